From an optimization exercise on the open Yosys and OpenROAD flow, aimed at small area; shortcuts taken in it are not production practice. Where RTL was checked, it was by simulation tests only, not by an equivalence proof against the original. The runs stand in the order in which they began. Some may have run side by side, so a run need not build on the results above it, and the first need not be the original design. Not every run is shown, and edits may drop behaviour that the tests do not exercise. Function not checked in run 3: the RTL went through the layout flow alone. The flow treats the clock pin as an ideal source, which a real chip does not have.

$ cat flow/run.sh
#!/bin/bash
# synth_recipe.tcl (not shown) runs the flow's synth.tcl, then flattens the netlist and writes it again
# the make line also repeats each setting of config.mk as NAME=value (left out here)
make -C /OpenROAD-flow-scripts/flow DESIGN_CONFIG=/design/flow/config.mk WORK_HOME=/design/flow/orfs CLKGATE_MAP_FILE= SYNTH_SCRIPT=/design/flow/synth_recipe.tcl finish
$ cat flow/config.mk
export PLATFORM = sky130hd
export DESIGN_NAME = pong_node_top
export DESIGN_NICKNAME = pong_node_top
export VERILOG_FILES = /design/flow/design.v
export SDC_FILE = /design/flow/constraint.sdc
export NUM_CORES = 4
export LEC_CHECK = 0
export CAP_MARGIN = 20
export CORE_MARGIN = 2
export CORE_UTILIZATION = 40
export SLEW_MARGIN = 20
$ cat flow/constraint.sdc
create_clock -name core_clock -period 100.0 [get_ports {clk_25MHZ}]
set_input_delay 20.0000 -clock core_clock [delete_from_list [all_inputs] [get_ports {clk_25MHZ}]]
set_output_delay 20.0000 -clock core_clock [all_outputs]
set_load 0.01 [all_outputs]
$ cat flow/design.v
`default_nettype none
package pong_pkg;
    typedef struct packed {
        logic [9:0]        x;
        logic [9:0]        y;
        logic signed [7:0] vy;
        logic [1:0]        grav;    
        logic              fast;    
    } ball_state_t;
    typedef struct packed {
        ball_state_t ball;
        logic        win;
    } handoff_t;
    typedef enum logic [2:0] {
        idle,
        wait_link,
        win_flag,
        running_right,
        running_left,
        stop,
        send_ball
    } game_state_t;
    localparam logic [7:0] addr_in_y_hi   = 8'h00;    
    localparam logic [7:0] addr_in_y_lo   = 8'h04;
    localparam logic [7:0] addr_in_vy     = 8'h08;
    localparam logic [7:0] addr_in_grav   = 8'h0C;
    localparam logic [7:0] addr_in_speed  = 8'h10;
    localparam logic [7:0] addr_in_win    = 8'h14;
    localparam logic [7:0] addr_commit    = 8'h18;
    localparam logic [7:0] addr_ack       = 8'h1C;
    localparam logic [7:0] addr_out_y_hi  = 8'h20;
    localparam logic [7:0] addr_out_y_lo  = 8'h24;
    localparam logic [7:0] addr_out_vy    = 8'h28;
    localparam logic [7:0] addr_out_grav  = 8'h2C;
    localparam logic [7:0] addr_out_speed = 8'h30;
    localparam logic [7:0] addr_status    = 8'h34;
    localparam logic [9:0] serve_y     = 10'd220;
    localparam logic [9:0] return_x    = 10'd620;
    localparam logic [9:0] step_x      = 10'd10;
    localparam logic [9:0] edge_margin = 10'd20;
endpackage
`default_nettype wire
`timescale 1ns/1ps
`default_nettype none
import pong_pkg::*;
module game_controller
#(
    parameter int STEP_BASE = 270000
) (
    input  logic        clk_25MHZ,
    input  logic        reset,
    input  logic        upscale,
    input  logic        game_start,
    input  logic        collision,
    input  logic [9:0]  est_speed,
    input  pong_pkg::handoff_t    incoming,
    input  logic        slave_done,
    input  logic        master_done,
    output pong_pkg::ball_state_t ball,
    output logic        moving_left,
    output logic        moving_right,
    output logic        game_over,
    output logic        you_win,
    output logic        send_trigger,
    output logic        clear_done,
    output logic [7:0]  status_led
);
    localparam int pw = $clog2(STEP_BASE + 1);
    localparam logic [pw-1:0] period_base = pw'(STEP_BASE);
    localparam logic [pw-1:0] period_half = pw'(STEP_BASE / 2);
    localparam logic [30:0] serve_ball = {10'd0, serve_y, 8'hFD, 2'd0, 1'b1};   
    pong_pkg::game_state_t   state, state_next;
    pong_pkg::ball_state_t   ball_next, loaded_ball;
    logic [pw-1:0] move_cnt, move_cnt_next;
    logic [pw-1:0] period, period_next, loaded_period;
    logic          game_over_next, you_win_next, send_trigger_next, clear_done_next;
    logic [9:0]    x_edge, x_return, y_max, safe_speed;
    logic          move_due;
    function automatic pong_pkg::ball_state_t move_ball(input pong_pkg::ball_state_t b, input logic left,
                                              input logic [9:0] ymax);
        pong_pkg::ball_state_t       n;
        logic signed [11:0] y_sum;
        n = b;
        if (left)
            n.x = (b.x > step_x) ? b.x - step_x : 10'd0;
        else
            n.x = b.x + step_x;
        if (b.grav == 2'd3) begin
            n.vy   = b.vy + 8'sd1;
            n.grav = 2'd0;
        end else begin
            n.grav = b.grav + 2'd1;
        end
        y_sum = $signed({2'b00, b.y}) + $signed({{4{b.vy[7]}}, b.vy});   
        if (y_sum >= $signed({2'b00, ymax})) begin
            n.y  = ymax;
            n.vy = -n.vy;
        end else if (y_sum <= 12'sd0) begin
            n.y  = 10'd0;
            n.vy = -n.vy;
        end else begin
            n.y = y_sum[9:0];
        end
        move_ball = n;
    endfunction
    assign y_max      = upscale ? 10'd479 : 10'd239;
    assign x_edge     = (upscale ? 10'd640 : 10'd320) - edge_margin;
    assign x_return   = upscale ? return_x : return_x - 10'd320;
    assign safe_speed = (est_speed == 10'd0) ? 10'd1 : est_speed;
    assign move_due   = move_cnt >= period;
    assign moving_left  = (state == running_left);
    assign moving_right = (state == running_right);
    assign status_led   = 8'd1 << state;
    always_comb begin
        loaded_ball   = incoming.ball;
        loaded_ball.x = x_return;
    end
    assign loaded_period = incoming.ball.fast ? period_base : period_half;
    always_ff @(posedge clk_25MHZ or posedge reset) begin
        if (reset) begin
            state        <= idle;
            ball         <= serve_ball;
            move_cnt     <= '0;
            period       <= period_base;
            game_over    <= 1'b0;
            you_win      <= 1'b0;
            send_trigger <= 1'b0;
            clear_done   <= 1'b0;
        end else begin
            state        <= state_next;
            ball         <= ball_next;
            move_cnt     <= move_cnt_next;
            period       <= period_next;
            game_over    <= game_over_next;
            you_win      <= you_win_next;
            send_trigger <= send_trigger_next;
            clear_done   <= clear_done_next;
        end
    end
    always_comb begin
        state_next        = state;
        ball_next         = ball;
        move_cnt_next     = move_cnt;
        period_next       = period;
        game_over_next    = 1'b0;
        you_win_next      = you_win;
        send_trigger_next = 1'b0;
        clear_done_next   = 1'b0;
        case (state)
            idle: begin
                ball_next     = serve_ball;
                period_next   = period_base;
                move_cnt_next = '0;
                if (slave_done && !you_win) begin
                    ball_next   = loaded_ball;
                    period_next = loaded_period;
                    state_next  = wait_link;
                end else if (game_start) begin
                    you_win_next = 1'b0;
                    state_next   = running_right;
                end
            end
            wait_link: begin
                clear_done_next = 1'b1;    
                state_next      = you_win ? idle : running_left;
            end
            win_flag: begin
                if (slave_done) begin
                    you_win_next = incoming.win;
                    if (!incoming.win) begin
                        ball_next     = loaded_ball;
                        period_next   = loaded_period;
                        move_cnt_next = '0;
                    end
                    state_next = wait_link;
                end
            end
            running_right: begin
                if (ball.x >= x_edge) begin
                    state_next        = send_ball;
                    send_trigger_next = 1'b1;    
                    move_cnt_next     = '0;
                end else if (move_due) begin
                    ball_next     = move_ball(ball, 1'b0, y_max);
                    move_cnt_next = '0;
                end else begin
                    move_cnt_next = move_cnt + 1'b1;
                end
            end
            running_left: begin
                if (collision) begin
                    state_next     = running_right;
                    move_cnt_next  = '0;
                    period_next    = pw'(STEP_BASE / int'(safe_speed));
                    ball_next.fast = (safe_speed == 10'd1);
                end else if (ball.x == 10'd0) begin
                    state_next = stop;
                end else if (move_due) begin
                    ball_next     = move_ball(ball, 1'b1, y_max);
                    move_cnt_next = '0;
                end else begin
                    move_cnt_next = move_cnt + 1'b1;
                end
            end
            stop: begin
                game_over_next = !game_start;
                if (game_start) begin
                    ball_next     = serve_ball;
                    period_next   = period_base;
                    move_cnt_next = '0;
                    state_next    = running_right;
                end
            end
            send_ball: begin
                if (master_done)
                    state_next = win_flag;
                else if (game_start)
                    state_next = idle;
            end
            default: state_next = idle;
        endcase
    end
endmodule
`default_nettype wire
`timescale 1ns/1ps
`default_nettype none
import pong_pkg::*;
module paddle_tracker
#(
    parameter int PADDLE_H      = 40,
    parameter int SAMPLE_CYCLES = 250000
) (
    input  logic        clk_25MHZ,
    input  logic        reset,
    input  logic [9:0]  paddle_y,
    input  pong_pkg::ball_state_t ball,
    input  logic        moving_left,
    output logic        collision,
    output logic [9:0]  est_speed
);
    localparam int cw = $clog2(SAMPLE_CYCLES + 1);
    logic [cw-1:0] sample_cnt;
    logic [9:0]    prev_y;
    logic [9:0]    delta_y;
    logic [10:0]   paddle_bottom;
    logic          hit;
    assign paddle_bottom = {1'b0, paddle_y} + 11'(PADDLE_H);
    assign hit = moving_left
              && (ball.x <= step_x)
              && (ball.y >= paddle_y)
              && ({1'b0, ball.y} <= paddle_bottom);
    assign delta_y = (paddle_y >= prev_y) ? paddle_y - prev_y : prev_y - paddle_y;
    always_ff @(posedge clk_25MHZ or posedge reset) begin
        if (reset) begin
            collision <= 1'b0;
        end else begin
            collision <= hit;
        end
    end
    always_ff @(posedge clk_25MHZ or posedge reset) begin
        if (reset) begin
            sample_cnt <= '0;
            prev_y     <= '0;
            est_speed  <= '0;
        end else if (sample_cnt == cw'(SAMPLE_CYCLES - 1)) begin
            sample_cnt <= '0;
            prev_y     <= paddle_y;
            est_speed  <= delta_y;
        end else begin
            sample_cnt <= sample_cnt + 1'b1;
        end
    end
endmodule
`default_nettype wire
`timescale 1ns/1ps
`default_nettype none
import pong_pkg::*;
module ball_link_regs
(
    input  logic        clk_25MHZ,
    input  logic        reset,
    input  logic [7:0]  awaddr,
    input  logic        awvalid,
    output logic        awready,
    input  logic [31:0] wdata,
    input  logic [3:0]  wstrb,
    input  logic        wvalid,
    output logic        wready,
    output logic [1:0]  bresp,
    output logic        bvalid,
    input  logic        bready,
    input  logic [7:0]  araddr,
    input  logic        arvalid,
    output logic        arready,
    output logic [31:0] rdata,
    output logic [1:0]  rresp,
    output logic        rvalid,
    input  logic        rready,
    input  pong_pkg::ball_state_t outgoing,
    input  logic        send_trigger,
    input  logic        clear_done,
    output pong_pkg::handoff_t    incoming,
    output logic        slave_done,
    output logic        master_done,
    output logic        send_pending
);
    logic [9:0]  in_y;
    logic [7:0]  in_vy;
    logic [1:0]  in_grav;
    logic        in_fast;
    logic        in_win;
    logic [9:0]  out_y;
    logic [7:0]  out_vy;
    logic [1:0]  out_grav;
    logic        out_fast;
    logic        wr_fire, wr_byte, rd_fire;
    logic        commit_wr, ack_wr;
    logic [31:0] rd_word;
    assign wr_fire = awvalid && wvalid && !bvalid;
    assign awready = wr_fire;
    assign wready  = wr_fire;
    assign wr_byte = wr_fire && wstrb[0];    
    assign bresp   = 2'b00;
    assign arready = !rvalid;
    assign rd_fire = arvalid && !rvalid;
    assign rresp   = 2'b00;
    assign commit_wr = wr_fire && (awaddr == addr_commit);
    assign ack_wr    = wr_fire && (awaddr == addr_ack);
    always_ff @(posedge clk_25MHZ or posedge reset) begin
        if (reset) begin
            bvalid <= 1'b0;
            rvalid <= 1'b0;
        end else begin
            if (bvalid && bready)
                bvalid <= 1'b0;
            else if (wr_fire)
                bvalid <= 1'b1;
            if (rvalid && rready)
                rvalid <= 1'b0;
            else if (rd_fire)
                rvalid <= 1'b1;
        end
    end
    always_ff @(posedge clk_25MHZ) begin
        if (rd_fire)
            rdata <= rd_word;
    end
    always_ff @(posedge clk_25MHZ) begin
        if (wr_byte) begin
            case (awaddr)
                addr_in_y_hi:  in_y[9:8] <= wdata[7:6];
                addr_in_y_lo:  in_y[7:0] <= wdata[7:0];
                addr_in_vy:    in_vy     <= wdata[7:0];
                addr_in_grav:  in_grav   <= wdata[1:0];
                addr_in_speed: in_fast   <= wdata[0];
                addr_in_win:   in_win    <= wdata[0];
                default: ;    
            endcase
        end
    end
    always_ff @(posedge clk_25MHZ) begin
        if (send_trigger) begin
            out_y    <= outgoing.y;
            out_vy   <= outgoing.vy;
            out_grav <= outgoing.grav;
            out_fast <= outgoing.fast;
        end
    end
    always_ff @(posedge clk_25MHZ or posedge reset) begin
        if (reset) begin
            slave_done   <= 1'b0;
            master_done  <= 1'b0;
            send_pending <= 1'b0;
        end else begin
            master_done <= ack_wr;    
            if (commit_wr)
                slave_done <= 1'b1;
            else if (clear_done)
                slave_done <= 1'b0;
            if (send_trigger)
                send_pending <= 1'b1;
            else if (ack_wr)
                send_pending <= 1'b0;
        end
    end
    always_comb begin
        rd_word = '0;
        case (araddr)
            addr_in_y_hi:   rd_word[7:6] = in_y[9:8];
            addr_in_y_lo:   rd_word[7:0] = in_y[7:0];
            addr_in_vy:     rd_word[7:0] = in_vy;
            addr_in_grav:   rd_word[1:0] = in_grav;
            addr_in_speed:  rd_word[0]   = in_fast;
            addr_in_win:    rd_word[0]   = in_win;
            addr_commit:    rd_word[0]   = slave_done;
            addr_out_y_hi:  rd_word[7:6] = out_y[9:8];
            addr_out_y_lo:  rd_word[7:0] = out_y[7:0];
            addr_out_vy:    rd_word[7:0] = out_vy;
            addr_out_grav:  rd_word[1:0] = out_grav;
            addr_out_speed: rd_word[0]   = out_fast;
            addr_status:    rd_word[0]   = send_pending;
            default:        rd_word      = '0;
        endcase
    end
    always_comb begin
        incoming           = '0;    
        incoming.ball.y    = in_y;
        incoming.ball.vy   = in_vy;
        incoming.ball.grav = in_grav;
        incoming.ball.fast = in_fast;
        incoming.win       = in_win;
    end
endmodule
`default_nettype wire
`timescale 1ns/1ps
`default_nettype none
import pong_pkg::*;
module pong_node_top
#(
    parameter int STEP_BASE     = 6000,
    parameter int PADDLE_H      = 40,
    parameter int SAMPLE_CYCLES = 5000
) (
    input  logic        clk_25MHZ,
    input  logic        reset,
    input  logic        upscale,
    input  logic        game_start,
    input  logic [9:0]  paddle_y,
    input  logic [7:0]  awaddr,
    input  logic        awvalid,
    output logic        awready,
    input  logic [31:0] wdata,
    input  logic [3:0]  wstrb,
    input  logic        wvalid,
    output logic        wready,
    output logic [1:0]  bresp,
    output logic        bvalid,
    input  logic        bready,
    input  logic [7:0]  araddr,
    input  logic        arvalid,
    output logic        arready,
    output logic [31:0] rdata,
    output logic [1:0]  rresp,
    output logic        rvalid,
    input  logic        rready,
    output logic [9:0]  ball_x,
    output logic [9:0]  ball_y,
    output logic        moving_left,
    output logic        moving_right,
    output logic        game_over,
    output logic        you_win,
    output logic        send_pending,
    output logic [7:0]  status_led
);
    pong_pkg::ball_state_t ball;
    pong_pkg::handoff_t    incoming;
    logic        collision;
    logic [9:0]  est_speed;
    logic        send_trigger, clear_done;
    logic        slave_done, master_done;
    assign ball_x = ball.x;
    assign ball_y = ball.y;
    game_controller #(
        .STEP_BASE(STEP_BASE)
    ) u_ctrl (
        .clk_25MHZ, .reset, .upscale, .game_start, .collision, .est_speed,
        .incoming, .slave_done, .master_done, .ball, .moving_left, .moving_right,
        .game_over, .you_win, .send_trigger, .clear_done, .status_led
    );
    paddle_tracker #(
        .PADDLE_H(PADDLE_H),
        .SAMPLE_CYCLES(SAMPLE_CYCLES)
    ) u_tracker (
        .clk_25MHZ, .reset, .paddle_y, .ball, .moving_left, .collision, .est_speed
    );
    ball_link_regs u_link (
        .clk_25MHZ, .reset,
        .awaddr, .awvalid, .awready, .wdata, .wstrb, .wvalid, .wready,
        .bresp, .bvalid, .bready, .araddr, .arvalid, .arready,
        .rdata, .rresp, .rvalid, .rready,
        .outgoing(ball), .send_trigger, .clear_done,
        .incoming, .slave_done, .master_done, .send_pending
    );
endmodule
`default_nettype wire
==> results.toml, run 1 <==
[drt]
totalWireLength_mm = 97.4
num_vias = 33000
drtIter0Drc = 2558
ant_nets = 0
post_drt_wl_per_cell_um = 17.8
drc_errors = 0
drt-vias-per-instance = 6.02
drtPass1Iterations = 6

[global_route]
grt_pass1_vias = 30500
grt_start_max_net_pins = 63
grt_usage_pct = 22.2
overflow = 0
grt_first_pass_wirelength_mm = 159
antenna_found_initial = 2

[critical_path]
start_kind = "register"
path_max_fanout = 33
critPathCaptureType = "register"
worstPathRequired_ns = 100.17
critPathKind = "register to register"
worst_ep_arrival_time_ns = 91.95
worst_path_most_repeated_cell = "o21ai_0"
max_stage_delay_ns = 0.76
cpMaxStageDelayCell = "or4_1"

[die]
start_util_pct = 40.5
die_w_um = 290
rows = 104
dieArea_um2 = 84100
die_h_um = 290
pin_count = 145
coreArea_um2 = 80800

[logic_synthesis]
yosysMostFrequentCell = "nor2_1"
async_flop_share_pct = 66.7
synthDistinctLibCells = 133
synth_top_cells_by_count = "409 x nor2_1, 351 x nand2_1, 329 x a21oi_1"
avgSynthCellArea_um2 = 7.38
synthCells = 4435
synth-main-ff-cell = "dfrtp_1"
ys_seq_elements = 153
synth-edff-count = 51
yosys_warnings = 3
synth_area_leader_cell = "ha_1"
yosys-top-cells-area = "ha_1 12%, dfrtp_1 6.3%, a21oi_1 5.0%"
ys_seq_area_share_pct = 12.6
synth_top_area_share_pct = 12.3
syn-cell-area_um2 = 32700

[clock_network]
cts_buffer_depth = 2
h-tree-depth = 4
hold_buffers = 0
clk_latency_ns = 0.45
cts.sinks = 153
root_buffer = "clkbuf_16"
cts_tree = "built"
cts_buffers = 17
clkTransAtPathRegs_ns = 0.07

[cells_and_area]
final.fill_count = 8343
register_area_um2 = 4110
num_antenna_cells = 0
final_nets = 4805
synthToLayoutAreaGrowth_pct = 7.02
multi_input_area_um2 = 27100
drive_gt1_share_pct = 7.62

[sta]
max_slew.worst_pin.slew_ns = 1.06
slew_headroom_pct = 29.1
finalMaxSlewViolations = 0
skew_ns = 0.0183
hold_viol_final = 0
setup_viol = 0
period_needed_ns = 91.78
finalSetupTns_ns = 0
min_period_over_period_pct = 91.8
max_freq_ghz = 0.0109

[job]
maxCapViolCount = 0

[placement]
hpwl_mm = 75.7
gp_congestion = 0.885
port_buffers = 88

[worst_hold_path]
hold_path.class = "register to register"

[status]
outcome = "complete, no violations"
==> worst max-delay path: cells and delay by family (launching register included) <==
kind | cells | cell delay (ns)
fa+ha+maj | 31 | 10.05
flops | 1 | 0.54
mux | 5 | 1.64
simple gates | 136 | 29.74
buf+inv | 17 | 4.15
compound gates | 210 | 45.11
==> layer usage <==
layer	up-vias	global-route usage, %	wire (um)
met5	-	0	0
li1	16600	-	-
met1	15500	30.9	47000
met4	0	4.40	1410
met3	88	1.61	4350
met2	831	37.7	44600
==> per-stage QoR <==
step	worst slack [ns]	hold slack, ns	cells	area, um^2	utilization, %
2_1_floorplan	17.70	0.413	4463	32800	-
4_1_cts	5.72	0.456	5479	34900	43.2
3_5_place_dp	6.04	0.446	5447	34400	42.5
5_1_grt	-0.0494	0.469	5482	35000	43.3
6_report	8.22	0.459	5482	35000	43.3
3_3_place_gp	6.78	0.452	5447	34400	42.5
==> registers in the layout, indices dropped and copies added (netlist names), 2 cells and up <==
name                  flops
u_ctrl.ball              30
u_ctrl.move_cnt          13
u_ctrl.period            13
u_tracker.sample_cnt     13
u_link.in_y              10
u_link.out_y             10
u_tracker.est_speed      10
u_tracker.prev_y         10
u_link.in_vy              8
u_link.out_vy             8
u_link.rdata              8
u_ctrl.state              3
u_link.in_grav            2
u_link.out_grav           2
==> layout make-up <==
type                            instances  share of cell area, %
Clock inverter                         13                  0.364
Multi-Input combinational cell       3923                   77.4
Sequential cell                       153                   11.7
Timing Repair Buffer                  137                   3.56
Clock buffer                           19                   1.26
Tap cell                             1060                   3.79
Inverter                              177                   1.90
==> kinds of logic (layout without fill, tap and decap cells) <==
kind of cell | count (synthesis) | after routing | share of synthesized area [%]
DFF | 153 | 153 | 12.6
xor gates and xnor gates | 280 | 280 | 7.64
and+or+nand+nor | 1631 | 1631 | 25.7
muxes | 144 | 144 | 4.85
AOI/OAI and AO/OA | 1514 | 1514 | 31.6
adders and majority gates | 325 | 325 | 12.5
other | 1 | 29 | 0.0115
buffers and inverters | 387 | 346 | 5.21
==> placed cells by master (no fill, tap or decap), types with 111 or more instances in the layout <==
cell / instances
a21o_1: 147
nor2_1: 406
a21oi_1: 327
xnor2_1: 164
inv_1: 172
ha_1: 322
o21ai_0: 318
xor2_1: 111
nand2_1: 349
o21a_1: 112
nor3_1: 144
nand3_1: 131
==> path summary, 6_finish.rpt <==
| check | startpoint | to | slack (ns) | cells past startpoint |
|---|---|---|---|---|
| worst min-delay path | u_ctrl.clear_done | u_link.slave_done | 0.46 | 1 |
| min in group asynchronous | reset | u_link.rvalid | 19.96 | 2 |
| worst max-delay path | u_tracker.est_speed[9] | u_ctrl.period[0] | 8.22 | 399 |
| worst min register to register | u_ctrl.clear_done | u_link.slave_done | 0.46 | 1 |
| worst max register to register | u_tracker.est_speed[9] | u_ctrl.period[0] | 8.22 | 399 |
| max in group asynchronous | reset | u_tracker.est_speed[8] | 78.80 | 3 |
==> repair_timing <==
item	in CTS	in global routing
endpoints found under the setup margin	0	2
setup buffers	0	3
gates resized for setup	0	15
Power of run 1 is not shown: the default activity estimate is doubtful for this run.
==> run 2: changes to the inputs <==
==> flow/design.v (replaced) <==
`default_nettype none
package pong_pkg;
    typedef struct packed {
        logic [9:0]        x;
        logic [9:0]        y;
        logic signed [7:0] vy;
        logic [1:0]        grav;    
        logic              fast;    
    } ball_state_t;
    typedef struct packed {
        ball_state_t ball;
        logic        win;
    } handoff_t;
    typedef enum logic [2:0] {
        idle,
        wait_link,
        win_flag,
        running_right,
        running_left,
        stop,
        send_ball
    } game_state_t;
    localparam logic [7:0] addr_in_y_hi   = 8'h00;    
    localparam logic [7:0] addr_in_y_lo   = 8'h04;
    localparam logic [7:0] addr_in_vy     = 8'h08;
    localparam logic [7:0] addr_in_grav   = 8'h0C;
    localparam logic [7:0] addr_in_speed  = 8'h10;
    localparam logic [7:0] addr_in_win    = 8'h14;
    localparam logic [7:0] addr_commit    = 8'h18;
    localparam logic [7:0] addr_ack       = 8'h1C;
    localparam logic [7:0] addr_out_y_hi  = 8'h20;
    localparam logic [7:0] addr_out_y_lo  = 8'h24;
    localparam logic [7:0] addr_out_vy    = 8'h28;
    localparam logic [7:0] addr_out_grav  = 8'h2C;
    localparam logic [7:0] addr_out_speed = 8'h30;
    localparam logic [7:0] addr_status    = 8'h34;
    localparam logic [9:0] serve_y     = 10'd220;
    localparam logic [9:0] return_x    = 10'd620;
    localparam logic [9:0] step_x      = 10'd10;
    localparam logic [9:0] edge_margin = 10'd20;
endpackage
`default_nettype wire
`timescale 1ns/1ps
`default_nettype none
import pong_pkg::*;
module game_controller
#(
    parameter int STEP_BASE = 270000
) (
    input  logic        clk_25MHZ,
    input  logic        reset,
    input  logic        upscale,
    input  logic        game_start,
    input  logic        collision,
    input  logic [9:0]  est_speed,
    input  logic [9:0]  in_y,
    input  logic [7:0]  in_vy,
    input  logic [1:0]  in_grav,
    input  logic        in_fast,
    input  logic        in_win,
    input  logic        slave_done,
    input  logic        master_done,
    output logic [5:0]  ball_k,        
    output logic [9:0]  ball_y,
    output logic [7:0]  ball_vy,
    output logic [1:0]  ball_grav,
    output logic        ball_fast,
    output logic        moving_left,
    output logic        moving_right,
    output logic        game_over,
    output logic        you_win,
    output logic        send_trigger,
    output logic        clear_done,
    output logic [7:0]  status_led
);
    localparam int aw = $clog2(STEP_BASE + 1024 + 1);
    localparam logic [aw-1:0] acc_base = aw'((1 << aw) - 1 - STEP_BASE);
    pong_pkg::game_state_t state, state_next;
    logic [aw-1:0] acc, acc_sum;
    logic          acc_carry;
    logic [9:0]    div, safe_speed;
    logic          move_due, at_edge, at_wall, load, serve, move, counting;
    logic          you_win_next;
    logic [5:0]    k_return;
    logic [9:0]    y_max, y_next;
    logic [7:0]    vy_next;
    logic signed [11:0] y_sum;
    logic          clamp_hi, clamp_lo, clamp, vy_inc;
    assign y_max      = upscale ? 10'd479 : 10'd239;
    assign k_return   = upscale ? 6'd62 : 6'd30;
    assign at_edge    = upscale ? (ball_k >= 6'd62) : (ball_k >= 6'd30);
    assign at_wall    = (ball_k == 6'd0);
    assign safe_speed = {est_speed[9:1], est_speed[0] | (est_speed[9:1] == 9'd0)};
    assign {acc_carry, acc_sum} = {1'b0, acc} + {1'b0, aw'(div)};
    assign move_due = acc_carry;
    assign ball_fast = (div == 10'd1);
    assign moving_left  = (state == running_left);
    assign moving_right = (state == running_right);
    assign status_led   = 8'd1 << state;
    assign vy_inc   = (ball_grav == 2'd3);
    assign y_sum    = $signed({2'b00, ball_y}) + $signed({{4{ball_vy[7]}}, ball_vy});
    assign clamp_hi = (y_sum >= $signed({2'b00, y_max}));
    assign clamp_lo = (y_sum <= 12'sd0);
    assign clamp    = clamp_hi | clamp_lo;
    assign y_next   = clamp_hi ? y_max : clamp_lo ? 10'd0 : y_sum[9:0];
    assign vy_next  = (ball_vy ^ {8{clamp}}) + {7'd0, clamp ^ vy_inc};
    always_comb begin
        state_next   = state;
        you_win_next = you_win;
        load     = 1'b0;
        serve    = 1'b0;
        move     = 1'b0;
        counting = 1'b0;
        case (state)
            idle: begin
                serve = 1'b1;
                if (slave_done && !you_win) begin
                    load       = 1'b1;
                    state_next = wait_link;
                end else if (game_start) begin
                    you_win_next = 1'b0;
                    state_next   = running_right;
                end
            end
            wait_link: state_next = you_win ? idle : running_left;
            win_flag: begin
                if (slave_done) begin
                    you_win_next = in_win;
                    load         = !in_win;
                    state_next   = wait_link;
                end
            end
            running_right: begin
                if (at_edge)
                    state_next = send_ball;
                else if (move_due)
                    move = 1'b1;
                else
                    counting = 1'b1;
            end
            running_left: begin
                if (collision)
                    state_next = running_right;
                else if (at_wall)
                    state_next = stop;
                else if (move_due)
                    move = 1'b1;
                else
                    counting = 1'b1;
            end
            stop: begin
                if (game_start) begin
                    serve      = 1'b1;
                    state_next = running_right;
                end
            end
            send_ball: begin
                if (master_done)
                    state_next = win_flag;
                else if (game_start)
                    state_next = idle;
            end
            default: state_next = idle;
        endcase
    end
    always_ff @(posedge clk_25MHZ or posedge reset) begin
        if (reset) begin
            state        <= idle;
            ball_k       <= '0;
            ball_y       <= serve_y;
            game_over    <= 1'b0;
            you_win      <= 1'b0;
            send_trigger <= 1'b0;
        end else begin
            state        <= state_next;
            game_over    <= (state == stop) && !game_start;
            you_win      <= you_win_next;
            send_trigger <= (state == running_right) && at_edge;
            if (load) begin
                ball_k    <= k_return;
                ball_y    <= in_y;
            end else if (serve) begin
                ball_k    <= '0;
                ball_y    <= serve_y;
            end else if (move) begin
                ball_k    <= moving_left ? ball_k - 1'b1 : ball_k + 1'b1;
                ball_y    <= y_next;
            end
        end
    end
    always_ff @(posedge clk_25MHZ) begin
        if (load) begin
            ball_vy   <= in_vy;
            ball_grav <= in_grav;
        end else if (serve) begin
            ball_vy   <= 8'hFD;
            ball_grav <= 2'd0;
        end else if (move) begin
            ball_vy   <= vy_next;
            ball_grav <= ball_grav + 1'b1;
        end
        clear_done <= (state == wait_link);
        acc        <= counting ? acc_sum : acc_base;
        if (load)
            div <= in_fast ? 10'd1 : 10'd2;
        else if (serve)
            div <= 10'd1;
        else if (moving_left && collision)
            div <= safe_speed;
    end
endmodule
`default_nettype wire
`timescale 1ns/1ps
`default_nettype none
import pong_pkg::*;
module paddle_tracker
#(
    parameter int PADDLE_H      = 40,
    parameter int SAMPLE_CYCLES = 250000
) (
    input  logic        clk_25MHZ,
    input  logic        reset,
    input  logic [9:0]  paddle_y,
    input  logic [5:0]  ball_k,
    input  logic [9:0]  ball_y,
    input  logic        moving_left,
    output logic        collision,
    output logic [9:0]  est_speed
);
    logic [12:0]   sample_cnt;
    logic [9:0]    prev_y;
    logic [10:0]   rel, diff;
    logic [9:0]    delta_y;
    logic          hit;
    assign rel = {1'b0, ball_y} - {1'b0, paddle_y};
    assign hit = moving_left && (ball_k[5:1] == 5'd0)
              && !rel[10] && (rel[9:0] <= 10'(PADDLE_H));
    assign diff    = {1'b0, paddle_y} - {1'b0, prev_y};
    assign delta_y = (diff[9:0] ^ {10{diff[10]}}) + {9'd0, diff[10]};
    always_ff @(posedge clk_25MHZ) begin
        collision <= hit;
    end
    function automatic logic [12:0] lfsr_after(input int n);
        logic [12:0] s;
        s = '0;
        for (int i = 0; i < n; i++)
            s = {s[11:0], ~(s[12] ^ s[11] ^ s[10] ^ s[7])};
        lfsr_after = s;
    endfunction
    localparam logic [12:0] lfsr_end = lfsr_after(SAMPLE_CYCLES - 1);
    always_ff @(posedge clk_25MHZ or posedge reset) begin
        if (reset)
            sample_cnt <= '0;
        else if (sample_cnt == lfsr_end)
            sample_cnt <= '0;
        else
            sample_cnt <= {sample_cnt[11:0], ~(sample_cnt[12] ^ sample_cnt[11] ^ sample_cnt[10] ^ sample_cnt[7])};
    end
    always_ff @(posedge clk_25MHZ) begin
        if (sample_cnt == lfsr_end) begin
            prev_y    <= paddle_y;
            est_speed <= delta_y;
        end
    end
endmodule
`default_nettype wire
`timescale 1ns/1ps
`default_nettype none
import pong_pkg::*;
module ball_link_regs
(
    input  logic        clk_25MHZ,
    input  logic        reset,
    input  logic [7:0]  awaddr,
    input  logic        awvalid,
    output logic        awready,
    input  logic [31:0] wdata,
    input  logic [3:0]  wstrb,
    input  logic        wvalid,
    output logic        wready,
    output logic [1:0]  bresp,
    output logic        bvalid,
    input  logic        bready,
    input  logic [7:0]  araddr,
    input  logic        arvalid,
    output logic        arready,
    output logic [31:0] rdata,
    output logic [1:0]  rresp,
    output logic        rvalid,
    input  logic        rready,
    input  logic [9:0]  ball_y,
    input  logic [7:0]  ball_vy,
    input  logic [1:0]  ball_grav,
    input  logic        ball_fast,
    input  logic        send_trigger,
    input  logic        clear_done,
    output logic [9:0]  in_y,
    output logic [7:0]  in_vy,
    output logic [1:0]  in_grav,
    output logic        in_fast,
    output logic        in_win,
    output logic        slave_done,
    output logic        master_done,
    output logic        send_pending
);
    logic [9:0]  out_y;
    logic [7:0]  out_vy;
    logic [1:0]  out_grav;
    logic        out_fast;
    logic        wr_fire, wr_byte;
    logic        commit_wr, ack_wr;
    logic [7:0]  rd_byte;
    logic [7:0]  rdata_q;
    assign wr_fire = awvalid && wvalid && !bvalid;
    assign awready = wr_fire;
    assign wready  = wr_fire;
    assign wr_byte = wr_fire && wstrb[0];    
    assign bresp   = 2'b00;
    assign arready = !rvalid;
    assign rresp   = 2'b00;
    assign commit_wr = wr_fire && (awaddr == addr_commit);
    assign ack_wr    = wr_fire && (awaddr == addr_ack);
    always_ff @(posedge clk_25MHZ or posedge reset) begin
        if (reset) begin
            bvalid <= 1'b0;
            rvalid <= 1'b0;
        end else begin
            if (bvalid && bready)
                bvalid <= 1'b0;
            else if (wr_fire)
                bvalid <= 1'b1;
            if (rvalid && rready)
                rvalid <= 1'b0;
            else if (arvalid)
                rvalid <= 1'b1;
        end
    end
    always_ff @(posedge clk_25MHZ) begin
        if (!rvalid)
            rdata_q <= rd_byte;
    end
    assign rdata = {24'd0, rdata_q};
    always_ff @(posedge clk_25MHZ) begin
        if (wr_byte) begin
            case (awaddr)
                addr_in_y_hi:  in_y[9:8] <= wdata[7:6];
                addr_in_y_lo:  in_y[7:0] <= wdata[7:0];
                addr_in_vy:    in_vy     <= wdata[7:0];
                addr_in_grav:  in_grav   <= wdata[1:0];
                addr_in_speed: in_fast   <= wdata[0];
                addr_in_win:   in_win    <= wdata[0];
                default: ;    
            endcase
        end
    end
    always_ff @(posedge clk_25MHZ) begin
        if (send_trigger) begin
            out_y    <= ball_y;
            out_vy   <= ball_vy;
            out_grav <= ball_grav;
            out_fast <= ball_fast;
        end
    end
    always_ff @(posedge clk_25MHZ) begin
        master_done <= ack_wr;    
    end
    always_ff @(posedge clk_25MHZ or posedge reset) begin
        if (reset) begin
            slave_done   <= 1'b0;
            send_pending <= 1'b0;
        end else begin
            if (commit_wr)
                slave_done <= 1'b1;
            else if (clear_done)
                slave_done <= 1'b0;
            if (send_trigger)
                send_pending <= 1'b1;
            else if (ack_wr)
                send_pending <= 1'b0;
        end
    end
    always_comb begin
        rd_byte = '0;
        case (araddr)
            addr_in_y_hi:   rd_byte[7:6] = in_y[9:8];
            addr_in_y_lo:   rd_byte      = in_y[7:0];
            addr_in_vy:     rd_byte      = in_vy;
            addr_in_grav:   rd_byte[1:0] = in_grav;
            addr_in_speed:  rd_byte[0]   = in_fast;
            addr_in_win:    rd_byte[0]   = in_win;
            addr_commit:    rd_byte[0]   = slave_done;
            addr_out_y_hi:  rd_byte[7:6] = out_y[9:8];
            addr_out_y_lo:  rd_byte      = out_y[7:0];
            addr_out_vy:    rd_byte      = out_vy;
            addr_out_grav:  rd_byte[1:0] = out_grav;
            addr_out_speed: rd_byte[0]   = out_fast;
            addr_status:    rd_byte[0]   = send_pending;
            default:        rd_byte      = '0;
        endcase
    end
endmodule
`default_nettype wire
`timescale 1ns/1ps
`default_nettype none
import pong_pkg::*;
module pong_node_top
#(
    parameter int STEP_BASE     = 6000,
    parameter int PADDLE_H      = 40,
    parameter int SAMPLE_CYCLES = 5000
) (
    input  logic        clk_25MHZ,
    input  logic        reset,
    input  logic        upscale,
    input  logic        game_start,
    input  logic [9:0]  paddle_y,
    input  logic [7:0]  awaddr,
    input  logic        awvalid,
    output logic        awready,
    input  logic [31:0] wdata,
    input  logic [3:0]  wstrb,
    input  logic        wvalid,
    output logic        wready,
    output logic [1:0]  bresp,
    output logic        bvalid,
    input  logic        bready,
    input  logic [7:0]  araddr,
    input  logic        arvalid,
    output logic        arready,
    output logic [31:0] rdata,
    output logic [1:0]  rresp,
    output logic        rvalid,
    input  logic        rready,
    output logic [9:0]  ball_x,
    output logic [9:0]  ball_y,
    output logic        moving_left,
    output logic        moving_right,
    output logic        game_over,
    output logic        you_win,
    output logic        send_pending,
    output logic [7:0]  status_led
);
    logic [5:0]  ball_k;
    logic [7:0]  ball_vy;
    logic [1:0]  ball_grav;
    logic        ball_fast;
    logic [9:0]  in_y;
    logic [7:0]  in_vy;
    logic [1:0]  in_grav;
    logic        in_fast, in_win;
    logic        collision;
    logic [9:0]  est_speed;
    logic        send_trigger, clear_done;
    logic        slave_done, master_done;
    assign ball_x = {({1'b0, ball_k} + {3'b000, ball_k[5:2]}), ball_k[1:0], 1'b0};
    game_controller #(
        .STEP_BASE(STEP_BASE)
    ) u_ctrl (
        .clk_25MHZ, .reset, .upscale, .game_start, .collision, .est_speed,
        .in_y, .in_vy, .in_grav, .in_fast, .in_win,
        .slave_done, .master_done,
        .ball_k, .ball_y, .ball_vy, .ball_grav, .ball_fast,
        .moving_left, .moving_right,
        .game_over, .you_win, .send_trigger, .clear_done, .status_led
    );
    paddle_tracker #(
        .PADDLE_H(PADDLE_H),
        .SAMPLE_CYCLES(SAMPLE_CYCLES)
    ) u_tracker (
        .clk_25MHZ, .reset, .paddle_y, .ball_k, .ball_y, .moving_left, .collision, .est_speed
    );
    ball_link_regs u_link (
        .clk_25MHZ, .reset,
        .awaddr, .awvalid, .awready, .wdata, .wstrb, .wvalid, .wready,
        .bresp, .bvalid, .bready, .araddr, .arvalid, .arready,
        .rdata, .rresp, .rvalid, .rready,
        .ball_y, .ball_vy, .ball_grav, .ball_fast, .send_trigger, .clear_done,
        .in_y, .in_vy, .in_grav, .in_fast, .in_win,
        .slave_done, .master_done, .send_pending
    );
endmodule
`default_nettype wire
==> run 2 against run 1 <==
  * Cell area shrank 70%
  * Final cell count shrank 77%
  * Critical path depth shrank 395
  * Fmax grew 120%
  * Core utilization grew 4.6 points
  * Register-to-register slack gained 87 ns
  * Count of clock-buffer cells in the layout shrank 1
  * First-iteration DRC count shrank 88%
  * Die area shrank 72%
  * Via count shrank 80%
  * Global-route usage shrank 4.2 points
  * Flip-flop and latch count shrank 7
  * Critical path type is now input pin to primary output
  * Highest routed layer unchanged
==> results.toml, run 2 <==
[global_route]
grt_usage_pct = 18.0
grt_pass1_vias = 6200
antenna_found_initial = 0
grt_start_max_net_pins = 40
overflow = 0
grt_first_pass_wirelength_mm = 33.3

[logic_synthesis]
ys_seq_elements = 146
synthMuxAreaShare_pct = 1.23
synth_area_leader_cell = "edfxtp_1"
yosys_warnings = 3
synthCells = 859
synth_top_cells_by_count = "91 x edfxtp_1, 70 x nand2_1, 64 x a21oi_1"
synth-main-ff-cell = "edfxtp_1"
yosys.area_share.xor_xnor_pct = 5.68
yosys-top-cells-area = "edfxtp_1 31%, dfrtp_1 9.6%, ha_1 7.9%"
syn-cell-area_um2 = 8830
ys_seq_area_share_pct = 45.7
synth_comb_area_leader = "compound AO/OA/AOI/OAI gates"
synth_top_area_share_pct = 31.0
synth_compound_area_share_pct = 16.5
yosysMostFrequentCell = "edfxtp_1"
synth-adder-area-share_pct = 9.41
yosys.area_share.simple_pct = 15.2
synthDistinctLibCells = 86
avgSynthCellArea_um2 = 10.3
synth-edff-count = 91
async_flop_share_pct = 26.7

[die]
rows = 54
die_w_um = 153
die_h_um = 153
start_util_pct = 40.6
dieArea_um2 = 23300
pin_count = 145
coreArea_um2 = 21800

[clock_network]
h-tree-depth = 4
cts_setup_buffers = 0
hold_buffers = 0
cts_buffers = 17
cts.repair.resized = 0
cts_tree = "built"
clk_latency_ns = 0.43
clkTransAtPathRegs_ns = 0.07
cts_buffer_depth = 2
cts.sinks = 146
root_buffer = "clkbuf_16"

[critical_path]
cpMaxStageDelayCell = "clkdlybuf4s50_1"
worst_ep_arrival_time_ns = 21.18
critPathCaptureType = "primary output"
crit_buf_inv = 3
crit_family = "buffers and inverters"
ff2ff_path_depth = 19
worst_path_most_repeated_cell = "clkdlybuf4s50_1"
cp_cell_sequence = "clkdlybuf4s50_1 -> nand3_1 -> inv_1 -> clkdlybuf4s50_1"
worst-path-stages = 4
max_stage_delay_ns = 0.53
worstPathRequired_ns = 80.00
start_kind = "input pin"
path_max_fanout = 3
critPathKind = "input pin to primary output"

[worst_hold_path]
whs_path_depth = 0
hold_path.class = "register to register"

[sta]
finalSetupTns_ns = 0
hold_viol_final = 0
rsz0062_at_grt = "no"
finalMaxSlewViolations = 0
slew_headroom_pct = 21.8
setup_viol = 0
max_freq_ghz = 0.0243
skew_ns = 0.0119
max_slew.worst_pin.slew_ns = 1.16
min_period_over_period_pct = 41.2
period_needed_ns = 41.18

[drt]
ant_nets = 0
drtPass1Iterations = 4
drt-vias-per-instance = 5.28
post_drt_wl_per_cell_um = 16.6
num_vias = 6530
totalWireLength_mm = 20.5
drtIter0Drc = 302
drc_errors = 0

[cells_and_area]
top_regs = "u_ctrl.acc x13, u_tracker.sample_cnt x13"
num_antenna_cells = 0
final_nets = 1077
drive_gt1_share_pct = 7.42
mostFrequentLayoutCell = "edfxtp_1"
multi_input_area_um2 = 4360
final.fill_count = 2030
layout_common_cells = "91 x edfxtp_1, 88 x clkdlybuf4s50_1, 70 x nand2_1"
synthToLayoutAreaGrowth_pct = 18.1
register_area_um2 = 4040

[placement]
hpwl_mm = 15.5
port_buffers = 88
gp_congestion = 0.857

[status]
outcome = "complete, no violations"

[job]
maxCapViolCount = 0
run 2: cell types whose count changed after synthesis, sizes merged, moves of 120 or more:
cell	delta
a21o	-130
a21oi	-264
ha	-266
inv	-120
nand2	-281
nand3	-123
nor2	-352
nor3	-132
o21ai	-299
xnor2	-132
run 2: worst paths after layout:
path	from	to	slack (ns)
worst max-delay path	awvalid	awready	58.82
worst min-delay path	u_tracker.sample_cnt[4]	u_tracker.sample_cnt[5]	0.37
worst max register to register	u_ctrl.ball_y[0]	u_ctrl.ball_vy[6]	94.95
worst min register to register	u_tracker.sample_cnt[4]	u_tracker.sample_cnt[5]	0.37
max in group asynchronous	reset	u_ctrl.ball_k[0]	79.33
min in group asynchronous	reset	u_tracker.sample_cnt[3]	20.09
run 2: area by class of cell:
cell class	instances	area share (%)
flip-flops and latches	146	38.7
multi-input cells	634	41.8
clock buffers	18	4.12
well taps	280	3.36
inverters	54	1.94
clock inverters	14	1.46
repair buffers	91	8.66
run 2: per-layer routing:
metal	part of all wire, %	GRT usage [%]
met1	49	26.3
met5	0	0
met3	6.0	4.47
met2	44	26.9
met4	0.84	4.45
run 2: kinds of logic after synthesis:
family,Yosys count
flops,146
xor+xnor,53
mux,9
buf+inv,107
other cells,1
compound gates,219
fa+ha+maj,63
simple gates,261
run 2: stage by stage:
step	hold slack [ns]	util [%]	instance area [um^2]	setup WS, ns	instances
2_1_floorplan	0.394	-	8930	59.67	887
3_3_place_gp	0.351	45.3	9850	58.80	1205
3_5_place_dp	0.357	45.3	9850	58.80	1205
4_1_cts	0.372	47.9	10400	58.80	1237
5_1_grt	0.381	47.9	10400	58.77	1237
6_report	0.374	47.9	10400	58.82	1237
Power of run 2 is not shown: the default activity estimate is doubtful for this run.
==> run 3: changes to the inputs <==
--- a/flow/design.v
+++ b/flow/design.v
@@ -42,6 +42,29 @@
 `default_nettype wire
 `timescale 1ns/1ps
 `default_nettype none
+module pong_add
+#(
+    parameter int W = 8
+) (
+    input  logic [W-1:0] a,
+    input  logic [W-1:0] b,
+    input  logic         ci,
+    output logic [W-1:0] s,
+    output logic         co
+);
+    logic [W:0] c;
+    always_comb begin
+        c[0] = ci;
+        for (int i = 0; i < W; i++) begin
+            s[i]   = a[i] ^ b[i] ^ c[i];
+            c[i+1] = (a[i] & b[i]) | (c[i] & (a[i] ^ b[i]));
+        end
+        co = c[W];
+    end
+endmodule
+`default_nettype wire
+`timescale 1ns/1ps
+`default_nettype none
 import pong_pkg::*;
 module game_controller
 #(
@@ -81,7 +104,7 @@
     logic [9:0]    div, safe_speed;
     logic          move_due, at_edge, at_wall, load, serve, move, counting;
     logic          you_win_next;
-    logic [5:0]    k_return;
+    logic [5:0]    k_return, k_step;
     logic [9:0]    y_max, y_next;
     logic [7:0]    vy_next;
     logic signed [11:0] y_sum;
@@ -90,20 +113,21 @@
     assign k_return   = upscale ? 6'd62 : 6'd30;
     assign at_edge    = upscale ? (ball_k >= 6'd62) : (ball_k >= 6'd30);
     assign at_wall    = (ball_k == 6'd0);
+    pong_add #(.W(6)) u_k_add (.a(ball_k), .b({{5{moving_left}}, 1'b1}), .ci(1'b0), .s(k_step), .co());
     assign safe_speed = {est_speed[9:1], est_speed[0] | (est_speed[9:1] == 9'd0)};
-    assign {acc_carry, acc_sum} = {1'b0, acc} + {1'b0, aw'(div)};
+    pong_add #(.W(aw)) u_acc_add (.a(acc), .b(aw'(div)), .ci(1'b0), .s(acc_sum), .co(acc_carry));
     assign move_due = acc_carry;
     assign ball_fast = (div == 10'd1);
     assign moving_left  = (state == running_left);
     assign moving_right = (state == running_right);
     assign status_led   = 8'd1 << state;
     assign vy_inc   = (ball_grav == 2'd3);
-    assign y_sum    = $signed({2'b00, ball_y}) + $signed({{4{ball_vy[7]}}, ball_vy});
+    pong_add #(.W(12)) u_y_add (.a({2'b00, ball_y}), .b({{4{ball_vy[7]}}, ball_vy}), .ci(1'b0), .s(y_sum), .co());
     assign clamp_hi = (y_sum >= $signed({2'b00, y_max}));
     assign clamp_lo = (y_sum <= 12'sd0);
     assign clamp    = clamp_hi | clamp_lo;
     assign y_next   = clamp_hi ? y_max : clamp_lo ? 10'd0 : y_sum[9:0];
-    assign vy_next  = (ball_vy ^ {8{clamp}}) + {7'd0, clamp ^ vy_inc};
+    pong_add #(.W(8)) u_vy_add (.a(ball_vy ^ {8{clamp}}), .b(8'd0), .ci(clamp ^ vy_inc), .s(vy_next), .co());
     always_comb begin
         state_next   = state;
         you_win_next = you_win;
@@ -183,7 +207,7 @@
                 ball_k    <= '0;
                 ball_y    <= serve_y;
             end else if (move) begin
-                ball_k    <= moving_left ? ball_k - 1'b1 : ball_k + 1'b1;
+                ball_k    <= k_step;
                 ball_y    <= y_next;
             end
         end
@@ -232,11 +256,11 @@
     logic [10:0]   rel, diff;
     logic [9:0]    delta_y;
     logic          hit;
-    assign rel = {1'b0, ball_y} - {1'b0, paddle_y};
+    pong_add #(.W(11)) u_rel (.a({1'b0, ball_y}), .b(~{1'b0, paddle_y}), .ci(1'b1), .s(rel), .co());
     assign hit = moving_left && (ball_k[5:1] == 5'd0)
               && !rel[10] && (rel[9:0] <= 10'(PADDLE_H));
-    assign diff    = {1'b0, paddle_y} - {1'b0, prev_y};
-    assign delta_y = (diff[9:0] ^ {10{diff[10]}}) + {9'd0, diff[10]};
+    pong_add #(.W(11)) u_diff (.a({1'b0, paddle_y}), .b(~{1'b0, prev_y}), .ci(1'b1), .s(diff), .co());
+    pong_add #(.W(10)) u_abs (.a(diff[9:0] ^ {10{diff[10]}}), .b(10'd0), .ci(diff[10]), .s(delta_y), .co());
     always_ff @(posedge clk_25MHZ) begin
         collision <= hit;
     end
@@ -452,7 +476,9 @@
     logic [9:0]  est_speed;
     logic        send_trigger, clear_done;
     logic        slave_done, master_done;
-    assign ball_x = {({1'b0, ball_k} + {3'b000, ball_k[5:2]}), ball_k[1:0], 1'b0};
+    logic [6:0] x_hi;
+    pong_add #(.W(7)) u_x (.a({1'b0, ball_k}), .b({3'b000, ball_k[5:2]}), .ci(1'b0), .s(x_hi), .co());
+    assign ball_x = {x_hi, ball_k[1:0], 1'b0};
     game_controller #(
         .STEP_BASE(STEP_BASE)
     ) u_ctrl (
--- a/flow/config.mk
+++ b/flow/config.mk
@@ -8,4 +8,7 @@
 export CAP_MARGIN = 20
 export CORE_MARGIN = 2
 export CORE_UTILIZATION = 40
+export CTS_BUF_LIST = sky130_fd_sc_hd__clkbuf_8
+export CTS_CLUSTER_DIAMETER = 100
+export CTS_CLUSTER_SIZE = 40
 export SLEW_MARGIN = 20
==> run 3 against run 2 <==
  * Sequential share of layout area is 4.8 points higher
  * Still clean
  * Highest routed layer unchanged
  * Critical path depth stayed put
  * Global-route usage fell by 0.080 points
  * Hold slack lost 0.0021 ns
  * Core utilization is 0.12 points lower
==> results.toml, run 3 <==
[status]
outcome = "complete, no violations"

[logic_synthesis]
synth-main-ff-cell = "edfxtp_1"
yosys.area_share.xor_xnor_pct = 2.89
ys_seq_area_share_pct = 51.2
yosys_warnings = 10
yosys.area_share.simple_pct = 11.5
synth_top_cells_by_count = "91 x edfxtp_1, 75 x inv_1, 43 x fa_1"
synth_area_leader_cell = "edfxtp_1"
synth-edff-count = 91
syn-cell-area_um2 = 7880
synth_top_area_share_pct = 34.7
synthMuxAreaShare_pct = 1.84
synthCells = 645
synth-adder-area-share_pct = 15.7
synth_comb_area_leader = "adder cells"
avgSynthCellArea_um2 = 12.2
ys_seq_elements = 146
async_flop_share_pct = 26.7
yosys-top-cells-area = "edfxtp_1 35%, fa_1 11%, dfrtp_1 11%"
synthDistinctLibCells = 69
yosysMostFrequentCell = "edfxtp_1"
synth_compound_area_share_pct = 8.72

[drt]
ant_nets = 0
drc_errors = 0
post_drt_wl_per_cell_um = 17.3
num_vias = 5128
totalWireLength_mm = 17.4
drtIter0Drc = 427
drt-vias-per-instance = 5.10
drtPass1Iterations = 5

[worst_hold_path]
whs_path_depth = 0
hold_path.class = "register to register"

[clock_network]
cts.sinks = 146
clk_latency_ns = 0.46
clkTransAtPathRegs_ns = 0.08
h-tree-depth = 4
hold_buffers = 0
cts_tree = "built"
cts.repair.resized = 0
cts_buffer_depth = 2
cts_setup_buffers = 0
root_buffer = "clkbuf_8"
cts_buffers = 17

[sta]
finalMaxSlewViolations = 0
period_needed_ns = 41.20
hold_viol_final = 0
setup_viol = 0
slew_headroom_pct = 35.9
skew_ns = 0.0147
rsz0062_at_grt = "no"
min_period_over_period_pct = 41.2
max_freq_ghz = 0.0243
max_slew.worst_pin.slew_ns = 0.962
finalSetupTns_ns = 0

[die]
coreArea_um2 = 19400
die_h_um = 144
die_w_um = 144
start_util_pct = 40.6
pin_count = 145
rows = 51
dieArea_um2 = 20800

[placement]
gp_congestion = 0.883
port_buffers = 88
hpwl_mm = 13.2

[job]
maxCapViolCount = 0

[critical_path]
worstPathRequired_ns = 80.00
reg2reg_to = "u_ctrl.ball_vy[7]"
worstReg2RegStart = "u_ctrl.ball_vy[0]"
path_max_fanout = 3
crit_end = "awready"
ff2ff_path_depth = 27
worst_ep_arrival_time_ns = 21.20
start_kind = "input pin"
critPathKind = "input pin to primary output"
startpoint = "wvalid"
r2r_slack_ns = 91.97
critPathCaptureType = "primary output"

[global_route]
grt_usage_pct = 17.9
overflow = 0
grt_first_pass_wirelength_mm = 27.8
grt_pass1_vias = 5151
grt_start_max_net_pins = 40
antenna_found_initial = 0

[cells_and_area]
num_antenna_cells = 0
synthToLayoutAreaGrowth_pct = 17.8
drive_gt1_share_pct = 8.10
final.fill_count = 1790
final_nets = 872
top_regs = "u_ctrl.acc x13, u_tracker.sample_cnt x13"
layout_common_cells = "91 x edfxtp_1, 88 x clkdlybuf4s50_1, 76 x inv_1"
mostFrequentLayoutCell = "edfxtp_1"
run 3: area by class of cell:
class | count | area (um^2) | share of cell area [%]
Clock buffer | 17 | 234 | 2.52
Clock inverter | 15 | 144 | 1.55
Inverter | 76 | 290 | 3.13
Multi-Input combinational cell | 393 | 3310 | 35.7
Sequential cell | 146 | 4040 | 43.5
Tap cell | 265 | 332 | 3.57
Timing Repair Buffer | 94 | 926 | 9.98
run 3: metrics by stage:
step / std cells / hold slack [ns] / instance area, um^2 / worst slack, ns / util [%]
final: 1006 / 0.372 / 9280 / 58.80 / 47.8
after global routing: 1006 / 0.380 / 9280 / 58.73 / 47.8
after CTS: 1006 / 0.374 / 9280 / 58.78 / 47.8
after detailed placement: 974 / 0.355 / 8900 / 58.79 / 45.9
after global placement: 974 / 0.353 / 8900 / 58.81 / 45.9
after floorplan: 673 / 0.394 / 7980 / 59.66 / -
run 3: worst min-delay path by stage:
stage / startpoint / to
6_report: u_tracker.sample_cnt[4] / u_tracker.sample_cnt[5]
2_1_floorplan: u_ctrl.clear_done / u_link.slave_done
3_5_place_dp: u_tracker.sample_cnt[4] / u_tracker.sample_cnt[5]
3_3_place_gp: u_tracker.sample_cnt[4] / u_tracker.sample_cnt[5]
4_1_cts: u_tracker.sample_cnt[4] / u_tracker.sample_cnt[5]
5_1_grt: u_tracker.sample_cnt[4] / u_tracker.sample_cnt[5]
run 3: kinds of logic after synthesis:
family,after synthesis
AO/OA/AOI/OAI,94
buffers and inverters,134
adder cells (fa/ha/maj),73
AND/OR/NAND/NOR,160
multiplexers,11
flip-flops,146
other,1
XOR/XNOR,26
run 3: routing by layer:
layer | wire [um] | share of wire, % | track usage (%) | vias up
li1 | - | - | - | 2355
met1 | 7740 | 44 | 24.4 | 2584
met2 | 8460 | 49 | 28.5 | 174
met3 | 983 | 5.6 | 4.14 | 15
met4 | 242 | 1.4 | 6.03 | 0
met5 | 0 | 0 | 0 | -
run 3: worst max-delay path, cell delays in order:
cell and delay (ns):
clkdlybuf4s50_1 0.46, nand3b_1 0.11, inv_1 0.10, clkdlybuf4s50_1 0.54
Power of run 3 is not shown: the default activity estimate is doubtful for this run.
==> run 4: changes to the inputs <==
--- a/flow/design.v
+++ b/flow/design.v
@@ -75,7 +75,8 @@
     input  logic        upscale,
     input  logic        game_start,
     input  logic        collision,
-    input  logic [9:0]  est_speed,
+    input  logic [9:0]  est_u,         
+    input  logic        est_c,
     input  logic [9:0]  in_y,
     input  logic [7:0]  in_vy,
     input  logic [1:0]  in_grav,
@@ -101,7 +102,8 @@
     pong_pkg::game_state_t state, state_next;
     logic [aw-1:0] acc, acc_sum;
     logic          acc_carry;
-    logic [9:0]    div, safe_speed;
+    logic [9:0]    div_u;
+    logic          div_c;
     logic          move_due, at_edge, at_wall, load, serve, move, counting;
     logic          you_win_next;
     logic [5:0]    k_return, k_step;
@@ -114,10 +116,9 @@
     assign at_edge    = upscale ? (ball_k >= 6'd62) : (ball_k >= 6'd30);
     assign at_wall    = (ball_k == 6'd0);
     pong_add #(.W(6)) u_k_add (.a(ball_k), .b({{5{moving_left}}, 1'b1}), .ci(1'b0), .s(k_step), .co());
-    assign safe_speed = {est_speed[9:1], est_speed[0] | (est_speed[9:1] == 9'd0)};
-    pong_add #(.W(aw)) u_acc_add (.a(acc), .b(aw'(div)), .ci(1'b0), .s(acc_sum), .co(acc_carry));
+    pong_add #(.W(aw)) u_acc_add (.a(acc), .b(aw'(div_u)), .ci(div_c), .s(acc_sum), .co(acc_carry));
     assign move_due = acc_carry;
-    assign ball_fast = (div == 10'd1);
+    assign ball_fast = (div_u[9:1] == 9'd0) && (div_u[0] != div_c);
     assign moving_left  = (state == running_left);
     assign moving_right = (state == running_right);
     assign status_led   = 8'd1 << state;
@@ -225,12 +226,16 @@
         end
         clear_done <= (state == wait_link);
         acc        <= counting ? acc_sum : acc_base;
-        if (load)
-            div <= in_fast ? 10'd1 : 10'd2;
-        else if (serve)
-            div <= 10'd1;
-        else if (moving_left && collision)
-            div <= safe_speed;
+        if (load) begin
+            div_u <= {9'd0, !in_fast};
+            div_c <= 1'b1;
+        end else if (serve) begin
+            div_u <= 10'd0;
+            div_c <= 1'b1;
+        end else if (moving_left && collision) begin
+            div_u <= est_u;
+            div_c <= est_c;
+        end
     end
 endmodule
 `default_nettype wire
@@ -249,18 +254,21 @@
     input  logic [9:0]  ball_y,
     input  logic        moving_left,
     output logic        collision,
-    output logic [9:0]  est_speed
+    output logic [9:0]  est_u,         
+    output logic        est_c
 );
     logic [12:0]   sample_cnt;
     logic [9:0]    prev_y;
     logic [10:0]   rel, diff;
-    logic [9:0]    delta_y;
+    logic [9:0]    delta_u;
+    logic          delta_c;
     logic          hit;
-    pong_add #(.W(11)) u_rel (.a({1'b0, ball_y}), .b(~{1'b0, paddle_y}), .ci(1'b1), .s(rel), .co());
+    pong_add #(.W(11)) u_rel (.a({1'b0, ball_y}), .b({1'b1, ~paddle_y}), .ci(1'b1), .s(rel), .co());
     assign hit = moving_left && (ball_k[5:1] == 5'd0)
               && !rel[10] && (rel[9:0] <= 10'(PADDLE_H));
-    pong_add #(.W(11)) u_diff (.a({1'b0, paddle_y}), .b(~{1'b0, prev_y}), .ci(1'b1), .s(diff), .co());
-    pong_add #(.W(10)) u_abs (.a(diff[9:0] ^ {10{diff[10]}}), .b(10'd0), .ci(diff[10]), .s(delta_y), .co());
+    pong_add #(.W(11)) u_diff (.a({1'b0, prev_y}), .b({1'b1, ~paddle_y}), .ci(1'b0), .s(diff), .co());
+    assign delta_u = diff[9:0] ^ {10{diff[10]}};
+    assign delta_c = !diff[10] || (delta_u == 10'd0);
     always_ff @(posedge clk_25MHZ) begin
         collision <= hit;
     end
@@ -283,7 +291,8 @@
     always_ff @(posedge clk_25MHZ) begin
         if (sample_cnt == lfsr_end) begin
             prev_y    <= paddle_y;
-            est_speed <= delta_y;
+            est_u     <= delta_u;
+            est_c     <= delta_c;
         end
     end
 endmodule
@@ -473,7 +482,8 @@
     logic [1:0]  in_grav;
     logic        in_fast, in_win;
     logic        collision;
-    logic [9:0]  est_speed;
+    logic [9:0]  est_u;
+    logic        est_c;
     logic        send_trigger, clear_done;
     logic        slave_done, master_done;
     logic [6:0] x_hi;
@@ -482,7 +492,7 @@
     game_controller #(
         .STEP_BASE(STEP_BASE)
     ) u_ctrl (
-        .clk_25MHZ, .reset, .upscale, .game_start, .collision, .est_speed,
+        .clk_25MHZ, .reset, .upscale, .game_start, .collision, .est_u, .est_c,
         .in_y, .in_vy, .in_grav, .in_fast, .in_win,
         .slave_done, .master_done,
         .ball_k, .ball_y, .ball_vy, .ball_grav, .ball_fast,
@@ -493,7 +503,7 @@
         .PADDLE_H(PADDLE_H),
         .SAMPLE_CYCLES(SAMPLE_CYCLES)
     ) u_tracker (
-        .clk_25MHZ, .reset, .paddle_y, .ball_k, .ball_y, .moving_left, .collision, .est_speed
+        .clk_25MHZ, .reset, .paddle_y, .ball_k, .ball_y, .moving_left, .collision, .est_u, .est_c
     );
     ball_link_regs u_link (
         .clk_25MHZ, .reset,
==> flow/flow/run.sh (new file) <==
#!/bin/bash
# The standard layout (standard.sh), with two changes to how it is made:
#  - the port buffers that global placement puts on every input and output
#    are the smallest buffer cell rather than the tool's default pick;
#  - clock tree synthesis uses clkbuf_8 and adds no dummy clock loads.
set -euo pipefail
export BUFFER_PORTS_ARGS="-buffer_cell sky130_fd_sc_hd__buf_1"
export CTS_ARGS="-sink_clustering_enable -repair_clock_nets -buf_list sky130_fd_sc_hd__clkbuf_8 -dont_use_dummy_load"
bash standard.sh finish > standard.log 2>&1
==> flow/standard.sh (new file) <==
#!/bin/bash
# synth_recipe.tcl (not shown) runs the flow's synth.tcl, then flattens the netlist and writes it again
# the make line also repeats each setting of config.mk as NAME=value (left out here)
make -C /OpenROAD-flow-scripts/flow DESIGN_CONFIG=/design/flow/config.mk WORK_HOME=/design/flow/orfs CLKGATE_MAP_FILE= SYNTH_SCRIPT=/design/flow/synth_recipe.tcl "${@:-finish}"
--- a/flow/config.mk
+++ b/flow/config.mk
@@ -8,7 +8,4 @@
 export CAP_MARGIN = 20
 export CORE_MARGIN = 2
 export CORE_UTILIZATION = 40
-export CTS_BUF_LIST = sky130_fd_sc_hd__clkbuf_8
-export CTS_CLUSTER_DIAMETER = 100
-export CTS_CLUSTER_SIZE = 40
 export SLEW_MARGIN = 20
removed: flow/run.sh
==> run 4 against run 3 <==
  * Still clean
  * Count of clock-buffer cells in the layout did not move
  * Setup slack better by 0.74 ns
  * Final cell count shrank 0.20%
  * Fmax grew 1.8%
  * Critical path type unchanged
  * Clock skew grew 0.0079 ns
  * Synthesized cell count is 3.1% higher
  * Via count is 1.4% lower
  * Flip-flop and latch count up 2
  * Critical path depth is the same
==> results.toml, run 4 <==
[logic_synthesis]
ys_seq_elements = 148
avgSynthCellArea_um2 = 11.7
synth_top_area_share_pct = 32.1
ys_seq_area_share_pct = 51.5
yosys-top-cells-area = "edfxtp_1 32%, fa_1 11%, dfrtp_1 11%"
synthDistinctLibCells = 69
synth-edff-count = 83
async_flop_share_pct = 26.4
synth_area_leader_cell = "edfxtp_1"
synth_top_cells_by_count = "83 x edfxtp_1, 67 x inv_1, 52 x nand2_1"
yosysMostFrequentCell = "edfxtp_1"
synth-main-ff-cell = "edfxtp_1"
syn-cell-area_um2 = 7760
synthCells = 665
yosys_warnings = 9

[clock_network]
cts_buffer_depth = 2
hold_buffers = 0
cts_setup_buffers = 0
cts.sinks = 148
cts_buffers = 17
root_buffer = "clkbuf_8"
clkTransAtPathRegs_ns = 0.07
cts.repair.resized = 0
clk_latency_ns = 0.45
h-tree-depth = 4
cts_tree = "built"

[placement]
hpwl_mm = 12.7
gp_congestion = 0.885
port_buffers = 88

[die]
pin_count = 145
die_w_um = 143
die_h_um = 143
start_util_pct = 41.1
rows = 50
dieArea_um2 = 20500
coreArea_um2 = 18900

[cells_and_area]
num_antenna_cells = 0
layout_common_cells = "88 x buf_1, 83 x edfxtp_1, 66 x inv_1"
mostFrequentLayoutCell = "buf_1"
synthToLayoutAreaGrowth_pct = 8.62
final_nets = 882
top_regs = "u_ctrl.acc x13, u_tracker.sample_cnt x13"
drive_gt1_share_pct = 5.11

[critical_path]
critPathCaptureType = "primary output"
cp_cell_sequence = "buf_1 -> nand3_1 -> inv_1 -> buf_1"
critPathKind = "input pin to primary output"
worst_ep_arrival_time_ns = 20.46
path_max_fanout = 4
start_kind = "input pin"
worstPathRequired_ns = 80.00
max_stage_delay_ns = 0.16
cpMaxStageDelayCell = "buf_1"
worst_path_most_repeated_cell = "buf_1"

[sta]
setup_viol = 0
finalMaxSlewViolations = 0
skew_ns = 0.0225
period_needed_ns = 40.46
hold_viol_final = 0
finalSetupTns_ns = 0
slew_headroom_pct = 35.6
rsz0062_at_grt = "no"
min_period_over_period_pct = 40.5
max_freq_ghz = 0.0247
max_slew.worst_pin.slew_ns = 0.964

[drt]
post_drt_wl_per_cell_um = 16.6
ant_nets = 0
totalWireLength_mm = 16.7
drc_errors = 0
drtIter0Drc = 347
drtPass1Iterations = 5
num_vias = 5058
drt-vias-per-instance = 5.04

[global_route]
grt_first_pass_wirelength_mm = 26.8
grt_usage_pct = 17.2
overflow = 0
antenna_found_initial = 0
grt_pass1_vias = 5266
grt_start_max_net_pins = 40

[status]
outcome = "complete, no violations"

[worst_hold_path]
hold_path.class = "register to register"

[job]
maxCapViolCount = 0
==> run 4: cell count changes in the layout (fill, tap and decap cells not counted), moves of 10 or more <==
cell             delta
dfxtp_1            +10
and2_1             -12
inv_1              -10
nand2_1            +27
clkdlybuf4s50_1    -88
buf_1              +88
a21oi_1            +14
==> run 4: path summary, 6_finish.rpt <==
path,start,end,slack (ns),cells after the start
setup / recovery,wvalid,awready,59.54,4
hold / removal,u_tracker.sample_cnt[9],u_tracker.sample_cnt[10],0.38,0
setup reg to reg,u_ctrl.ball_y[0],u_ctrl.ball_vy[7],91.98,27
hold reg to reg,u_tracker.sample_cnt[9],u_tracker.sample_cnt[10],0.38,0
max in group asynchronous,reset,u_ctrl.ball_y[6],79.94,3
min in group asynchronous,reset,u_link.rvalid,19.65,3
==> run 4: stage by stage <==
| stage | utilization (%) | cell area [um^2] | hold slack, ns | worst slack [ns] | cells |
|---|---|---|---|---|---|
| after floorplan | - | 7870 | 0.429 | 59.65 | 693 |
| after global placement | 43.4 | 8200 | 0.357 | 59.57 | 987 |
| after detailed placement | 43.4 | 8200 | 0.364 | 59.55 | 987 |
| after CTS | 44.6 | 8430 | 0.380 | 59.55 | 1004 |
| after global routing | 44.6 | 8430 | 0.391 | 59.48 | 1004 |
| final | 44.6 | 8430 | 0.378 | 59.54 | 1004 |
==> run 4: routing by layer <==
metal / up-vias / GRT usage (%) / wire length [um]
met2: 157 / 28.3 / 8150
met4: 0 / 7.17 / 426
met5: - / 0 / 0
met1: 2494 / 22.3 / 7220
li1: 2380 / - / -
met3: 27 / 3.63 / 882
==> run 4: kinds of logic after synthesis <==
kind of cell             count (synthesis)  synth area share (%)
XOR/XNOR                                27                  3.05
other                                    1                0.0483
flip-flops                             148                  51.5
AO/OA/AOI/OAI                          106                  9.37
AND/OR/NAND/NOR                        185                  12.5
multiplexers                             5                 0.661
buffers and inverters                  128                  8.17
adder cells (fa/ha/maj)                 65                  14.7
==> run 4: cell type report <==
class                           instances  area, um^2
Fill cell                            1814       10500
Sequential cell                       148        4000
Multi-Input combinational cell        417        3250
Timing Repair Buffer                   94         375
Tap cell                              260         325
Inverter                               68         255
Clock buffer                           17         234
==> run 4: worst max-delay path: cells and delay by family <==
kind / cells / cell delay, ns
simple gates: 1 / 0.12
buf+inv: 3 / 0.34
Power of run 4 is not shown: the default activity estimate is doubtful for this run.
==> run 5: changes to the inputs <==
--- a/flow/flow/run.sh
+++ b/flow/flow/run.sh
@@ -5,5 +5,6 @@
 #  - clock tree synthesis uses clkbuf_8 and adds no dummy clock loads.
 set -euo pipefail
 export BUFFER_PORTS_ARGS="-buffer_cell sky130_fd_sc_hd__buf_1"
+export SKIP_REPAIR_TIE_FANOUT=1
 export CTS_ARGS="-sink_clustering_enable -repair_clock_nets -buf_list sky130_fd_sc_hd__clkbuf_8 -dont_use_dummy_load"
 bash standard.sh finish > standard.log 2>&1
==> run 5 against run 4 <==
  * Still clean
  * Synthesized cell count stayed put
  * Die area is the same
  * Cell area is 1.2% lower
  * Setup slack got worse by 0.0060 ns
==> results.toml, run 5 <==
[status]
outcome = "complete, no violations"

[cells_and_area]
synthToLayoutAreaGrowth_pct = 7.37
final.fill_count = 1827
fin_util_pct = 44.1
top_regs = "u_ctrl.acc x13, u_tracker.sample_cnt x13"
mostFrequentLayoutCell = "buf_1"
num_antenna_cells = 0
drive_gt1_share_pct = 5.44
layout_common_cells = "88 x buf_1, 83 x edfxtp_1, 66 x inv_1"
final_nets = 855
stdcell_count = 977
register_area_um2 = 4000
multi_input_area_um2 = 3140

[global_route]
grt_pass1_vias = 5116
grt_start_max_net_pins = 40
grt_util_met2_pct = 27.4
grt_util_met3_pct = 4.47
grt_first_pass_wirelength_mm = 26.5
grt_util_met1_pct = 22.8
antenna_found_initial = 0
overflow = 0
busiest_layer = "met2"
grt_usage_pct = 17.0

[sta]
rsz0062_at_grt = "no"
period_needed_ns = 40.47
max_slew.worst_pin.slew_ns = 0.985
hold_viol_final = 0
slew_headroom_pct = 34.1
finalSetupTns_ns = 0
finalMaxSlewViolations = 0
max_freq_ghz = 0.0247
skew_ns = 0.0208
min_period_over_period_pct = 40.5
setup_viol = 0

[logic_synthesis]
yosysMostFrequentCell = "edfxtp_1"
synth_top_cells_by_count = "83 x edfxtp_1, 67 x inv_1, 52 x nand2_1"
synth_area_leader_cell = "edfxtp_1"
synth-edff-count = 83
yosys-top-cells-area = "edfxtp_1 32%, fa_1 11%, dfrtp_1 11%"
synthCells = 665
synth-main-ff-cell = "edfxtp_1"
yosys_warnings = 9
synth_top_area_share_pct = 32.1
ys_seq_area_share_pct = 51.5
async_flop_share_pct = 26.4
synthDistinctLibCells = 69
avgSynthCellArea_um2 = 11.7
syn-cell-area_um2 = 7760
ys_seq_elements = 148

[die]
coreArea_um2 = 18900
pin_count = 145
die_w_um = 143
rows = 50
dieArea_um2 = 20500
die_h_um = 143
start_util_pct = 41.1

[drt]
drt-vias-per-instance = 5.12
num_vias = 5006
drtIter0Drc = 341
totalWireLength_mm = 16.8
drtPass1Iterations = 5
drc_errors = 0
ant_nets = 0
post_drt_wl_per_cell_um = 17.2

[job]
maxCapViolCount = 0

[clock_network]
root_buffer = "clkbuf_8"
cts_buffer_depth = 2
hold_buffers = 0
cts_buffers = 17
clkTransAtPathRegs_ns = 0.07
h-tree-depth = 4
cts.repair.resized = 0
clk_latency_ns = 0.45
cts_setup_buffers = 0
cts_tree = "built"
cts.sinks = 148

[critical_path]
critPathKind = "input pin to primary output"
critPathCaptureType = "primary output"
cp_cell_sequence = "buf_1 -> nand3_1 -> inv_1 -> buf_1"
cpMaxStageDelayCell = "buf_1"
crit_family = "buffers and inverters"
path_max_fanout = 4
max_stage_delay_ns = 0.18
crit_buf_inv = 3
worst_path_most_repeated_cell = "buf_1"
start_kind = "input pin"
worstPathRequired_ns = 80.00
worst_ep_arrival_time_ns = 20.47

[placement]
port_buffers = 88
gp_congestion = 0.888
hpwl_mm = 12.6
dp_cells = 960

[worst_hold_path]
hold_path.class = "register to register"
==> run 5: cell types whose count changed in the layout (fill, tap and decap cells not counted), sizes merged <==
cell,delta
buf,+1
conb,-28
==> run 5: worst paths after layout <==
path | startpoint | endpoint | slack, ns | cells past startpoint
max | awvalid | wready | 59.53 | 4
min | u_tracker.sample_cnt[6] | u_tracker.sample_cnt[7] | 0.38 | 0
max reg2reg | u_ctrl.ball_y[0] | u_ctrl.ball_vy[7] | 92.02 | 27
min reg2reg | u_tracker.sample_cnt[6] | u_tracker.sample_cnt[7] | 0.38 | 0
max in group asynchronous | reset | u_ctrl.ball_y[1] | 79.93 | 3
min in group asynchronous | reset | u_ctrl.ball_y[9] | 19.67 | 3
==> run 5: area by class of cell <==
type	count	share of cell area [%]
Sequential cell	148	47.9
Multi-Input combinational cell	389	37.7
Timing Repair Buffer	95	4.59
Tap cell	260	3.90
Inverter	68	3.06
Clock buffer	17	2.81
==> run 5: worst register-to-register path, cell delays in order (launching register included) <==
cell	delay, ns
dfrtp_1	0.52
ha_1	0.21
inv_1	0.05
fa_1	0.37
fa_1	0.38
fa_1	0.39
fa_1	0.41
fa_1	0.42
fa_1	0.43
fa_1	0.41
fa_1	0.53
inv_1	0.08
ha_1	0.27
or3b_2	0.46
nor3_1	0.49
nor4_2	0.06
buf_4	0.22
xnor2_1	0.15
ha_1	0.23
ha_1	0.23
ha_1	0.21
ha_1	0.20
ha_1	0.20
ha_1	0.21
ha_1	0.19
xnor2_1	0.19
xnor2_1	0.14
a21oi_1	0.08
==> run 5: through the flow <==
stage,hold slack (ns),setup slack [ns],instance area (um^2)
after floorplan,0.429,59.65,7760
after global placement,0.358,59.54,8100
after detailed placement,0.373,59.52,8100
after global routing,0.388,59.46,8330
final,0.381,59.53,8330
after CTS,0.377,59.51,8330
==> run 5: cell families after synthesis <==
kind of cell	after synthesis	synth area share [%]
muxes	5	0.661
buffers and inverters	128	8.17
DFF	148	51.5
adders and majority gates	65	14.7
xor gates and xnor gates	27	3.05
and+or+nand+nor	185	12.5
AOI/OAI and AO/OA	106	9.37
other	1	0.0483
==> run 5: layer usage <==
| metal | share of wire, % | wire, um |
|---|---|---|
| met1 | 45 | 7540 |
| met2 | 47 | 7950 |
| met3 | 5.8 | 979 |
| met4 | 2.0 | 331 |
| met5 | 0 | 0 |
Power of run 5 is not shown: the default activity estimate is doubtful for this run.
==> run 6: changes to the inputs <==
==> flow/flow/run.sh (replaced) <==
#!/bin/bash
# The standard layout (standard.sh), with these changes to how it is made:
#  - the port buffers that global placement puts on every input and output
#    are the smallest buffer cell rather than the tool's default pick;
#  - the constant outputs share the one tie cell synthesis made, instead of
#    one tie cell each;
#  - clock tree synthesis builds its tree of clkbuf_4 without dummy clock
#    loads, and post_cts.tcl then upsizes to clkbuf_8 every clock buffer
#    whose flip-flop clock pins would see a slow edge.
set -euo pipefail
here=$(pwd)
export BUFFER_PORTS_ARGS="-buffer_cell sky130_fd_sc_hd__buf_1"
export SKIP_REPAIR_TIE_FANOUT=1
export CTS_ARGS="-sink_clustering_enable -repair_clock_nets -buf_list sky130_fd_sc_hd__clkbuf_4 -dont_use_dummy_load"
export POST_CTS_TCL="$here/flow/post_cts.tcl"
bash standard.sh finish > standard.log 2>&1
==> flow/flow/post_cts.tcl (new file) <==
# Upsize each clock tree buffer whose flip-flop clock pins would see a slow
# clock edge, so a small buffer is kept only where it is fast enough.
estimate_parasitics -placement
set upsized 0
foreach inst [get_cells -filter "ref_name == sky130_fd_sc_hd__clkbuf_4"] {
  set out [get_pins -of_objects $inst -filter "direction == output"]
  set net [get_nets -of_objects $out]
  set worst 0.0
  foreach pin [get_pins -of_objects $net -filter "direction == input"] {
    set s [get_property $pin slew_max]
    if { $s > $worst } { set worst $s }
  }
  if { $worst > 0.100 } {
    replace_cell $inst sky130_fd_sc_hd__clkbuf_8
    incr upsized
  }
}
puts "post_cts: upsized $upsized clock buffers"
estimate_parasitics -placement
detailed_placement
check_placement -verbose
--- a/flow/config.mk
+++ b/flow/config.mk
@@ -5,7 +5,7 @@
 export SDC_FILE = /design/flow/constraint.sdc
 export NUM_CORES = 4
 export LEC_CHECK = 0
-export CAP_MARGIN = 20
+export CAP_MARGIN = 0
 export CORE_MARGIN = 2
 export CORE_UTILIZATION = 40
-export SLEW_MARGIN = 20
+export SLEW_MARGIN = 0
==> run 6 against run 5 <==
  * Clock skew up 0.0044 ns
  * Still clean
  * Non-clock buffer count unchanged
  * Synthesized area unchanged
  * Global-route usage down 0.065 points
  * Critical path type unchanged
  * Die area unchanged
  * Wire length down 0.34%
  * First-iteration DRC count down 8.5%
==> results.toml, run 6 <==
[sta]
slew_headroom_pct = 34.0
period_needed_ns = 40.47
setup_viol = 0
finalMaxSlewViolations = 0
max_slew.worst_pin.slew_ns = 0.987
hold_slack_ns = 0.395
max_freq_ghz = 0.0247
finalSetupTns_ns = 0
min_period_over_period_pct = 40.5
rsz0062_at_grt = "no"
hold_viol_final = 0
skew_ns = 0.0251

[worst_hold_path]
hold_path.class = "register to register"
whs_path_depth = 0

[drt]
ant_nets = 0
totalWireLength_mm = 16.7
num_vias = 5025
post_drt_wl_per_cell_um = 17.1
drtIter0Drc = 312
drtPass1Iterations = 5
drc_errors = 0
drt-vias-per-instance = 5.14

[logic_synthesis]
yosys-top-cells-area = "edfxtp_1 32%, fa_1 11%, dfrtp_1 11%"
ys_seq_area_share_pct = 51.5
synth_top_cells_by_count = "83 x edfxtp_1, 67 x inv_1, 52 x nand2_1"
synth-main-ff-cell = "edfxtp_1"
synthCells = 665
yosys_warnings = 9
yosysMostFrequentCell = "edfxtp_1"
synthDistinctLibCells = 69
avgSynthCellArea_um2 = 11.7
synth_area_leader_cell = "edfxtp_1"
synth-edff-count = 83
async_flop_share_pct = 26.4
synth_top_area_share_pct = 32.1
ys_seq_elements = 148
syn-cell-area_um2 = 7760

[critical_path]
critPathCaptureType = "primary output"
worst_ep_arrival_time_ns = 20.47
start_kind = "input pin"
r2r_slack_ns = 92.04
worst_path_most_repeated_cell = "buf_1"
max_stage_delay_ns = 0.18
ff2ff_path_depth = 27
cp_cell_sequence = "buf_1 -> nand3_1 -> inv_1 -> buf_1"
critPathKind = "input pin to primary output"
path_max_fanout = 4
worstPathRequired_ns = 80.00
cpMaxStageDelayCell = "buf_1"

[cells_and_area]
drive_gt1_share_pct = 5.44
final_nets = 855
stdcell_count = 977
top_regs = "u_ctrl.acc x13, u_tracker.sample_cnt x13"
layout_common_cells = "88 x buf_1, 83 x edfxtp_1, 66 x inv_1"
synthToLayoutAreaGrowth_pct = 6.80
num_antenna_cells = 0
mostFrequentLayoutCell = "buf_1"

[die]
start_util_pct = 41.1
rows = 50
die_w_um = 143
coreArea_um2 = 18900
dieArea_um2 = 20500
die_h_um = 143
pin_count = 145

[clock_network]
clkTransAtPathRegs_ns = 0.09
clk_latency_ns = 0.43
cts.sinks = 148
cts_tree = "built"

[global_route]
antenna_found_initial = 0
grt_start_max_net_pins = 40
grt_usage_pct = 16.9
grt_pass1_vias = 5074
grt_first_pass_wirelength_mm = 26.4
overflow = 0

[placement]
port_buffers = 88
hpwl_mm = 12.6
dp_cells = 960
gp_congestion = 0.888

[status]
outcome = "complete, no violations"

[job]
maxCapViolCount = 0
## run 6: cell counts after synthesis
No cell type changed its count.
## run 6: through the flow
step           cell area (um^2)  worst slack, ns  util (%)
6_report                   8290            59.53      43.9
5_1_grt                    8290            59.46      43.9
3_5_place_dp               8100            59.52      42.9
3_3_place_gp               8100            59.54      42.9
2_1_floorplan              7760            59.65         -
## run 6: cell families after synthesis
| family | Yosys count | share of synthesized area, % |
|---|---|---|
| compound gates | 106 | 9.37 |
| xor+xnor | 27 | 3.05 |
| fa+ha+maj | 65 | 14.7 |
| buf+inv | 128 | 8.17 |
| flops | 148 | 51.5 |
| mux | 5 | 0.661 |
| other cells | 1 | 0.0483 |
| simple gates | 185 | 12.5 |
## run 6: layout make-up
| type | instances | area [um^2] |
|---|---|---|
| clock buffers | 17 | 190 |
| fillers | 1835 | 10600 |
| inverters | 68 | 255 |
| multi-input cells | 389 | 3140 |
| flip-flops and latches | 148 | 4000 |
| well taps | 260 | 325 |
| repair buffers | 95 | 383 |
## run 6: path summary, 6_finish.rpt
check / from / end
setup / recovery: awvalid / wready
setup reg to reg: u_ctrl.ball_y[0] / u_ctrl.ball_vy[7]
min in group asynchronous: reset / u_tracker.sample_cnt[4]
max in group asynchronous: reset / u_ctrl.ball_k[0]
hold reg to reg: u_tracker.sample_cnt[4] / u_tracker.sample_cnt[5]
hold / removal: u_tracker.sample_cnt[4] / u_tracker.sample_cnt[5]
## run 6: layer usage
metal	up-vias	global-route usage, %	part of all wire [%]
met1	2485	22.8	45
li1	2359	-	-
met5	-	0	0
met4	0	4.70	1.9
met2	155	27.4	47
met3	26	4.30	5.9
## run 6: worst max-delay path: cells and delay by family
kind | cells | cell delay, ns
buffers and inverters | 3 | 0.34
AND/OR/NAND/NOR | 1 | 0.13
Power of run 6 is not shown: the default activity estimate is doubtful for this run.
==> run 7: changes to the inputs <==
--- a/flow/config.mk
+++ b/flow/config.mk
@@ -5,7 +5,7 @@
 export SDC_FILE = /design/flow/constraint.sdc
 export NUM_CORES = 4
 export LEC_CHECK = 0
-export CAP_MARGIN = 0
+export CAP_MARGIN = 20
 export CORE_MARGIN = 2
 export CORE_UTILIZATION = 40
-export SLEW_MARGIN = 0
+export SLEW_MARGIN = 20
==> run 7 against run 6 <==
  * Still clean
  * Global-route usage is the same
  * Register-to-register slack is essentially flat
  * Via count is the same
  * Core utilization is the same
  * Critical path depth is the same
  * Non-clock buffer count is the same
  * Fmax is the same
  * Count of clock-buffer cells in the layout is the same
  * Sequential share of layout area is the same
  * Critical path type unchanged
  * Largest cell class unchanged
==> results.toml, run 7 <==
[critical_path]
critPathCaptureType = "primary output"
start_kind = "input pin"
critPathKind = "input pin to primary output"
worst_ep_arrival_time_ns = 20.47
path_max_fanout = 4
worstPathRequired_ns = 80.00

[worst_hold_path]
hold_path.class = "register to register"

[sta]
max_slew.worst_pin.slew_ns = 0.987
finalSetupTns_ns = 0
rsz0062_at_grt = "no"
period_needed_ns = 40.47
slew_headroom_pct = 34.0
min_period_over_period_pct = 40.5
setup_viol = 0
hold_viol_final = 0
max_freq_ghz = 0.0247
finalMaxSlewViolations = 0
skew_ns = 0.0251

[global_route]
grt_start_max_net_pins = 40
antenna_found_initial = 0
grt_pass1_vias = 5074
grt_usage_pct = 16.9
overflow = 0
grt_first_pass_wirelength_mm = 26.4

[logic_synthesis]
synthDistinctLibCells = 69
ys_seq_elements = 148
yosys-top-cells-area = "edfxtp_1 32%, fa_1 11%, dfrtp_1 11%"
synthCells = 665
synth_compound_area_share_pct = 9.37
synth_area_leader_cell = "edfxtp_1"
synth_comb_area_leader = "adder cells"
avgSynthCellArea_um2 = 11.7
synth-edff-count = 83
synth-adder-area-share_pct = 14.7
synth-main-ff-cell = "edfxtp_1"
syn-cell-area_um2 = 7760
yosys_warnings = 9
synthMuxAreaShare_pct = 0.661
yosys.area_share.xor_xnor_pct = 3.05
synth_top_cells_by_count = "83 x edfxtp_1, 67 x inv_1, 52 x nand2_1"
ys_seq_area_share_pct = 51.5
yosys.area_share.simple_pct = 12.5
synth_top_area_share_pct = 32.1
async_flop_share_pct = 26.4
yosysMostFrequentCell = "edfxtp_1"

[cells_and_area]
synthToLayoutAreaGrowth_pct = 6.80
mostFrequentLayoutCell = "buf_1"
num_antenna_cells = 0
layout_common_cells = "88 x buf_1, 83 x edfxtp_1, 66 x inv_1"
stdcell_count = 977
fin_util_pct = 43.9
final_nets = 855
top_regs = "u_ctrl.acc x13, u_tracker.sample_cnt x13"
drive_gt1_share_pct = 5.44

[drt]
num_vias = 5025
drc_errors = 0
drtPass1Iterations = 5
post_drt_wl_per_cell_um = 17.1
drtIter0Drc = 312
drt-vias-per-instance = 5.14
totalWireLength_mm = 16.7
ant_nets = 0

[clock_network]
clkTransAtPathRegs_ns = 0.09
clk_latency_ns = 0.43
cts_tree = "built"
cts.sinks = 148

[placement]
port_buffers = 88
hpwl_mm = 12.6
gp_congestion = 0.888
dp_cells = 960

[die]
pin_count = 145
dieArea_um2 = 20500
rows = 50
start_util_pct = 41.1
die_w_um = 143
die_h_um = 143
coreArea_um2 = 18900

[job]
maxCapViolCount = 0

[status]
outcome = "complete, no violations"
-- run 7: cell counts after synthesis --
Identical to the previous run, type by type.
-- run 7: cell type report --
class,instances,area [um^2]
fill,1835,10600
sequential,148,4000
multi-input combinational,389,3140
timing repair buffer,95,383
tap,260,325
inverter,68,255
clock buffer,17,190
-- run 7: final timing paths --
kind	from	cells past startpoint	end	slack, ns
max in group asynchronous	reset	3	u_ctrl.ball_k[0]	79.89
min in group asynchronous	reset	3	u_tracker.sample_cnt[4]	19.68
hold / removal	u_tracker.sample_cnt[4]	0	u_tracker.sample_cnt[5]	0.40
setup reg to reg	u_ctrl.ball_y[0]	27	u_ctrl.ball_vy[7]	92.04
hold reg to reg	u_tracker.sample_cnt[4]	0	u_tracker.sample_cnt[5]	0.40
setup / recovery	awvalid	4	wready	59.53
-- run 7: cell families (layout without fill, tap and decap cells) --
group,after synthesis,after routing
muxes,5,5
buffers and inverters,128,180
DFF,148,148
and+or+nand+nor,185,185
xor gates and xnor gates,27,27
adders and majority gates,65,65
other,1,1
AOI/OAI and AO/OA,106,106
-- run 7: metal layers --
| metal | GRT usage, % | vias to the layer above | share of wire, % |
|---|---|---|---|
| li1 | - | 2359 | - |
| met1 | 22.8 | 2485 | 45 |
| met2 | 27.4 | 155 | 47 |
| met3 | 4.30 | 26 | 5.9 |
| met4 | 4.70 | 0 | 1.9 |
| met5 | 0 | - | 0 |
-- run 7: metrics by stage --
step	setup WS (ns)	instance area, um^2	hold slack (ns)
global route	59.46	8290	0.387
finish	59.53	8290	0.395
global placement	59.54	8100	0.358
floorplan	59.65	7760	0.429
detailed placement	59.52	8100	0.373
-- run 7: worst max-delay path: stages --
cell and delay (ns):
buf_1 0.07, nand3_1 0.13, inv_1 0.09, buf_1 0.18
Power of run 7 is not shown: the default activity estimate is doubtful for this run.
==> run 8: changes to the inputs <==
--- a/flow/config.mk
+++ b/flow/config.mk
@@ -8,4 +8,5 @@
 export CAP_MARGIN = 20
 export CORE_MARGIN = 2
 export CORE_UTILIZATION = 40
+export GPL_TIMING_DRIVEN = 0
 export SLEW_MARGIN = 20
==> run 8 against run 7 <==
  * Via count up 5.7%
  * Cell area is 4.4% higher
  * Wire length rose by 4.8%
  * Fmax down 0.20%
  * First-iteration DRC count rose by 13%
  * Critical path type unchanged
==> results.toml, run 8 <==
[logic_synthesis]
synth-edff-count = 83
syn-cell-area_um2 = 7760
async_flop_share_pct = 26.4
synth-main-ff-cell = "edfxtp_1"
yosys-top-cells-area = "edfxtp_1 32%, fa_1 11%, dfrtp_1 11%"
synthCells = 665
avgSynthCellArea_um2 = 11.7
synth_top_cells_by_count = "83 x edfxtp_1, 67 x inv_1, 52 x nand2_1"
ys_seq_elements = 148
synth_top_area_share_pct = 32.1
synthDistinctLibCells = 69
ys_seq_area_share_pct = 51.5
synth_area_leader_cell = "edfxtp_1"
yosysMostFrequentCell = "edfxtp_1"
yosys_warnings = 9

[die]
coreArea_um2 = 18900
die_w_um = 143
start_util_pct = 41.1
rows = 50
die_h_um = 143
dieArea_um2 = 20500
pin_count = 145

[critical_path]
start_kind = "input pin"
worst_path_most_repeated_cell = "buf_1"
worstPathRequired_ns = 80.00
cp_cell_sequence = "buf_1 -> nand3_1 -> inv_1 -> buf_4 -> buf_1"
path_max_fanout = 4
worst_ep_arrival_time_ns = 20.55
critPathKind = "input pin to primary output"
max_stage_delay_ns = 0.14
critPathCaptureType = "primary output"
cpMaxStageDelayCell = "buf_1"

[drt]
ant_nets = 0
post_drt_wl_per_cell_um = 17.0
drc_errors = 0
drtPass1Iterations = 5
drtIter0Drc = 351
drt-vias-per-instance = 5.15
num_vias = 5313
totalWireLength_mm = 17.6

[global_route]
overflow = 0
grt_first_pass_wirelength_mm = 27.4
grt_pass1_vias = 5354
grt_start_max_net_pins = 30
grt_usage_pct = 17.6
antenna_found_initial = 0

[cells_and_area]
drive_gt1_share_pct = 9.84
fin_util_pct = 45.8
layout_common_cells = "90 x buf_1, 83 x edfxtp_1, 66 x inv_1"
final_nets = 910
mostFrequentLayoutCell = "buf_1"
num_antenna_cells = 0
top_regs = "u_ctrl.acc x13, u_tracker.sample_cnt x13"
synthToLayoutAreaGrowth_pct = 11.5

[clock_network]
clkTransAtPathRegs_ns = 0.09
cts.sinks = 148
cts_tree = "built"
clk_latency_ns = 0.44

[sta]
min_period_over_period_pct = 40.6
finalMaxSlewViolations = 0
slew_headroom_pct = 32.2
max_slew.worst_pin.slew_ns = 1.00
period_needed_ns = 40.55
rsz0062_at_grt = "no"
max_freq_ghz = 0.0247
hold_slack_ns = 0.442
finalSetupTns_ns = 0
setup_viol = 0
skew_ns = 0.0329
hold_viol_final = 0

[placement]
port_buffers = 88
gp_congestion = 0.883
hpwl_mm = 13.5

[status]
outcome = "complete, no violations"

[worst_hold_path]
hold_path.class = "register to register"

[job]
maxCapViolCount = 0
run 8: cell types whose count changed in the layout (fill, tap and decap cells not counted), sizes merged:
| cell | before | now |
|---|---|---|
| inv | 67 | 68 |
| buf | 95 | 132 |
| clkinv | 1 | 0 |
| clkbuf | 17 | 35 |
run 8: logic make-up (layout without fill, tap and decap cells):
logic type | count (synthesis) | in the layout | synth area share, %
other | 1 | 1 | 0.0483
AO/OA/AOI/OAI | 106 | 106 | 9.37
flip-flops | 148 | 148 | 51.5
XOR/XNOR | 27 | 27 | 3.05
buffers and inverters | 128 | 235 | 8.17
multiplexers | 5 | 5 | 0.661
adder cells (fa/ha/maj) | 65 | 65 | 14.7
AND/OR/NAND/NOR | 185 | 185 | 12.5
run 8: area by class of cell:
class                      instances  area [um^2]
timing repair buffer              90          363
tap                              260          325
clock buffer                      17          184
buffer                            60          379
fill                            1797        10200
inverter                          68          255
sequential                       148         4000
multi-input combinational        389         3150
run 8: per-layer routing:
metal / part of all wire (%) / vias to the layer above / track usage (%)
li1: - / 2477 / -
met1: 45 / 2621 / 23.6
met2: 47 / 192 / 28.6
met3: 6.2 / 23 / 4.30
met4: 1.6 / 0 / 5.21
met5: 0 / - / 0
run 8: metrics by stage:
| stage | worst slack [ns] | area [um^2] | cells |
|---|---|---|---|
| 3_5_place_dp | 59.44 | 8470 | 1015 |
| 5_1_grt | 59.35 | 8650 | 1032 |
| 6_report | 59.45 | 8650 | 1032 |
| 3_3_place_gp | 59.47 | 8420 | 1013 |
| 2_1_floorplan | 59.65 | 7760 | 665 |
run 8: path summary, 6_finish.rpt:
kind / start / endpoint / slack [ns] / cells past startpoint
setup / recovery: awvalid / wready / 59.45 / 5
hold / removal: u_tracker.sample_cnt[2] / u_tracker.sample_cnt[3] / 0.44 / 1
setup reg to reg: u_ctrl.ball_y[0] / u_ctrl.ball_vy[7] / 91.95 / 27
hold reg to reg: u_tracker.sample_cnt[2] / u_tracker.sample_cnt[3] / 0.44 / 1
max in group asynchronous: reset / u_ctrl.ball_y[6] / 79.81 / 3
min in group asynchronous: reset / u_tracker.sample_cnt[6] / 19.58 / 2
run 8: worst max-delay path: cells and delay by family:
| family | cells | cell delay [ns] |
|---|---|---|
| buffers and inverters | 4 | 0.42 |
| and+or+nand+nor | 1 | 0.13 |
Power of run 8 is not shown: the default activity estimate is doubtful for this run.
==> run 9: changes to the inputs <==
--- a/flow/config.mk
+++ b/flow/config.mk
@@ -7,6 +7,5 @@
 export LEC_CHECK = 0
 export CAP_MARGIN = 20
 export CORE_MARGIN = 2
-export CORE_UTILIZATION = 40
-export GPL_TIMING_DRIVEN = 0
+export CORE_UTILIZATION = 55
 export SLEW_MARGIN = 20
==> run 9 against run 8 <==
  * First-iteration DRC count grew 2.6%
  * Critical path depth shrank 1
  * Setup slack gained 0.13 ns
  * Synthesized area is the same
  * Count of clock-buffer cells in the layout is the same
  * Register-to-register slack gained 0.10 ns
  * Final cell count shrank 13%
  * Critical endpoint is now awready
  * Sequential share of layout area grew 2.7 points
==> results.toml, run 9 <==
[clock_network]
cts_tree = "built"
clk_latency_ns = 0.43
clkTransAtPathRegs_ns = 0.09
cts.sinks = 148

[logic_synthesis]
async_flop_share_pct = 26.4
yosys_warnings = 9
synth-main-ff-cell = "edfxtp_1"
ys_seq_elements = 148
synthDistinctLibCells = 69
synthCells = 665
synth_area_leader_cell = "edfxtp_1"
yosysMostFrequentCell = "edfxtp_1"
avgSynthCellArea_um2 = 11.7
yosys-top-cells-area = "edfxtp_1 32%, fa_1 11%, dfrtp_1 11%"
syn-cell-area_um2 = 7760
ys_seq_area_share_pct = 51.5
synth_top_area_share_pct = 32.1
synth_top_cells_by_count = "83 x edfxtp_1, 67 x inv_1, 52 x nand2_1"
synth-edff-count = 83

[critical_path]
critPathCaptureType = "primary output"
path_max_fanout = 4
start_kind = "input pin"
worstPathRequired_ns = 80.00
worst_ep_arrival_time_ns = 20.42
critPathKind = "input pin to primary output"

[global_route]
grt_start_max_net_pins = 40
grt_pass1_vias = 4766
grt_usage_pct = 22.0
antenna_found_initial = 0
grt_first_pass_wirelength_mm = 24.8
overflow = 0

[drt]
drtIter0Drc = 360
ant_nets = 0
drt-vias-per-instance = 5.44
drtPass1Iterations = 7
totalWireLength_mm = 15.5
num_vias = 4877
post_drt_wl_per_cell_um = 17.3
drc_errors = 0

[cells_and_area]
num_antenna_cells = 0
final.fill_count = 1201
final_nets = 854
layout_common_cells = "88 x buf_1, 83 x edfxtp_1, 66 x inv_1"
synthToLayoutAreaGrowth_pct = 5.38
stdcell_count = 896
mostFrequentLayoutCell = "buf_1"
top_regs = "u_ctrl.acc x13, u_tracker.sample_cnt x13"
drive_gt1_share_pct = 5.45

[job]
maxCapViolCount = 0

[sta]
fin_ws_ns = 59.58
finalSetupTns_ns = 0
max_slew.worst_pin.slew_ns = 0.967
skew_ns = 0.0295
period_needed_ns = 40.42
setup_viol = 0
slew_headroom_pct = 35.5
hold_viol_final = 0
finalMaxSlewViolations = 0
rsz0062_at_grt = "no"
max_freq_ghz = 0.0247
min_period_over_period_pct = 40.4

[die]
start_util_pct = 56.1
coreArea_um2 = 13800
rows = 43
pin_count = 145
die_w_um = 123
dieArea_um2 = 15100
die_h_um = 123

[worst_hold_path]
hold_path.class = "register to register"

[status]
outcome = "complete, no violations"

[placement]
dp_cells = 879
gp_congestion = 0.885
port_buffers = 88
dp_slack_ns = 59.57
hpwl_mm = 11.7
run 9: cell types whose count changed in the layout (fill, tap and decap cells not counted), sizes merged:
cell and change:
clkbuf -18, clkinv +1, buf -38, inv -1
run 9: logic make-up after synthesis:
family	after synthesis	synth area share, %
AO/OA/AOI/OAI	106	9.37
buffers and inverters	128	8.17
XOR/XNOR	27	3.05
flip-flops	148	51.5
adder cells (fa/ha/maj)	65	14.7
AND/OR/NAND/NOR	185	12.5
multiplexers	5	0.661
other	1	0.0483
run 9: path summary, 6_finish.rpt:
check | start | end | slack, ns | cells past startpoint
max in group asynchronous | reset | u_ctrl.you_win | 79.92 | 3
worst min-delay path | u_tracker.sample_cnt[2] | u_tracker.sample_cnt[3] | 0.37 | 0
min in group asynchronous | reset | u_ctrl.ball_y[5] | 19.66 | 3
worst max-delay path | awvalid | awready | 59.58 | 4
worst max register to register | u_ctrl.ball_y[0] | u_ctrl.ball_vy[7] | 92.05 | 27
worst min register to register | u_tracker.sample_cnt[2] | u_tracker.sample_cnt[3] | 0.37 | 0
run 9: worst max-delay path, cell delays in order:
cell and delay [ns]:
buf_1 0.06, nand3_1 0.12, inv_1 0.09, buf_1 0.15
run 9: final cells by class:
type	count	area, um^2	share of cell area (%)
clock buffer	17	184	2.25
inverter	68	255	3.12
multi-input combinational	389	3140	38.4
sequential	148	4000	48.8
tap	180	225	2.75
timing repair buffer	94	375	4.59
run 9: metal layers:
layer | vias to the layer above | global-route usage (%) | share of wire (%)
li1 | 2354 | - | -
met1 | 2373 | 30.9 | 46
met2 | 134 | 34.9 | 48
met3 | 16 | 4.93 | 4.9
met4 | 0 | 5.96 | 1.2
met5 | - | 0 | 0
run 9: metrics by stage:
step / util [%] / cell area, um^2 / hold slack, ns
floorplan: - / 7760 / 0.429
global placement: 57.8 / 8000 / 0.363
detailed placement: 57.8 / 8000 / 0.362
global route: 59.2 / 8180 / 0.394
finish: 59.2 / 8180 / 0.368
Power of run 9 is not shown: the default activity estimate is doubtful for this run.
==> run 10: changes to the inputs <==
--- a/flow/design.v
+++ b/flow/design.v
@@ -103,7 +103,7 @@
     logic [aw-1:0] acc, acc_sum;
     logic          acc_carry;
     logic [9:0]    div_u;
-    logic          div_c;
+    logic          div_c, div_est, div_half;
     logic          move_due, at_edge, at_wall, load, serve, move, counting;
     logic          you_win_next;
     logic [5:0]    k_return, k_step;
@@ -116,6 +116,8 @@
     assign at_edge    = upscale ? (ball_k >= 6'd62) : (ball_k >= 6'd30);
     assign at_wall    = (ball_k == 6'd0);
     pong_add #(.W(6)) u_k_add (.a(ball_k), .b({{5{moving_left}}, 1'b1}), .ci(1'b0), .s(k_step), .co());
+    assign div_u = div_est ? est_u : {9'd0, div_half};
+    assign div_c = !div_est || est_c;
     pong_add #(.W(aw)) u_acc_add (.a(acc), .b(aw'(div_u)), .ci(div_c), .s(acc_sum), .co(acc_carry));
     assign move_due = acc_carry;
     assign ball_fast = (div_u[9:1] == 9'd0) && (div_u[0] != div_c);
@@ -227,14 +229,13 @@
         clear_done <= (state == wait_link);
         acc        <= counting ? acc_sum : acc_base;
         if (load) begin
-            div_u <= {9'd0, !in_fast};
-            div_c <= 1'b1;
+            div_est  <= 1'b0;
+            div_half <= !in_fast;
         end else if (serve) begin
-            div_u <= 10'd0;
-            div_c <= 1'b1;
+            div_est  <= 1'b0;
+            div_half <= 1'b0;
         end else if (moving_left && collision) begin
-            div_u <= est_u;
-            div_c <= est_c;
+            div_est  <= 1'b1;
         end
     end
 endmodule
@@ -253,6 +254,7 @@
     input  logic [5:0]  ball_k,
     input  logic [9:0]  ball_y,
     input  logic        moving_left,
+    input  logic        moving_right,
     output logic        collision,
     output logic [9:0]  est_u,         
     output logic        est_c
@@ -289,10 +291,13 @@
             sample_cnt <= {sample_cnt[11:0], ~(sample_cnt[12] ^ sample_cnt[11] ^ sample_cnt[10] ^ sample_cnt[7])};
     end
     always_ff @(posedge clk_25MHZ) begin
-        if (sample_cnt == lfsr_end) begin
-            prev_y    <= paddle_y;
-            est_u     <= delta_u;
-            est_c     <= delta_c;
+        if (sample_cnt == lfsr_end)
+            prev_y <= paddle_y;
+    end
+    always_ff @(posedge clk_25MHZ) begin
+        if ((sample_cnt == lfsr_end) && !moving_right && !(moving_left && collision)) begin
+            est_u <= delta_u;
+            est_c <= delta_c;
         end
     end
 endmodule
@@ -503,7 +508,7 @@
         .PADDLE_H(PADDLE_H),
         .SAMPLE_CYCLES(SAMPLE_CYCLES)
     ) u_tracker (
-        .clk_25MHZ, .reset, .paddle_y, .ball_k, .ball_y, .moving_left, .collision, .est_u, .est_c
+        .clk_25MHZ, .reset, .paddle_y, .ball_k, .ball_y, .moving_left, .moving_right, .collision, .est_u, .est_c
     );
     ball_link_regs u_link (
         .clk_25MHZ, .reset,
--- a/flow/config.mk
+++ b/flow/config.mk
@@ -7,5 +7,5 @@
 export LEC_CHECK = 0
 export CAP_MARGIN = 20
 export CORE_MARGIN = 2
-export CORE_UTILIZATION = 55
+export CORE_UTILIZATION = 40
 export SLEW_MARGIN = 20
==> run 10 against run 9 <==
  * Fmax barely moved
  * Cell area fell by 0.54%
  * Non-clock buffer count down 3
  * Register-to-register slack worse by 0.43 ns
==> results.toml, run 10 <==
[status]
outcome = "complete, no violations"

[placement]
gp_congestion = 0.852
hpwl_mm = 12.8
port_buffers = 88

[sta]
finalSetupTns_ns = 0
hold_viol_final = 0
finalMaxSlewViolations = 0
slew_headroom_pct = 34.2
period_needed_ns = 40.42
skew_ns = 0.0351
setup_viol = 0
max_freq_ghz = 0.0247
min_period_over_period_pct = 40.4
rsz0062_at_grt = "no"
max_slew.worst_pin.slew_ns = 0.987
hold_slack_ns = 0.375

[clock_network]
cts_tree = "built"
clk_latency_ns = 0.44
cts.sinks = 139
clkTransAtPathRegs_ns = 0.08

[critical_path]
worst_path_most_repeated_cell = "buf_1"
worstReg2RegStart = "u_ctrl.ball_y[0]"
ff2ff_path_depth = 27
cp_cell_sequence = "buf_1 -> nand3b_1 -> inv_1 -> buf_1"
reg2reg_to = "u_ctrl.ball_vy[7]"
critPathKind = "input pin to primary output"
start_kind = "input pin"
critPathCaptureType = "primary output"
crit_family = "buffers and inverters"
cpMaxStageDelayCell = "buf_1"
max_stage_delay_ns = 0.15
r2r_slack_ns = 91.62
path_max_fanout = 3
worstPathRequired_ns = 80.00
crit_buf_inv = 3
worst_ep_arrival_time_ns = 20.42

[global_route]
overflow = 0
grt_first_pass_wirelength_mm = 26.5
antenna_found_initial = 0
grt_pass1_vias = 4958
grt_usage_pct = 17.2
grt_start_max_net_pins = 40

[logic_synthesis]
yosysMostFrequentCell = "edfxtp_1"
avgSynthCellArea_um2 = 11.8
async_flop_share_pct = 28.1
yosys-top-cells-area = "edfxtp_1 32%, fa_1 11%, dfrtp_1 11%"
ys_seq_area_share_pct = 49.5
synth-edff-count = 83
syn-cell-area_um2 = 7700
synth_top_area_share_pct = 32.4
synth-main-ff-cell = "edfxtp_1"
synthCells = 651
synth_top_cells_by_count = "83 x edfxtp_1, 64 x inv_1, 48 x nand2_1"
yosys_warnings = 9
ys_seq_elements = 139
synthDistinctLibCells = 78
synth_area_leader_cell = "edfxtp_1"

[cells_and_area]
layout_common_cells = "88 x buf_1, 83 x edfxtp_1, 63 x inv_1"
top_regs = "u_ctrl.acc x13, u_tracker.sample_cnt x13"
num_antenna_cells = 0
final.fill_count = 1785
mostFrequentLayoutCell = "buf_1"
drive_gt1_share_pct = 7.14
synthToLayoutAreaGrowth_pct = 5.65
final_nets = 838
multi_input_area_um2 = 3250
register_area_um2 = 3810

[drt]
drtPass1Iterations = 7
ant_nets = 0
drc_errors = 0
drtIter0Drc = 325
post_drt_wl_per_cell_um = 17.8
num_vias = 4941
drt-vias-per-instance = 5.29
totalWireLength_mm = 16.7

[worst_hold_path]
whs_path_depth = 0
worst_hold_startpoint = "u_tracker.sample_cnt[2]"
hold_end = "u_tracker.sample_cnt[3]"
hold_path.class = "register to register"

[die]
coreArea_um2 = 18800
dieArea_um2 = 20400
die_h_um = 143
start_util_pct = 41.0
pin_count = 145
rows = 50
die_w_um = 143

[job]
maxCapViolCount = 0
## run 10: area by class of cell
type | count | share of cell area (%)
Clock buffer | 17 | 2.11
Timing Repair Buffer | 91 | 4.34
Multi-Input combinational cell | 386 | 40.0
Tap cell | 234 | 3.60
Sequential cell | 139 | 46.9
Inverter | 67 | 3.11
## run 10: through the flow
step | util, % | area, um^2 | setup slack (ns) | cells
2_1_floorplan | - | 7700 | 59.66 | 651
3_3_place_gp | 42.4 | 7960 | 59.59 | 917
3_5_place_dp | 42.4 | 7960 | 59.57 | 917
5_1_grt | 43.3 | 8140 | 59.48 | 934
6_report | 43.3 | 8140 | 59.58 | 934
## run 10: worst max path at each step
stage               endpoint    start  cells after the start  slack, ns
finish               awready  awvalid                      4      59.58
global route         awready  awvalid                      4      59.48
detailed placement   awready  awvalid                      4      59.57
global placement     awready   wvalid                      4      59.59
floorplan             wready   wvalid                      3      59.66
## run 10: routing by layer
metal	vias to the layer above	part of all wire, %	track usage (%)	routed length [um]
met3	19	6.0	4.26	1000
met2	164	48	27.5	8010
met1	2456	45	23.4	7450
met5	-	0	0	0
li1	2302	-	-	-
met4	0	1.2	4.79	199
## run 10: cells by family (layout without fill, tap and decap cells)
logic type      after synthesis  in the layout  share of synthesized area, %
flops                       139            139                          49.5
xor+xnor                     27             27                          3.17
compound gates               90             90                          8.55
simple gates                189            189                          13.6
other cells                   1              1                        0.0487
buf+inv                     126            175                          8.32
mux                          13             13                          1.74
fa+ha+maj                    66             66                          15.0
Power of run 10 is not shown: the default activity estimate is doubtful for this run.
==> run 11: changes to the inputs <==
--- a/flow/design.v
+++ b/flow/design.v
@@ -259,7 +259,6 @@
     output logic [9:0]  est_u,         
     output logic        est_c
 );
-    logic [12:0]   sample_cnt;
     logic [9:0]    prev_y;
     logic [10:0]   rel, diff;
     logic [9:0]    delta_u;
@@ -274,28 +273,41 @@
     always_ff @(posedge clk_25MHZ) begin
         collision <= hit;
     end
-    function automatic logic [12:0] lfsr_after(input int n);
+    localparam bit use_lfsr = (SAMPLE_CYCLES >= 2) && (SAMPLE_CYCLES <= 8191);
+    localparam int cw = use_lfsr ? 13 : $clog2(SAMPLE_CYCLES + 1);
+    function automatic logic [cw-1:0] lfsr_after(input int n);
         logic [12:0] s;
         s = '0;
         for (int i = 0; i < n; i++)
             s = {s[11:0], ~(s[12] ^ s[11] ^ s[10] ^ s[7])};
-        lfsr_after = s;
+        lfsr_after = cw'(s);
     endfunction
-    localparam logic [12:0] lfsr_end = lfsr_after(SAMPLE_CYCLES - 1);
+    localparam logic [cw-1:0] cnt_end = use_lfsr ? lfsr_after(SAMPLE_CYCLES - 1)
+                                                 : cw'(SAMPLE_CYCLES - 1);
+    logic [cw-1:0] sample_cnt, sample_step;
+    logic          window_end;
+    generate
+        if (use_lfsr) begin : g_lfsr
+            assign sample_step = {sample_cnt[11:0], ~(sample_cnt[12] ^ sample_cnt[11] ^ sample_cnt[10] ^ sample_cnt[7])};
+        end else begin : g_bin
+            assign sample_step = sample_cnt + 1'b1;
+        end
+    endgenerate
+    assign window_end = (sample_cnt == cnt_end);
     always_ff @(posedge clk_25MHZ or posedge reset) begin
         if (reset)
             sample_cnt <= '0;
-        else if (sample_cnt == lfsr_end)
+        else if (window_end)
             sample_cnt <= '0;
         else
-            sample_cnt <= {sample_cnt[11:0], ~(sample_cnt[12] ^ sample_cnt[11] ^ sample_cnt[10] ^ sample_cnt[7])};
+            sample_cnt <= sample_step;
     end
     always_ff @(posedge clk_25MHZ) begin
-        if (sample_cnt == lfsr_end)
+        if (window_end)
             prev_y <= paddle_y;
     end
     always_ff @(posedge clk_25MHZ) begin
-        if ((sample_cnt == lfsr_end) && !moving_right && !(moving_left && collision)) begin
+        if (window_end && !moving_right && !(moving_left && collision)) begin
             est_u <= delta_u;
             est_c <= delta_c;
         end
==> run 11 against run 10 <==
  * Hold slack got worse by 0.0047 ns
  * Wire length increased by 0.28%
  * Sequential share of layout area increased by 0.26 points
  * Largest cell class unchanged
  * Flip-flop and latch count unchanged
  * Cell area decreased by 0.55%
  * Register-to-register slack improved by 0.51 ns
==> results.toml, run 11 <==
[sta]
fin_ws_ns = 59.59
finalSetupTns_ns = 0
setup_viol = 0
max_slew.worst_pin.slew_ns = 0.982
finalMaxSlewViolations = 0
period_needed_ns = 40.41
skew_ns = 0.0338
rsz0062_at_grt = "no"
max_freq_ghz = 0.0247
min_period_over_period_pct = 40.4
slew_headroom_pct = 34.6
hold_viol_final = 0

[worst_hold_path]
whs_path_depth = 0
hold_path.class = "register to register"
worst_hold_startpoint = "u_tracker.sample_cnt[2]"
hold_end = "u_tracker.sample_cnt[3]"

[global_route]
grt_usage_pct = 17.5
grt_pass1_vias = 4955
grt_start_max_net_pins = 40
antenna_found_initial = 1
grt_first_pass_wirelength_mm = 26.7
overflow = 0

[cells_and_area]
top_regs = "u_ctrl.acc x13, u_tracker.sample_cnt x13"
final.fill_count = 1743
layout_common_cells = "88 x buf_1, 83 x edfxtp_1, 68 x inv_1"
stdcell_count = 908
fin_util_pct = 43.3
multi_input_area_um2 = 3190
register_area_um2 = 3810
drive_gt1_share_pct = 8.32
mostFrequentLayoutCell = "buf_1"
synthToLayoutAreaGrowth_pct = 5.97
final_nets = 811

[logic_synthesis]
synthDistinctLibCells = 77
synth-edff-count = 83
ys_seq_area_share_pct = 50.0
ys_seq_elements = 139
yosysMostFrequentCell = "edfxtp_1"
yosys_warnings = 9
avgSynthCellArea_um2 = 12.3
synthCells = 623
synth_area_leader_cell = "edfxtp_1"
yosys-top-cells-area = "edfxtp_1 33%, fa_1 12%, dfrtp_1 11%"
synth_top_area_share_pct = 32.6
syn-cell-area_um2 = 7630
synth-main-ff-cell = "edfxtp_1"
synth_top_cells_by_count = "83 x edfxtp_1, 69 x inv_1, 44 x fa_1"
async_flop_share_pct = 28.1

[drt]
drtPass1Iterations = 6
post_drt_wl_per_cell_um = 18.4
num_vias = 4799
drt-vias-per-instance = 5.29
ant_nets = 0
drc_errors = 0
totalWireLength_mm = 16.7
drtIter0Drc = 248

[critical_path]
reg2reg_to = "u_ctrl.ball_vy[6]"
worstPathRequired_ns = 80.00
critPathKind = "input pin to primary output"
ff2ff_path_depth = 18
start_kind = "input pin"
path_max_fanout = 3
critPathCaptureType = "primary output"
worstReg2RegStart = "u_ctrl.div_est"
r2r_slack_ns = 92.13
worst_ep_arrival_time_ns = 20.41

[clock_network]
cts_tree = "built"
cts.sinks = 139
clk_latency_ns = 0.44
clkTransAtPathRegs_ns = 0.07

[die]
die_h_um = 142
coreArea_um2 = 18700
rows = 50
dieArea_um2 = 20200
pin_count = 145
die_w_um = 142
start_util_pct = 40.8

[placement]
port_buffers = 88
dp_slack_ns = 59.59
dp_cells = 890
hpwl_mm = 12.9
gp_congestion = 0.871

[job]
maxCapViolCount = 0

[status]
outcome = "complete, no violations"
==> run 11: kinds of logic after synthesis <==
group | after synthesis | share of synthesized area [%]
AND/OR/NAND/NOR | 156 | 12.1
flip-flops | 139 | 50.0
buffers and inverters | 129 | 8.36
AO/OA/AOI/OAI | 96 | 10.0
adder cells (fa/ha/maj) | 65 | 15.0
XOR/XNOR | 26 | 2.98
multiplexers | 11 | 1.52
other | 1 | 0.0491
==> run 11: area by class of cell <==
type	instances	share of cell area [%]
flip-flops and latches	139	47.2
multi-input cells	355	39.4
repair buffers	91	4.36
well taps	234	3.62
inverters	71	3.31
clock buffers	17	2.12
diodes	1	0.0309
==> run 11: critical path, cell delays in order <==
cell and delay [ns]:
buf_1 0.07, nand3b_1 0.10, inv_1 0.08, buf_1 0.15
==> run 11: worst max-delay path by stage <==
stage,startpoint,end,depth (start not counted)
final,awvalid,wready,4
after global routing,wvalid,wready,4
after detailed placement,awvalid,wready,4
after global placement,awvalid,awready,4
after floorplan,wvalid,wready,3
==> run 11: through the flow <==
stage / cell area [um^2] / hold WS (ns)
2_1_floorplan: 7630 / 0.394
3_3_place_gp: 7920 / 0.347
3_5_place_dp: 7920 / 0.358
5_1_grt: 8090 / 0.392
6_report: 8090 / 0.370
==> run 11: metal layers <==
layer / global-route usage, % / wire (um) / up-vias
li1: - / - / 2263
met3: 4.41 / 1020 / 16
met4: 4.32 / 153 / 0
met1: 23.3 / 7310 / 2369
met2: 28.8 / 8220 / 151
met5: 0 / 0 / -
Power of run 11 is not shown: the default activity estimate is doubtful for this run.

port drivers added, routing unchanged:
In the flow no input, the clock included, has a driving cell. The finished layouts below were timed again as built, in two steps. Step 1 (the two cells are an assumption about what drives the block):
set clk [get_ports {clk_25MHZ}]
set_driving_cell -lib_cell sky130_fd_sc_hd__clkbuf_16 $clk
set_driving_cell -lib_cell sky130_fd_sc_hd__buf_2 [delete_from_list [all_inputs] $clk]
Step 2 moves the port delays by t, midway between the first and last clock arrival at a register: inputs arrive t later, outputs are due t later. That takes back most of the time a late clock gives input paths. Slacks: ideal / step 1 / step 2; pairs: ideal / step 1.
run | t, ns | slack for setup (ns) | worst setup path after step 2 | latest minus earliest clock arrival (ns) | pins driven straight from the clock port
run 1 | 0.491 | 8.218 / 8.218 / 8.218 | register to register | 0.018 / 0.019 | 1
run 2 | 0.469 | 58.821 / 58.795 / 58.795 | input to output | 0.012 / 0.012 | 1
run 3 | 0.491 | 58.795 / 58.770 / 58.770 | input to output | 0.015 / 0.015 | 1
run 4 | 0.473 | 59.537 / 59.513 / 59.513 | input to output | 0.023 / 0.022 | 1
run 5 | 0.472 | 59.531 / 59.508 / 59.508 | input to output | 0.021 / 0.021 | 1
run 6 | 0.457 | 59.531 / 59.508 / 59.508 | input to output | 0.025 / 0.025 | 1
run 7 | 0.457 | 59.531 / 59.508 / 59.508 | input to output | 0.025 / 0.025 | 1
run 8 | 0.466 | 59.449 / 59.419 / 59.419 | input to output | 0.033 / 0.034 | 1
run 9 | 0.451 | 59.577 / 59.553 / 59.553 | input to output | 0.030 / 0.030 | 1
run 10 | 0.468 | 59.581 / 59.560 / 59.560 | input to output | 0.035 / 0.035 | 1
run 11 | 0.459 | 59.592 / 59.569 / 59.569 | input to output | 0.035 / 0.035 | 1
After both steps setup and hold are still met in every run listed. The setup slack of run 8, which loses most, moves by -0.030 ns with the drivers and by -0.030 ns with both steps.
